What follows belongs to an exercise in optimizing a design on an open flow for small area, a short achievable clock period and few clock cycles; a production flow would make more cautious choices. Where RTL was checked, it was by simulation tests only, not by an equivalence proof against the original. Order is by start time. A run may have started before the one above it ended, and the first run may already hold edits. Not every run is shown, and edits may drop behaviour that the tests do not exercise. For run 1, only the layout was checked, not whether the RTL still works. Power and IR drop assume default switching activity.

**config.mk**
```make
export PLATFORM = sky130hd
export DESIGN_NAME = mipsPipeline
export DESIGN_NICKNAME = mipsPipeline
export VERILOG_FILES = /design/flow/design.v
export SDC_FILE = /design/flow/constraint.sdc
export NUM_CORES = 4
export LEC_CHECK = 0
export ABC_CLOCK_PERIOD_IN_PS = 2500
export CAP_MARGIN = 20
export CORE_MARGIN = 2
export CORE_UTILIZATION = 40
export SETUP_SLACK_MARGIN = 2.4
export SLEW_MARGIN = 20
```
**constraint.sdc**
```tcl
create_clock -name core_clock -period 5.0 [get_ports {clk}]
set_input_delay 1.0000 -clock core_clock [delete_from_list [all_inputs] [get_ports {clk}]]
set_output_delay 1.0000 -clock core_clock [all_outputs]
set_load 0.01 [all_outputs]
```
**design.v**
```verilog
`default_nettype none
module mipsPipeline (
    input  logic        clk,
    input  logic        rst,
    input  logic        instrAck,
    input  logic [31:0] instrData,
    output logic        instrReq,
    output logic [31:0] instrAddr,
    output logic        wbValid,
    output logic [4:0]  wbReg,
    output logic [31:0] wbData
);
    localparam logic [5:0] opRType = 6'h00;
    localparam logic [5:0] opBeq   = 6'h04;
    localparam logic [5:0] opAddi  = 6'h08;
    localparam logic [5:0] opLw    = 6'h23;
    localparam logic [5:0] opSw    = 6'h2b;
    localparam logic [5:0] fnAdd = 6'h20;
    localparam logic [5:0] fnSub = 6'h22;
    localparam logic [5:0] fnAnd = 6'h24;
    localparam logic [5:0] fnOr  = 6'h25;
    localparam logic [5:0] fnSlt = 6'h2a;
    logic        reqQ;
    logic [29:0] addrQ;
    logic        pendEQ;
    logic        pendDQ;
    logic        killQ;
    logic [31:0] rawQ;
    logic [29:0] tgtQ;
    logic        rawV;
    logic        done;
    logic        rise;
    logic        eSel;
    logic        dSel;
    logic [29:0] nextAddr;
    logic        eTaken;
    logic [29:0] tgtE;
    logic [5:0]  op;
    logic [5:0]  funct;
    logic [4:0]  rsF;
    logic [4:0]  rtF;
    logic [4:0]  rdF;
    logic [15:0] immF;
    logic        fAdd, fSub, fAnd, fOr, fSlt;
    logic        isR, isAddi, isLw, isSw, isBeq;
    logic [4:0]  dDest;
    logic        dWr;
    logic        dRtReg;
    logic        dBeqDyn;
    logic        dRedir;
    assign instrReq  = reqQ;
    assign instrAddr = {addrQ, 2'b00};
    assign done = reqQ & instrAck;
    assign rise = ~reqQ & ~instrAck;
    assign op    = rawQ[31:26];
    assign funct = rawQ[5:0];
    assign rsF   = rawQ[25:21];
    assign rtF   = rawQ[20:16];
    assign rdF   = rawQ[15:11];
    assign immF  = rawQ[15:0];
    assign fAdd   = funct == fnAdd;
    assign fSub   = funct == fnSub;
    assign fAnd   = funct == fnAnd;
    assign fOr    = funct == fnOr;
    assign fSlt   = funct == fnSlt;
    assign isR    = (op == opRType) & (fAdd | fSub | fAnd | fOr | fSlt);
    assign isAddi = op == opAddi;
    assign isLw   = op == opLw;
    assign isSw   = op == opSw;
    assign isBeq  = op == opBeq;
    assign dDest  = isR ? rdF : rtF;
    assign dWr    = (isR | isAddi | isLw) & (dDest != 5'd0);
    assign dRtReg = isR | isSw | isBeq;
    assign dBeqDyn = isBeq & (rsF != rtF) & (immF != 16'd0);
    assign dRedir  = rawV & isBeq & (rsF == rtF);
    assign eSel = eTaken | pendEQ;
    assign dSel = dRedir | pendDQ;
    assign nextAddr = eSel ? tgtE :
                      dSel ? tgtQ : addrQ + 30'd1;
    always_ff @(posedge clk) begin
        if (rst) begin
            reqQ   <= 1'b0;
            pendEQ <= 1'b0;
            pendDQ <= 1'b0;
            killQ  <= 1'b0;
            rawV   <= 1'b0;
            addrQ  <= '1;
        end else begin
            if (done) begin
                reqQ <= 1'b0;
            end else if (rise) begin
                reqQ <= 1'b1;
            end
            if (rise) begin
                addrQ  <= nextAddr;
                pendEQ <= 1'b0;
                pendDQ <= 1'b0;
            end else if (eTaken) begin
                pendEQ <= 1'b1;
                pendDQ <= 1'b0;
            end else if (dRedir) begin
                pendDQ <= 1'b1;
            end
            if (done) begin
                killQ <= 1'b0;
            end else if (eTaken && reqQ) begin
                killQ <= 1'b1;
            end
            rawV <= done & ~killQ & ~eTaken;
        end
    end
    logic [30:0] tgtSum;
    assign tgtSum = {addrQ, 1'b1} + {{14{instrData[15]}}, instrData[15:0], 1'b1};
    always_ff @(posedge clk) begin
        if (reqQ) begin
            rawQ <= instrData;
            tgtQ <= tgtSum[30:1];
        end
    end
    logic [31:0][31:0] rf;
    logic [31:0]       rfV;
    logic [31:0]       rfVNext;
    logic [31:0]       rdSel;
    logic              rdByp;
    logic [4:0]        portNext;
    logic              bypNext;
    logic [31:0]       rdVal;
    logic        mWr;
    logic [4:0]  mDest;
    always_ff @(posedge clk) begin
        for (int i = 1; i < 32; i++) begin
            if (wbValid && wbReg == 5'(i)) begin
                rf[i] <= wbData;
            end
        end
    end
    always_ff @(posedge clk) begin
        if (rst) begin
            rfV <= '0;
        end else if (wbValid) begin
            rfV[wbReg] <= 1'b1;
        end
    end
    always_comb begin
        rfVNext = rfV;
        if (wbValid) begin
            rfVNext[wbReg] = 1'b1;
        end
        rfVNext[0] = 1'b0;
    end
    assign portNext = reqQ ? instrData[25:21] : rtF;
    assign bypNext  = mWr && (mDest == portNext);
    always_ff @(posedge clk) begin
        for (int i = 0; i < 32; i++) begin
            rdSel[i] <= (portNext == 5'(i)) & rfVNext[i] & ~bypNext;
        end
        rdByp <= bypNext;
    end
    always_comb begin
        rdVal = rdByp ? wbData : 32'd0;
        for (int i = 1; i < 32; i++) begin
            rdVal = rdVal | ({32{rdSel[i]}} & rf[i]);
        end
    end
    logic        d2V;
    logic [31:0] regA;
    logic [31:0] regB;
    logic        patchWA;
    logic        fwdMA;
    logic        fwdMB;
    logic [31:0] ldVal;
    logic        eV;
    logic        eWr;
    logic [4:0]  eDest;
    logic        eSub;
    logic        eAnd;
    logic        eOr;
    logic        eSlt;
    logic        eLw;
    logic        eSw;
    logic        eBeq;
    logic [7:0]  eImm;
    always_ff @(posedge clk) begin
        if (rst) begin
            d2V <= 1'b0;
        end else begin
            d2V <= rawV & ~eTaken;
        end
    end
    always_ff @(posedge clk) begin
        patchWA <= mWr && (mDest == rsF);
        fwdMA   <= eV && eWr && (eDest == rsF);
        fwdMB   <= eV && eWr && (eDest == rtF) && dRtReg;
        if (rawV) begin
            regA <= rdVal;
        end else if (d2V) begin
            if (fwdMA) begin
                regA <= ldVal;
            end else if (patchWA) begin
                regA <= wbData;
            end
        end
        if (d2V) begin
            if (fwdMB) begin
                regB <= ldVal;
            end else if (isAddi) begin
                regB <= {{16{immF[15]}}, immF};
            end else begin
                regB <= rdVal;
            end
        end
        if (d2V && dBeqDyn) begin
            tgtE <= tgtQ;
        end
    end
    always_ff @(posedge clk) begin
        if (rst) begin
            eV <= 1'b0;
        end else begin
            eV <= d2V;
        end
    end
    always_ff @(posedge clk) begin
        if (d2V) begin
            eWr   <= dWr;
            eDest <= dDest;
            eSub  <= isR & (fSub | fSlt);
            eAnd  <= isR & fAnd;
            eOr   <= isR & fOr;
            eSlt  <= isR & fSlt;
            eLw   <= isLw;
            eSw   <= isSw;
            eBeq  <= dBeqDyn;
            eImm  <= immF[7:0];
        end
    end
    logic [31:0] opA;
    logic [31:0] opB;
    logic [31:0] opBx;
    logic [32:0] sumX;
    logic [31:0] sum;
    logic        lessThan;
    logic [31:0] aluRes;
    logic [7:0]  memAddr;
    logic [5:0]  memIdx;
    assign opA  = regA;
    assign opB  = regB;
    assign opBx = opB ^ {32{eSub}};
    assign sumX = {opA, 1'b1} + {opBx, eSub};
    assign sum  = sumX[32:1];
    assign lessThan = (opA[31] ^ opB[31]) ? opA[31] : sum[31];
    always_comb begin
        if (eAnd) begin
            aluRes = opA & opB;
        end else if (eOr) begin
            aluRes = opA | opB;
        end else if (eSlt) begin
            aluRes = {31'd0, lessThan};
        end else begin
            aluRes = sum;
        end
    end
    assign eTaken  = eV & eBeq & (opA == opB);
    assign memAddr = opA[7:0] + eImm;
    assign memIdx  = memAddr[7:2];
    logic [63:0][31:0] dmem;
    logic [63:0]       dmemV;
    logic              mV;
    logic              mSw;
    logic              mAlu;
    logic [5:0]        mIdx;
    logic [63:0]       mSel;
    logic [31:0]       mRes;
    logic [31:0]       mStore;
    always_ff @(posedge clk) begin
        if (rst) begin
            mV  <= 1'b0;
            mWr <= 1'b0;
            mSw <= 1'b0;
        end else begin
            mV  <= eV;
            mWr <= eV & eWr;
            mSw <= eV & eSw;
        end
    end
    always_ff @(posedge clk) begin
        mDest  <= eDest;
        mAlu   <= ~eLw;
        mIdx   <= memIdx;
        mRes   <= aluRes;
        mStore <= opB;
        for (int i = 0; i < 64; i++) begin
            mSel[i] <= eV & eLw & (memIdx == 6'(i)) & dmemV[i];
        end
    end
    always_ff @(posedge clk) begin
        for (int i = 0; i < 64; i++) begin
            if (mSw && mIdx == 6'(i)) begin
                dmem[i] <= mStore;
            end
        end
    end
    always_ff @(posedge clk) begin
        if (rst) begin
            dmemV <= '0;
        end else if (mSw) begin
            dmemV[mIdx] <= 1'b1;
        end
    end
    always_comb begin
        ldVal = mAlu ? mRes : 32'd0;
        for (int i = 0; i < 64; i++) begin
            ldVal = ldVal | ({32{mSel[i]}} & dmem[i]);
        end
    end
    always_ff @(posedge clk) begin
        if (rst) begin
            wbValid <= 1'b0;
        end else begin
            wbValid <= mWr;
        end
    end
    always_ff @(posedge clk) begin
        wbReg  <= mDest;
        wbData <= ldVal;
    end
endmodule
`default_nettype wire
```
**run.sh**
```bash
#!/bin/bash
# synth_recipe.tcl (not shown) runs the flow's synth.tcl, then flattens the netlist and writes it again
# the make line also repeats each setting of config.mk as NAME=value (left out here)
make -C /OpenROAD-flow-scripts/flow DESIGN_CONFIG=/design/flow/config.mk WORK_HOME=/design/flow/orfs CLKGATE_MAP_FILE= SYNTH_SCRIPT=/design/flow/synth_recipe.tcl finish
```
==> results.ini, run 1 <==
[routing]
vias_per_cell=6.76
routed.top_layer=met5
avgRoutedWirePerCell_um=41.2
detail-route-antenna-nets=0
dr_total_vias=92500
wl_met3_um=91400
dr_wl_met2_um=240000
wirelength_um=564000
m1WireLength_um=184000
drtIter0Drc=18400
dr.pass1.iters=10
drc_errors=0

[synthesis]
yosys_most_used_dff=edfxtp_1
synth_top_cell_by_area=edfxtp_1
yosysWarnings=1
synth-async-reset-ratio_pct=0
seq_area_frac_synth_pct=78.9
synth_top_area_share_pct=73.6
yosysUniqueCellTypes=79
synth.avg_cell_area_sq_um=16.7
synth_edf_count=3217
synth-seq-cells=3564
synthCells=7848
syn-cell-area_sq_mm=0.131
synth_area_leaders=edfxtp_1 (74%), a22oi_1 (5.3%), dfxtp_1 (5.3%)

[min_path]
min_path_type=in2reg
worstHoldStart=instrData[5]
hold_end=rawQ[5]
holdPathStages=1

[timing]
finalSetupViolCount=0
fin_setup_tns_ns=0
holdWs_ns=0.398
worst_slack_ns=1.77
finClkSkew_ns=0.111
hold_violations=0
period_needed_ns=3.23
max_freq_mhz=310
drv_slew=0
worstMarginPinSlew_ns=1.21
rsz0062_at_grt=yes
relSlewSlack_pct=19.5
fin_crit_sh_pct=64.5

[cts]
clk_latency_ns=0.96
path_clk_slew_ns=0.06
cts_tree=built
cts_num_sinks=3564
holdBufCountCts=0
root_buffer=clkbuf_16
clock_path_buffers=4
cts_buffers=352
htree_levels=5

[setup_path]
slowest_delay_ns=0.41
r2r_setup_slack_ns=1.77
crit_slowest_cell=edfxtp_1
reg2reg_to=mRes[25]
critPathArrivalTime_ns=3.93
worstSetupEndpointType=register
path_common_cell=buf_12
crit_chain=buf_12 > buf_12 > xor2_1 > ha_4 > a21oi_4 > nor4b_2 > a311oi_2 > o21ai_4 > buf_12 > a21boi_4 > o21ai_1 > xnor2_1 > a221oi_1 > a21oi_1
timing.rr.start=eSub
cp-start-kind=register
rr_worst_depth=14
required_ns=5.70
crit_type=reg2reg
path_max_fanout=5

[die]
dieArea_sq_mm=0.333
die_h_um=577
initial_core_util_pct=40.2
core-area_sq_mm=0.327
io_pins=106
die_x_um=577
core.rowCount=210

[layout]
layout_common_cells=edfxtp_1 (3217), a22oi_1 (853), buf_4 (621)
fin_area_sq_mm=0.166
layout_commonest_cell=edfxtp_1
area_growth_syn_to_layout_pct=26.3
drive_gt1_share_pct=27.9
nNetsFinal=9227

[pwr]
p_per_area_mw_per_mm2=367
p_total_mw=60.9
leakagePower_nw=55.3
ir_drop_mv=0.341

[global_routing]
grt_pass1_vias=84600
gr-total-overflow=0
antenna_found_initial=31
grt_max_degree=66
grt_use_total_pct=32.8
grt_pass1_wl_um=741000

[placed_design]
dpl.hpwl_um=292000
place_congestion=0.890
dp_slack_ns=0.482
io_buffer_count=103
placed_area_sq_mm=0.141

[job]
cap_violations=0

[run_status]
status=complete, no violations

[how the worst max path moves through the flow]
stage | endpoint | depth (start not counted) | slack, ns | from
6_report | mRes[25] | 14 | 1.77 | eSub
5_1_grt | mRes[14] | 15 | 1.68 | eSub
4_1_cts | mRes[24] | 15 | 1.80 | eSub
3_5_place_dp | tgtQ[28] | 14 | 0.48 | instrData[0]
3_3_place_gp | tgtQ[28] | 14 | 0.39 | instrData[0]
2_1_floorplan | tgtQ[28] | 13 | 1.42 | instrData[0]
[worst max-delay path, delay by kind of cell (launching register included)]
family	cells	cell delay, ns
compound gates	7	1.35
buf+inv	3	0.48
flops	1	0.41
xor+xnor	2	0.40
fa+ha+maj	1	0.28
simple gates	1	0.08
[cells in the mapped netlist (all sizes together) (49+ instances only)]
| cell type | count |
|---|---|
| ha | 141 |
| buf | 68 |
| and3 | 83 |
| nand2 | 171 |
| nor3 | 63 |
| edfxtp | 3217 |
| a21oi | 234 |
| or4 | 66 |
| a22oi | 930 |
| nor2 | 408 |
| nand3 | 196 |
| dfxtp | 347 |
| xnor2 | 73 |
| xor2 | 79 |
| o21ai | 121 |
| a221oi | 306 |
| nor4 | 49 |
| nand4 | 209 |
| clkbuf | 333 |
| inv | 170 |
| a22o | 289 |
[per-stage QoR]
stage,instances,util [%]
after floorplan,7849,-
after global placement,12300,43.1
after detailed placement,12300,43.1
after CTS,13500,49.8
after global routing,13700,50.7
final,13700,50.7
[logic make-up (layout without fill, tap and decap cells)]
group / Yosys count / count (layout) / synth area share [%]
flops: 3564 / 3564 / 78.9
compound gates: 2063 / 2064 / 11.8
simple gates: 1324 / 1328 / 5.06
buf+inv: 571 / 2037 / 1.65
xor+xnor: 152 / 152 / 1.01
fa+ha+maj: 142 / 142 / 1.36
mux: 31 / 31 / 0.241
other cells: 1 / 27 / 0.00286
[final cells by class]
cell class                 instances  area, sq um
sequential                      3564       104000
fill                           26400       161000
clock buffer                     442         9400
tap                             4346         5440
timing repair buffer            1243        14400
clock inverter                   182         1690
multi-input combinational       3719        30100
antenna                           25         62.6
inverter                         170          651
[power by group]
group	internal, mW	switching [mW]
logic	0.948	1.14
clock network	14.8	11.5
registers	32.3	0.223
total	48.0	12.8
[state kept, by name, summed over array words and instances, names as in the netlist, 5 cells and up]
name	flops
rfV	31
eDest	5
dmem	2048
regA	32
mIdx	6
mSel	64
wbReg	5
addrQ	30
wbData	32
mStore	32
dmemV	64
tgtQ	30
rdSel	31
rawQ	32
mRes	32
regB	32
eImm	8
tgtE	30
mDest	5
rf	992
[layer usage]
metal | track usage, % | up-vias
met1 | 40.7 | 46400
met3 | 12.0 | 2365
met2 | 48.2 | 9163
met5 | 0.560 | -
met4 | 21.6 | 34
li1 | - | 34500
[what timing repair did]
action                                  in CTS  in global routing
resized for setup                         1352                431
cloned                                      46                  4
pin swaps                                  319                233
setup buffers                              583                119
endpoints found under the setup margin    2453                548
==> run 2, diff against run 1 <==
--- a/design.v
+++ b/design.v
@@ -125,8 +125,9 @@
     logic [4:0]        portNext;
     logic              bypNext;
     logic [31:0]       rdVal;
-    logic        mWr;
-    logic [4:0]  mDest;
+    logic        eV;
+    logic        eWr;
+    logic [4:0]  eDest;
     always_ff @(posedge clk) begin
         for (int i = 1; i < 32; i++) begin
             if (wbValid && wbReg == 5'(i)) begin
@@ -149,7 +150,7 @@
         rfVNext[0] = 1'b0;
     end
     assign portNext = reqQ ? instrData[25:21] : rtF;
-    assign bypNext  = mWr && (mDest == portNext);
+    assign bypNext  = eV && eWr && (eDest == portNext);
     always_ff @(posedge clk) begin
         for (int i = 0; i < 32; i++) begin
             rdSel[i] <= (portNext == 5'(i)) & rfVNext[i] & ~bypNext;
@@ -165,21 +166,12 @@
     logic        d2V;
     logic [31:0] regA;
     logic [31:0] regB;
-    logic        patchWA;
-    logic        fwdMA;
-    logic        fwdMB;
-    logic [31:0] ldVal;
-    logic        eV;
-    logic        eWr;
-    logic [4:0]  eDest;
-    logic        eSub;
-    logic        eAnd;
-    logic        eOr;
-    logic        eSlt;
-    logic        eLw;
-    logic        eSw;
-    logic        eBeq;
-    logic [7:0]  eImm;
+    logic        patchA;
+    logic [31:0] baseA;
+    logic [7:0]  memAddr;
+    logic [5:0]  memIdx;
+    logic [63:0][31:0] dmem;
+    logic [63:0]       dmemV;
     always_ff @(posedge clk) begin
         if (rst) begin
             d2V <= 1'b0;
@@ -187,142 +179,94 @@
             d2V <= rawV & ~eTaken;
         end
     end
+    assign baseA = patchA ? wbData : regA;
+    assign memAddr = baseA[7:0] + immF[7:0];
+    assign memIdx  = memAddr[7:2];
     always_ff @(posedge clk) begin
-        patchWA <= mWr && (mDest == rsF);
-        fwdMA   <= eV && eWr && (eDest == rsF);
-        fwdMB   <= eV && eWr && (eDest == rtF) && dRtReg;
+        patchA <= eV && eWr && (eDest == rsF);
         if (rawV) begin
             regA <= rdVal;
         end else if (d2V) begin
-            if (fwdMA) begin
-                regA <= ldVal;
-            end else if (patchWA) begin
-                regA <= wbData;
-            end
-        end
-        if (d2V) begin
-            if (fwdMB) begin
-                regB <= ldVal;
-            end else if (isAddi) begin
-                regB <= {{16{immF[15]}}, immF};
-            end else begin
-                regB <= rdVal;
-            end
+            regA <= baseA;
         end
+        regB <= isAddi ? {{16{immF[15]}}, immF} : rdVal;
         if (d2V && dBeqDyn) begin
             tgtE <= tgtQ;
         end
     end
+    logic        eAdd;
+    logic        eSub;
+    logic        eAnd;
+    logic        eOr;
+    logic        eSlt;
+    logic        eSw;
+    logic        eBeq;
+    logic [5:0]  eIdx;
+    logic [63:0] eLdSel;
     always_ff @(posedge clk) begin
         if (rst) begin
-            eV <= 1'b0;
+            eV  <= 1'b0;
         end else begin
-            eV <= d2V;
+            eV  <= d2V;
         end
     end
     always_ff @(posedge clk) begin
-        if (d2V) begin
-            eWr   <= dWr;
-            eDest <= dDest;
-            eSub  <= isR & (fSub | fSlt);
-            eAnd  <= isR & fAnd;
-            eOr   <= isR & fOr;
-            eSlt  <= isR & fSlt;
-            eLw   <= isLw;
-            eSw   <= isSw;
-            eBeq  <= dBeqDyn;
-            eImm  <= immF[7:0];
-        end
-    end
-    logic [31:0] opA;
-    logic [31:0] opB;
-    logic [31:0] opBx;
-    logic [32:0] sumX;
+        eWr   <= dWr;
+        eDest <= dDest;
+        eAdd  <= isAddi | (isR & fAdd);
+        eSub  <= isR & fSub;
+        eAnd  <= isR & fAnd;
+        eOr   <= isR & fOr;
+        eSlt  <= isR & fSlt;
+        eSw   <= isSw;
+        eBeq  <= dBeqDyn;
+        eIdx  <= memIdx;
+        for (int i = 0; i < 64; i++) begin
+            eLdSel[i] <= isLw & (memIdx == 6'(i)) & dmemV[i];
+        end
+    end
     logic [31:0] sum;
+    logic [31:0] diff;
     logic        lessThan;
-    logic [31:0] aluRes;
-    logic [7:0]  memAddr;
-    logic [5:0]  memIdx;
-    assign opA  = regA;
-    assign opB  = regB;
-    assign opBx = opB ^ {32{eSub}};
-    assign sumX = {opA, 1'b1} + {opBx, eSub};
-    assign sum  = sumX[32:1];
-    assign lessThan = (opA[31] ^ opB[31]) ? opA[31] : sum[31];
+    logic [31:0] exRes;
+    assign sum  = regA + regB;
+    assign diff = regA - regB;
+    assign lessThan = (regA[31] ^ regB[31]) ? regA[31] : diff[31];
     always_comb begin
-        if (eAnd) begin
-            aluRes = opA & opB;
-        end else if (eOr) begin
-            aluRes = opA | opB;
-        end else if (eSlt) begin
-            aluRes = {31'd0, lessThan};
-        end else begin
-            aluRes = sum;
-        end
-    end
-    assign eTaken  = eV & eBeq & (opA == opB);
-    assign memAddr = opA[7:0] + eImm;
-    assign memIdx  = memAddr[7:2];
-    logic [63:0][31:0] dmem;
-    logic [63:0]       dmemV;
-    logic              mV;
-    logic              mSw;
-    logic              mAlu;
-    logic [5:0]        mIdx;
-    logic [63:0]       mSel;
-    logic [31:0]       mRes;
-    logic [31:0]       mStore;
-    always_ff @(posedge clk) begin
-        if (rst) begin
-            mV  <= 1'b0;
-            mWr <= 1'b0;
-            mSw <= 1'b0;
-        end else begin
-            mV  <= eV;
-            mWr <= eV & eWr;
-            mSw <= eV & eSw;
-        end
-    end
-    always_ff @(posedge clk) begin
-        mDest  <= eDest;
-        mAlu   <= ~eLw;
-        mIdx   <= memIdx;
-        mRes   <= aluRes;
-        mStore <= opB;
+        exRes = ({32{eAdd}} & sum) |
+                ({32{eSub}} & diff) |
+                ({32{eAnd}} & (regA & regB)) |
+                ({32{eOr}}  & (regA | regB)) |
+                {31'd0, eSlt & lessThan};
         for (int i = 0; i < 64; i++) begin
-            mSel[i] <= eV & eLw & (memIdx == 6'(i)) & dmemV[i];
+            exRes = exRes | ({32{eLdSel[i]}} & dmem[i]);
         end
     end
+    assign eTaken = eV & eBeq & (regA == regB);
     always_ff @(posedge clk) begin
         for (int i = 0; i < 64; i++) begin
-            if (mSw && mIdx == 6'(i)) begin
-                dmem[i] <= mStore;
+            if (eV && eSw && eIdx == 6'(i)) begin
+                dmem[i] <= regB;
             end
         end
     end
     always_ff @(posedge clk) begin
         if (rst) begin
             dmemV <= '0;
-        end else if (mSw) begin
-            dmemV[mIdx] <= 1'b1;
-        end
-    end
-    always_comb begin
-        ldVal = mAlu ? mRes : 32'd0;
-        for (int i = 0; i < 64; i++) begin
-            ldVal = ldVal | ({32{mSel[i]}} & dmem[i]);
+        end else if (eV && eSw) begin
+            dmemV[eIdx] <= 1'b1;
         end
     end
     always_ff @(posedge clk) begin
         if (rst) begin
             wbValid <= 1'b0;
         end else begin
-            wbValid <= mWr;
+            wbValid <= eV & eWr;
         end
     end
     always_ff @(posedge clk) begin
-        wbReg  <= mDest;
-        wbData <= ldVal;
+        wbReg  <= eDest;
+        wbData <= exRes;
     end
 endmodule
 `default_nettype wire
--- a/config.mk
+++ b/config.mk
@@ -9,5 +9,6 @@
 export CAP_MARGIN = 20
 export CORE_MARGIN = 2
 export CORE_UTILIZATION = 40
-export SETUP_SLACK_MARGIN = 2.4
+export SETUP_SLACK_MARGIN = 1.5
 export SLEW_MARGIN = 20
+export TNS_END_PERCENT = 20
==> run 2 against run 1 <==
Sequential cell count is 82 lower. Largest cell class unchanged. Via count shrank 5.0%. Non-clock buffer count is 661 lower. Clock skew fell by 0.016 ns. Sequential share of layout area is 4.4 points higher. Combinational power shrank 26%. Fmax shrank 24%. Synthesized cell count down 1.4%. Global-route usage down 1.1 points. Still clean.
==> results.ini, run 2 <==
[run_status]
status=complete, no violations

[die]
core-area_sq_mm=0.323
initial_core_util_pct=40.1
io_pins=106
die_x_um=573
core.rowCount=209
dieArea_sq_mm=0.329
die_h_um=573

[cts]
clk_latency_ns=0.94
cts_buffers=353
htree_levels=5
root_buffer=clkbuf_16
cts_tree=built
path_clk_slew_ns=0.07
clock_path_buffers=4
cts_num_sinks=3482
holdBufCountCts=0

[pwr]
ir_drop_mv=0.299
leakagePower_nw=49.2
p_per_area_mw_per_mm2=392

[placed_design]
place_congestion=0.924
io_buffer_count=103
dpl.hpwl_um=316000

[global_routing]
grt_max_degree=70
grt_pass1_vias=80500
antenna_found_initial=36
grt_use_total_pct=31.7
grt_pass1_wl_um=713000
gr-total-overflow=0

[min_path]
holdPathStages=1
min_path_type=reg2reg

[timing]
worstMarginPinSlew_ns=1.38
hold_violations=0
fin_crit_sh_pct=85.3
rsz0062_at_grt=yes
finalSetupViolCount=0
drv_slew=0
period_needed_ns=4.26
relSlewSlack_pct=7.71
fin_setup_tns_ns=0
max_freq_mhz=235
finClkSkew_ns=0.0944

[routing]
dr_total_vias=87900
drc_errors=0
drtIter0Drc=17300
avgRoutedWirePerCell_um=41.8
wirelength_um=539000
dr.pass1.iters=6
detail-route-antenna-nets=0
vias_per_cell=6.81

[setup_path]
slowest_delay_ns=0.48
critPathArrivalTime_ns=5.06
crit_slowest_cell=fa_2
required_ns=5.79
crit_type=reg2reg
cp_top_family=compound AO/OA/AOI/OAI gates
cp-start-kind=register
rr_worst_depth=18
path_max_fanout=4
crit_chain=buf_4 > ha_1 > nor3b_2 > a2111o_1 > a22o_1 > a21oi_4 > o311a_4 > o41a_4 > o21ai_4 > a21oi_2 > o21bai_2 > fa_2 > a22o_1 > a221oi_2 > o2111ai_1 > or4_1 > nor3_2 > o211ai_1
cp.buffers_inverters=1
worstSetupEndpointType=register
path_common_cell=a22o_1
cp.depth=18

[synthesis]
synth_top_area_share_pct=73.3
synth-simple-area-share_pct=5.06
synth_edf_count=3164
syn-cell-area_sq_mm=0.130
synth.avg_cell_area_sq_um=16.8
synth-async-reset-ratio_pct=0
synthCells=7735
synth_top_cell_by_area=edfxtp_1
yosysWarnings=1
synth_comb_area_leader=compound AO/OA/AOI/OAI gates
netlist_top_cells_count=edfxtp_1 (3164), a22oi_1 (794), a221oi_1 (395)
yosysUniqueCellTypes=94
synth_area_leaders=edfxtp_1 (73%), dfxtp_1 (4.9%), a22oi_1 (4.6%)
yosysMostFrequentCell=edfxtp_1
synth_adder_area_share_pct=1.42
seq_area_frac_synth_pct=78.2
synth_xor_area_share_pct=0.654
yosys_most_used_dff=edfxtp_1
synth_mux_area_share_pct=0.299
synth-seq-cells=3482
synth_compound_area_share_pct=12.8

[layout]
largest_reg_flops=2048
top_register=dmem
area_growth_syn_to_layout_pct=16.6
layout_commonest_cell=edfxtp_1
nNetsFinal=8449
drive_gt1_share_pct=15.6
largest_registers=dmem: 2048 flops, rf: 992 flops
final_util_pct=46.8
layout_common_cells=edfxtp_1 (3164), a22oi_1 (791), buf_4 (426)

[job]
cap_violations=0

[run 2: cell types whose count changed after synthesis, sizes merged, moves of 26 or more]
cell and change:
a22o +92, xor2 -43, a222oi -30, nor2 -60, a21oi -38, edfxtp -53, a22oi -136, dfxtp -29
a211oi -30, inv -41, a221oi +90, o211ai +26
[run 2: path summary, 6_finish.rpt]
path             start         end  slack, ns
min reg2reg  dmemV[37]  eLdSel[37]       0.40
max            regA[5]  wbData[31]       0.74
min          dmemV[37]  eLdSel[37]       0.40
max reg2reg    regA[5]  wbData[31]       0.74
[run 2: timing repair]
| item | in CTS | in global routing |
|---|---|---|
| endpoints found under the setup margin | 31 | 54 |
| setup buffers | 20 | 8 |
| pin swaps | 8 | 5 |
| cloned | 0 | 0 |
| gates resized for setup | 28 | 38 |
[run 2: power breakdown]
part	total, mW	switching, mW	internal [mW]
sequential	31.7	0.191	31.5
clock	26.0	11.3	14.7
combinational	1.55	0.926	0.621
total	59.2	12.4	46.8
[run 2: final cells by class]
type / count / area, sq um
flip-flops and latches: 3482 / 102000
diodes: 27 / 67.6
clock inverters: 198 / 1680
multi-input cells: 3721 / 27300
repair buffers: 582 / 5220
fillers: 27500 / 172000
clock buffers: 437 / 9450
well taps: 4325 / 5410
inverters: 129 / 484
[run 2: cell families after synthesis]
logic type,count (synthesis)
simple gates,1288
buf+inv,533
xor+xnor,96
fa+ha+maj,145
flops,3482
compound gates,2155
mux,35
other cells,1
[run 2: per-stage QoR]
step	area [sq um]	std cells	total power, mW	worst slack, ns	hold slack, ns
after floorplan	130000	7736	33.2	0.641	0.373
after global placement	139000	12200	33.8	0.347	0.390
after detailed placement	139000	12200	33.8	0.248	0.388
after CTS	151000	12900	59.1	0.749	0.404
after global routing	151000	12900	60.4	0.633	0.408
final	151000	12900	59.2	0.736	0.403
[run 2: routing by layer]
layer  global-route usage, %  vias to the layer above  part of all wire [%]
met5                       0                        -                 0.035
li1                        -                    33000                     -
met1                    40.2                    44800                    34
met3                    10.5                     1894                    15
met2                    47.2                     8186                    43
met4                    19.0                       28                   7.6
Testbench counts for the RTL of run 2, summed over its fixed seeds: cycles 29,520.
==> run 3, diff against run 2 <==
==> design.v (replaced) <==
`default_nettype none
module fetchUnit (
    input  logic [15:0] pcLo,
    input  logic [15:0] off,
    output logic [15:0] tgtLo,
    output logic        cOut
);
    logic [15:0] p;
    logic [16:0] c;
    logic [15:0] gl [5];
    logic [15:0] tl [5];
    assign p = pcLo ^ off;
    always_comb begin
        gl[0] = pcLo & off;
        tl[0] = pcLo | off;
        gl[0][0] = pcLo[0] | off[0];
        for (int l = 0; l < 4; l++) begin
            for (int i = 0; i < 16; i++) begin
                if (i >= (1 << l)) begin
                    gl[l+1][i] = gl[l][i] | (tl[l][i] & gl[l][i - (1 << l)]);
                    tl[l+1][i] = tl[l][i] & tl[l][i - (1 << l)];
                end else begin
                    gl[l+1][i] = gl[l][i];
                    tl[l+1][i] = tl[l][i];
                end
            end
        end
        c[0] = 1'b1;
        for (int i = 0; i < 16; i++) begin
            c[i+1] = gl[4][i];
        end
    end
    assign tgtLo = p ^ c[15:0];
    assign cOut  = c[16];
endmodule
`default_nettype wire
`default_nettype none
module regFile (
    input  logic [31:0]       rdSel,
    input  logic [31:0][31:0] rf,
    input  logic              rdByp,
    input  logic [31:0]       wbData,
    output logic [31:0]       rdVal
);
    logic [31:0][31:0] rfCol;
    for (genvar j = 0; j < 32; j++) begin : g_rfCol
        assign rfCol[j][0] = rdByp & wbData[j];
        for (genvar i = 1; i < 32; i++) begin : g_word
            assign rfCol[j][i] = rdSel[i] & rf[i][j];
        end
        assign rdVal[j] = |rfCol[j];
    end
endmodule
`default_nettype wire
`default_nettype none
module executeStage (
    input  logic [31:0]       regA,
    input  logic [31:0]       regB,
    input  logic              eArith,
    input  logic              eInv,
    input  logic              eAnd,
    input  logic              eOr,
    input  logic              eSlt,
    input  logic [7:0]        ldHi,
    input  logic [7:0]        memLo,
    input  logic [63:0]       dmemV,
    input  logic [63:0][31:0] dmem,
    output logic [31:0]       exRes,
    output logic              eq
);
    logic [31:0] aG;
    logic [31:0] aT;
    logic [31:0] aP;
    logic [32:0] aC;
    logic        aLess;
    logic [31:0] exRest;
    logic [31:0] exArith;
    logic [31:0][63:0] memCol;
    logic [31:0] memRes;
    logic [63:0] eLdSel;
    logic [31:0] gl [6];
    logic [31:0] tl [6];
    assign aG = regA & regB;
    assign aT = regA | regB;
    assign aP = regA ^ regB;
    always_comb begin
        gl[0] = aG;
        tl[0] = aT;
        gl[0][0] = aG[0] | (aT[0] & eInv);
        for (int l = 0; l < 5; l++) begin
            for (int i = 0; i < 32; i++) begin
                if (i >= (1 << l)) begin
                    gl[l+1][i] = gl[l][i] | (tl[l][i] & gl[l][i - (1 << l)]);
                    tl[l+1][i] = tl[l][i] & tl[l][i - (1 << l)];
                end else begin
                    gl[l+1][i] = gl[l][i];
                    tl[l+1][i] = tl[l][i];
                end
            end
        end
        aC[0] = eInv;
        for (int i = 0; i < 32; i++) begin
            aC[i+1] = gl[5][i];
        end
    end
    assign aLess = (regA[31] == regB[31]) ? regA[31] : (aP[31] ^ aC[31]);
    for (genvar i = 0; i < 64; i++) begin : g_sel
        assign eLdSel[i] = ldHi[i / 8] & memLo[i % 8] & dmemV[i];
    end
    for (genvar j = 0; j < 32; j++) begin : g_memCol
        for (genvar i = 0; i < 64; i++) begin : g_word
            assign memCol[j][i] = eLdSel[i] & dmem[i][j];
        end
        assign memRes[j] = |memCol[j];
    end
    assign exRest = memRes |
                    ({32{eAnd}} & aG) |
                    ({32{eOr}}  & aT) |
                    {31'd0, eSlt & aLess};
    assign exArith = {32{eArith}} & aP;
    for (genvar j = 0; j < 32; j++) begin : g_exRes
        assign exRes[j] = aC[j] ? (exRest[j] | (eArith & ~aP[j]))
                                : (exRest[j] | exArith[j]);
    end
    assign eq = regA == regB;
endmodule
`default_nettype wire
`default_nettype none
module memStage (
    input  logic [7:0]  regA8,
    input  logic [7:0]  wb8,
    input  logic [7:0]  imm8,
    input  logic        patchA,
    input  logic        isLw,
    input  logic        isSw,
    input  logic        d2V,
    output logic [7:0]  ldHiNext,
    output logic [7:0]  swHiNext,
    output logic [7:0]  loNext
);
    logic [7:0] addrR;
    logic [7:0] addrW;
    logic [5:0] idx;
    assign addrR = regA8 + imm8;
    assign addrW = wb8 + imm8;
    assign idx   = patchA ? addrW[7:2] : addrR[7:2];
    always_comb begin
        for (int k = 0; k < 8; k++) begin
            ldHiNext[k] = isLw & (idx[5:3] == 3'(k));
            swHiNext[k] = d2V & isSw & (idx[5:3] == 3'(k));
            loNext[k]   = idx[2:0] == 3'(k);
        end
    end
endmodule
`default_nettype wire
`default_nettype none
module mipsPipeline (
    input  logic        clk,
    input  logic        rst,
    input  logic        instrAck,
    input  logic [31:0] instrData,
    output logic        instrReq,
    output logic [31:0] instrAddr,
    output logic        wbValid,
    output logic [4:0]  wbReg,
    output logic [31:0] wbData
);
    localparam logic [5:0] opRType = 6'h00;
    localparam logic [5:0] opBeq   = 6'h04;
    localparam logic [5:0] opAddi  = 6'h08;
    localparam logic [5:0] opLw    = 6'h23;
    localparam logic [5:0] opSw    = 6'h2b;
    localparam logic [5:0] fnAdd = 6'h20;
    localparam logic [5:0] fnSub = 6'h22;
    localparam logic [5:0] fnAnd = 6'h24;
    localparam logic [5:0] fnOr  = 6'h25;
    localparam logic [5:0] fnSlt = 6'h2a;
    logic        reqQ;
    logic [29:0] addrQ;
    logic        pendEQ;
    logic        pendDQ;
    logic        killQ;
    logic [31:0] rawQ;
    logic [15:0] tgtLoQ;
    logic        tgtUpQ;
    logic        tgtDnQ;
    logic [13:0] tgtHi;
    logic [29:0] tgtQ;
    logic [13:0] tgtHiD;
    logic        rawV;
    logic        done;
    logic        rise;
    logic        eSel;
    logic        dSel;
    logic [29:0] nextAddr;
    logic        takenQ;
    logic [29:0] tgtE;
    logic [5:0]  op;
    logic [5:0]  funct;
    logic [4:0]  rsF;
    logic [4:0]  rtF;
    logic [4:0]  rdF;
    logic [15:0] immF;
    logic        fAdd, fSub, fAnd, fOr, fSlt;
    logic        isR, isAddi, isLw, isSw, isBeq;
    logic [4:0]  dDest;
    logic        dWr;
    logic        dRtReg;
    logic        dInv;
    logic        dBeqDyn;
    logic        dRedir;
    logic        bqBeq;
    logic        bqSame;
    logic        bqImm0;
    logic        bqZs;
    logic        bqZt;
    logic        bqKnown;
    logic [4:0]  iRs;
    logic [4:0]  iRt;
    logic        zTaken;
    logic        zNot;
    logic        dynQ;
    logic [31:0] nzNext;
    logic        eV;
    logic        eWr;
    logic [4:0]  eDest;
    assign instrReq  = reqQ;
    assign instrAddr = {addrQ, 2'b00};
    assign done = reqQ & instrAck;
    assign iRs  = instrData[25:21];
    assign iRt  = instrData[20:16];
    assign rise = ~reqQ & ~instrAck;
    assign op    = rawQ[31:26];
    assign funct = rawQ[5:0];
    assign rsF   = rawQ[25:21];
    assign rtF   = rawQ[20:16];
    assign rdF   = rawQ[15:11];
    assign immF  = rawQ[15:0];
    assign fAdd   = funct == fnAdd;
    assign fSub   = funct == fnSub;
    assign fAnd   = funct == fnAnd;
    assign fOr    = funct == fnOr;
    assign fSlt   = funct == fnSlt;
    assign isR    = (op == opRType) & (fAdd | fSub | fAnd | fOr | fSlt);
    assign isAddi = op == opAddi;
    assign isLw   = op == opLw;
    assign isSw   = op == opSw;
    assign isBeq  = op == opBeq;
    assign dDest  = isR ? rdF : rtF;
    assign dWr    = (isR | isAddi | isLw) & (dDest != 5'd0);
    assign dRtReg = isR | isSw | isBeq;
    assign dInv   = isR & (fSub | fSlt);
    assign zTaken  = bqKnown & bqZs & bqZt;
    assign zNot    = bqKnown & (bqZs ^ bqZt);
    assign dBeqDyn = bqBeq & ~bqSame & ~bqImm0 & ~zTaken & ~zNot;
    assign dRedir  = rawV & bqBeq & (bqSame | zTaken);
    assign eSel = takenQ | pendEQ;
    assign dSel = dRedir | pendDQ;
    assign nextAddr = eSel ? tgtE :
                      dSel ? tgtQ : addrQ + 30'd1;
    always_ff @(posedge clk) begin
        if (rst) begin
            reqQ   <= 1'b0;
            pendEQ <= 1'b0;
            pendDQ <= 1'b0;
            killQ  <= 1'b0;
            rawV   <= 1'b0;
            addrQ  <= '1;
        end else begin
            if (done) begin
                reqQ <= 1'b0;
            end else if (rise) begin
                reqQ <= 1'b1;
            end
            if (rise) begin
                addrQ  <= nextAddr;
                pendEQ <= 1'b0;
                pendDQ <= 1'b0;
            end else if (takenQ) begin
                pendEQ <= 1'b1;
                pendDQ <= 1'b0;
            end else if (dRedir) begin
                pendDQ <= 1'b1;
            end
            if (done) begin
                killQ <= 1'b0;
            end else if (takenQ && reqQ) begin
                killQ <= 1'b1;
            end
            rawV <= done & ~killQ & ~takenQ;
        end
    end
    logic [15:0] tgtLoSum;
    logic        tgtC16;
    fetchUnit u_tgt (
        .pcLo  (addrQ[15:0]),
        .off   (instrData[15:0]),
        .tgtLo (tgtLoSum),
        .cOut  (tgtC16)
    );
    assign tgtHi = tgtUpQ ? addrQ[29:16] + 14'd1 :
                   tgtDnQ ? addrQ[29:16] - 14'd1 : addrQ[29:16];
    assign tgtQ  = {tgtHi, tgtLoQ};
    always_ff @(posedge clk) begin
        if (reqQ) begin
            rawQ    <= instrData;
            tgtLoQ  <= tgtLoSum;
            tgtUpQ  <= tgtC16 & ~instrData[15];
            tgtDnQ  <= ~tgtC16 & instrData[15];
            bqBeq   <= instrData[31:26] == opBeq;
            bqSame  <= iRs == iRt;
            bqImm0  <= instrData[15:0] == 16'd0;
            bqZs    <= (wbValid && wbReg == iRs) ? ~wbNZ : ~nz[iRs];
            bqZt    <= (wbValid && wbReg == iRt) ? ~wbNZ : ~nz[iRt];
            bqKnown <= ~(d2V & dWr & ((dDest == iRs) | (dDest == iRt))) &
                       ~(eV & eWr & ((eDest == iRs) | (eDest == iRt)));
        end
    end
    logic [31:0][31:0] rf;
    logic [31:0]       nz;
    logic              wbNZ;
    logic [31:0]       rdSel;
    logic              rdByp;
    logic [4:0]        portNext;
    logic              bypNext;
    logic [31:0]       rdVal;
    logic [3:0]  wbHi;
    logic [7:0]  wbLo;
    logic [31:0] rfWe;
    for (genvar i = 0; i < 32; i++) begin : g_rfWe
        assign rfWe[i] = wbHi[i / 8] & wbLo[i % 8];
    end
    always_ff @(posedge clk) begin
        for (int i = 1; i < 32; i++) begin
            if (rfWe[i]) begin
                rf[i] <= wbData;
            end
        end
    end
    always_ff @(posedge clk) begin
        if (rst) begin
            nz <= '0;
        end else begin
            nz <= nzNext;
        end
    end
    assign wbNZ = |wbData;
    always_comb begin
        nzNext = (nz & ~rfWe) | (rfWe & {32{wbNZ}});
        nzNext[0] = 1'b0;
    end
    assign portNext = reqQ ? instrData[25:21] : rtF;
    assign bypNext  = eV && eWr && (eDest == portNext);
    always_ff @(posedge clk) begin
        for (int i = 0; i < 32; i++) begin
            rdSel[i] <= (portNext == 5'(i)) & nzNext[i] & ~bypNext;
        end
        rdByp <= bypNext;
    end
    regFile u_rfRead (
        .rdSel  (rdSel),
        .rf     (rf),
        .rdByp  (rdByp),
        .wbData (wbData),
        .rdVal  (rdVal)
    );
    logic        d2V;
    logic [31:0] regA;
    logic [31:0] regB;
    logic        patchA;
    logic [31:0] baseA;
    logic [7:0]  ldHiNext;
    logic [7:0]  swHiNext;
    logic [7:0]  loNext;
    logic [63:0][31:0] dmem;
    logic [63:0]       dmemV;
    always_ff @(posedge clk) begin
        if (rst) begin
            d2V <= 1'b0;
        end else begin
            d2V <= rawV & ~takenQ;
        end
    end
    assign baseA = patchA ? wbData : regA;
    memStage u_addr (
        .regA8     (regA[7:0]),
        .wb8       (wbData[7:0]),
        .imm8      (immF[7:0]),
        .patchA    (patchA),
        .isLw      (isLw),
        .isSw      (isSw),
        .d2V       (d2V & ~takenQ),
        .ldHiNext  (ldHiNext),
        .swHiNext  (swHiNext),
        .loNext    (loNext)
    );
    always_ff @(posedge clk) begin
        patchA <= eV && eWr && (eDest == rsF);
        if (rawV) begin
            regA <= rdVal;
        end else if (d2V) begin
            regA <= baseA;
        end
        regB <= (isAddi ? {{16{immF[15]}}, immF} : rdVal) ^ {32{dInv}};
        if (rawV) begin
            dynQ   <= dBeqDyn;
            tgtHiD <= tgtHi;
        end
        if (d2V && dynQ && !takenQ) begin
            tgtE <= {tgtHiD, tgtLoQ};
        end
    end
    logic        eArith;
    logic        eInv;
    logic        eAnd;
    logic        eOr;
    logic        eSlt;
    logic        eBeq;
    logic [7:0]  ldHi;
    logic [7:0]  swHi;
    logic [7:0]  memLo;
    logic [63:0] dmemWe;
    always_ff @(posedge clk) begin
        if (rst) begin
            eV   <= 1'b0;
            swHi <= '0;
        end else begin
            eV   <= d2V & ~takenQ;
            swHi <= swHiNext;
        end
    end
    always_ff @(posedge clk) begin
        eWr   <= dWr;
        eDest <= dDest;
        eArith <= isAddi | (isR & (fAdd | fSub));
        eInv  <= dInv;
        eAnd  <= isR & fAnd;
        eOr   <= isR & fOr;
        eSlt  <= isR & fSlt;
        eBeq  <= dynQ;
        ldHi  <= ldHiNext;
        memLo <= loNext;
    end
    logic [31:0] exRes;
    logic        eq;
    executeStage u_ex (
        .regA   (regA),
        .regB   (regB),
        .eArith (eArith),
        .eInv   (eInv),
        .eAnd   (eAnd),
        .eOr    (eOr),
        .eSlt   (eSlt),
        .ldHi   (ldHi),
        .memLo  (memLo),
        .dmemV  (dmemV),
        .dmem   (dmem),
        .exRes  (exRes),
        .eq     (eq)
    );
    always_ff @(posedge clk) begin
        if (rst) begin
            takenQ <= 1'b0;
        end else begin
            takenQ <= eV & eBeq & eq;
        end
    end
    for (genvar i = 0; i < 64; i++) begin : g_dmemWe
        assign dmemWe[i] = swHi[i / 8] & memLo[i % 8];
    end
    always_ff @(posedge clk) begin
        for (int i = 0; i < 64; i++) begin
            if (dmemWe[i]) begin
                dmem[i] <= regB;
            end
        end
    end
    always_ff @(posedge clk) begin
        if (rst) begin
            dmemV <= '0;
        end else begin
            dmemV <= dmemV | dmemWe;
        end
    end
    always_ff @(posedge clk) begin
        if (rst) begin
            wbValid <= 1'b0;
            wbHi    <= '0;
        end else begin
            wbValid <= eV & eWr;
            for (int k = 0; k < 4; k++) begin
                wbHi[k] <= eV & eWr & (eDest[4:3] == 2'(k));
            end
        end
    end
    always_ff @(posedge clk) begin
        wbReg  <= eDest;
        for (int k = 0; k < 8; k++) begin
            wbLo[k] <= eDest[2:0] == 3'(k);
        end
        wbData <= exRes;
    end
endmodule
`default_nettype wire
==> config.mk (replaced) <==
export PLATFORM = sky130hd
export DESIGN_NAME = mipsPipeline
export DESIGN_NICKNAME = mipsPipeline
export VERILOG_FILES = /design/flow/design.v
export SDC_FILE = /design/flow/constraint.sdc
export NUM_CORES = 4
export LEC_CHECK = 0
export CAP_MARGIN = 20
export CORE_MARGIN = 2
export CORE_UTILIZATION = 55
export SETUP_SLACK_MARGIN = 2.5
export SLEW_MARGIN = 20
==> run 3 against run 2 <==
First-iteration DRC count up 11%. Synthesized cell count decreased by 2.6%. Count of clock-buffer cells in the layout grew 14. Critical endpoint is now wbData[28].
==> results.ini, run 3 <==
[synthesis]
synth.avg_cell_area_sq_um=17.0
netlist_top_cells_count=edfxtp_1 (3173), a22oi_1 (777), clkbuf_1 (379)
synth_edf_count=3173
synth-seq-cells=3457
synthCells=7535
yosysMostFrequentCell=edfxtp_1
yosysWarnings=8
synth-async-reset-ratio_pct=0
yosys_most_used_dff=edfxtp_1
syn-cell-area_sq_mm=0.128
synth_top_cell_by_area=edfxtp_1
synth_area_leaders=edfxtp_1 (74%), a22oi_1 (4.5%), dfxtp_1 (4.4%)
synth_top_area_share_pct=74.3
seq_area_frac_synth_pct=78.7
yosysUniqueCellTypes=74

[layout]
layout_commonest_cell=edfxtp_1
top_register=dmem
final_cells=11800
area_growth_syn_to_layout_pct=22.2
nNetsFinal=8593
final_util_pct=67.5
largest_reg_flops=2048
drive_gt1_share_pct=25.7
layout_common_cells=edfxtp_1 (3173), a22oi_1 (753), buf_4 (581)
largest_registers=dmem: 2048 flops, rf: 992 flops, dmemV: 64 flops

[cts]
path_clk_slew_ns=0.06
cts_num_sinks=3457
clk_latency_ns=0.98
root_buffer=clkbuf_16
htree_levels=5
holdBufCountCts=0
clock_path_buffers=4
cts_tree=built
cts_buffers=358

[setup_path]
r2r_setup_slack_ns=1.85
cp.buffers_inverters=1
crit_slowest_cell=nand4_1
required_ns=5.81
path_max_fanout=6
critPathArrivalTime_ns=3.96
crit_type=reg2reg
worstSetupEndpointType=register
cp.depth=9
slowest_delay_ns=0.62
rr_worst_depth=9
cp-start-kind=register
crit_chain=and3_4 > buf_8 > a22o_1 > a221oi_4 > nand4_1 > nor3_4 > nand4_1 > nor3_2 > o211ai_1
cp_top_family=simple AND/OR/NAND/NOR gates
path_common_cell=nand4_1

[job]
cap_violations=0

[global_routing]
gr-total-overflow=0
grt_pass1_wl_um=725000
antenna_found_initial=37
grt_use_total_pct=46.0
grt_pass1_vias=80900
grt_max_degree=73

[die]
core.rowCount=177
io_pins=106
initial_core_util_pct=55.2
core-area_sq_mm=0.232
die_x_um=487
die_h_um=487
dieArea_sq_mm=0.237

[pwr]
p_per_area_mw_per_mm2=374
p_sw_share_pct=20.2
intPower_mw=46.8
ir_drop_mv=0.342
pwr-share-seq_pct=53.3
leakagePower_nw=54.1
p_clk_share_pct=45.2
p_sw_mw=11.8
combPwrFrac_pct=1.5

[placed_design]
placed_cells=10600
dpl.hpwl_um=293000
io_buffer_count=103
place_congestion=0.922

[run_status]
status=complete, no violations

[timing]
fin_setup_tns_ns=0
hold_violations=0
drv_slew=0
fin_crit_sh_pct=63.0
rsz0062_at_grt=yes
period_needed_ns=3.15
worstMarginPinSlew_ns=1.31
finClkSkew_ns=0.0600
max_freq_mhz=318
finalSetupViolCount=0
relSlewSlack_pct=12.8

[min_path]
min_path_type=in2reg
holdPathStages=1

[routing]
wirelength_um=562000
detail-route-antenna-nets=0
dr_total_vias=89600
vias_per_cell=7.60
dr.pass1.iters=12
drc_errors=0
avgRoutedWirePerCell_um=47.7
drtIter0Drc=19200

-- run 3: cell types whose count changed in the layout (fill, tap and decap cells not counted), sizes merged, moves of 34 or more --
| cell | before | now |
|---|---|---|
| buf | 477 | 942 |
| ha | 141 | 104 |
| a221oi | 396 | 360 |
| a222oi | 2 | 62 |
| nor2 | 348 | 283 |
| a21oi | 196 | 53 |
| and2 | 13 | 102 |
| xnor2 | 60 | 96 |
| inv | 139 | 179 |
| clkdlybuf4s50 | 102 | 23 |
| dfxtp | 318 | 284 |
-- run 3: cell type report --
| type | count | area [sq um] |
|---|---|---|
| clock buffer | 451 | 9740 |
| multi-input combinational | 3458 | 28100 |
| timing repair buffer | 1008 | 11300 |
| tap | 3043 | 3810 |
| clock inverter | 173 | 1640 |
| antenna | 28 | 70.1 |
| sequential | 3457 | 101000 |
| fill | 15300 | 75500 |
| inverter | 170 | 653 |
-- run 3: cells by family after synthesis --
group           share of synthesized area [%]
simple gates                             5.07
mux                                     0.870
flops                                    78.7
xor+xnor                                 1.07
buf+inv                                  1.82
compound gates                           11.4
other cells                           0.00292
fa+ha+maj                                1.03
-- run 3: layer usage --
metal	share of wire, %	vias up	global-route usage [%]
met3	17	2528	17.6
met5	0.10	-	0.531
met2	42	9588	66.8
li1	-	32800	-
met4	8.8	32	30.2
met1	32	44700	57.8
-- run 3: through the flow --
stage / setup slack, ns / area (sq um) / hold WS, ns / power (mW)
floorplan: 2.01 / 129000 / 0.329 / 32.3
global placement: 0.789 / 135000 / 0.370 / 32.6
detailed placement: 0.851 / 135000 / 0.363 / 32.6
CTS: 2.24 / 153000 / 0.377 / 58.4
global route: 1.99 / 157000 / 0.340 / 59.6
finish: 1.85 / 157000 / 0.354 / 58.6
-- run 3: what timing repair did --
action                                  in CTS  in global routing
endpoints found under the setup margin     526                256
pin swaps                                  197                223
setup buffers                              365                164
gates resized for setup                   1142                358
gates cloned                                26                  9
-- run 3: worst reg2reg max path, cell delays in order, from the launching register on --
cell and delay, ns:
dfxtp_4 0.40, and3_4 0.18, buf_8 0.13, a22o_1 0.24
a221oi_4 0.33, nand4_1 0.27, nor3_4 0.31, nand4_1 0.62
nor3_2 0.40, o211ai_1 0.12
-- run 3: power groups by stage --
stage | sequential [mW] | clock (mW) | combinational [mW]
floorplan | 31.9 | 0 | 0.426
global placement | 31.9 | 0 | 0.659
detailed placement | 31.9 | 0 | 0.660
CTS | 31.2 | 26.3 | 0.819
global route | 31.2 | 27.4 | 0.951
finish | 31.2 | 26.5 | 0.896
-- run 3: path summary, 6_finish.rpt --
| check | endpoint | startpoint |
|---|---|---|
| worst max-delay path | wbData[28] | memLo[4] |
| worst min register to register | eBeq | dynQ |
| worst max register to register | wbData[28] | memLo[4] |
| worst min-delay path | rawQ[3] | instrData[3] |
Testbench counts for the RTL of run 3, summed over its fixed seeds: cycles 29,060.
==> run 4, diff against run 3 <==
--- a/design.v
+++ b/design.v
@@ -367,6 +367,7 @@
     logic        d2V;
     logic [31:0] regA;
     logic [31:0] regB;
+    logic [31:0] regS;
     logic        patchA;
     logic [31:0] baseA;
     logic [7:0]  ldHiNext;
@@ -402,6 +403,7 @@
             regA <= baseA;
         end
         regB <= (isAddi ? {{16{immF[15]}}, immF} : rdVal) ^ {32{dInv}};
+        regS <= rdVal;
         if (rawV) begin
             dynQ   <= dBeqDyn;
             tgtHiD <= tgtHi;
@@ -471,7 +473,7 @@
     always_ff @(posedge clk) begin
         for (int i = 0; i < 64; i++) begin
             if (dmemWe[i]) begin
-                dmem[i] <= regB;
+                dmem[i] <= regS;
             end
         end
     end
--- a/config.mk
+++ b/config.mk
@@ -8,5 +8,7 @@
 export CAP_MARGIN = 20
 export CORE_MARGIN = 2
 export CORE_UTILIZATION = 55
+export CTS_CLUSTER_DIAMETER = 60
+export CTS_CLUSTER_SIZE = 24
 export SETUP_SLACK_MARGIN = 2.5
 export SLEW_MARGIN = 20
==> run 4 against run 3 <==
Sequential share of layout area increased by 2.2 points. Utilization decreased by 2.0 points. Area after synthesis increased by 0.65%. Non-clock buffer count decreased by 51. Clock power decreased by 28%. Largest cell class unchanged. Final area decreased by 2.7%. Total power decreased by 12%. Highest routed layer unchanged. First-iteration DRC count decreased by 1.6%. Combinational power increased by 3.6%. Cell count decreased by 1.6%. Sequential cell count increased by 32. Synthesized cell count increased by 0.53%.
==> results.ini, run 4 <==
[setup_path]
crit_chain=buf_4 > a222oi_1 > nand2_1 > a221oi_2 > nand4_1 > nor3_1 > o21ai_1
cp_top_family=simple AND/OR/NAND/NOR gates
critPathArrivalTime_ns=4.04
required_ns=5.81
crit_type=reg2reg
path_max_fanout=32
cp-start-kind=register
worstSetupEndpointType=register
crit_slowest_cell=a222oi_1
cp.buffers_inverters=1
slowest_delay_ns=0.92

[cts]
clk_latency_ns=0.93
holdBufCountCts=0
cts_buffers=202
path_clk_slew_ns=0.11
cts_tree=built
htree_levels=4
cts_num_sinks=3489
root_buffer=clkbuf_16
clock_path_buffers=3

[min_path]
min_path_type=reg2reg

[routing]
dr_total_vias=88300
vias_per_cell=7.61
avgRoutedWirePerCell_um=48.4
detail-route-antenna-nets=0
drc_errors=0
dr.pass1.iters=10
wirelength_um=562000
drtIter0Drc=18900

[layout]
largest_reg_flops=2048
fin_area_sq_mm=0.152
top_register=dmem
nNetsFinal=8422
drive_gt1_share_pct=24.9
final_util_pct=65.5
n_fill_cell=16200
largest_registers=dmem: 2048 flops, rf: 992 flops, dmemV: 64 flops
layout_common_cells=edfxtp_1 (3173), a22oi_1 (772), buf_4 (588)
area_growth_syn_to_layout_pct=18.1
layout_commonest_cell=edfxtp_1

[die]
dieArea_sq_mm=0.239
die_h_um=489
core.rowCount=177
die_x_um=489
initial_core_util_pct=55.4
core-area_sq_mm=0.233
io_pins=106

[placed_design]
io_buffer_count=103
placed_area_sq_mm=0.136
dpl.hpwl_um=306000
place_congestion=0.971

[timing]
fin_crit_sh_pct=64.6
holdWs_ns=0.426
max_freq_mhz=310
period_needed_ns=3.23
finClkSkew_ns=0.0589
rsz0062_at_grt=yes
relSlewSlack_pct=14.3
worstMarginPinSlew_ns=1.28
finalSetupViolCount=0
drv_slew=0
hold_violations=0
fin_setup_tns_ns=0

[synthesis]
syn-cell-area_sq_mm=0.129
yosysUniqueCellTypes=94
synth_area_leaders=edfxtp_1 (74%), dfxtp_1 (4.9%), a22oi_1 (4.6%)
synthCells=7575
synth_top_area_share_pct=73.8
yosysWarnings=8
synth_adder_area_share_pct=1.02
synth_comb_area_leader=compound AO/OA/AOI/OAI gates
synth_compound_area_share_pct=11.3
seq_area_frac_synth_pct=78.7
synth_xor_area_share_pct=1.06
synth-simple-area-share_pct=5.15
synth_mux_area_share_pct=0.922
synth_top_cell_by_area=edfxtp_1
synth_edf_count=3173
synth-seq-cells=3489
yosys_most_used_dff=edfxtp_1
synth.avg_cell_area_sq_um=17.0
netlist_top_cells_count=edfxtp_1 (3173), a22oi_1 (796), clkbuf_1 (375)
synth-async-reset-ratio_pct=0
yosysMostFrequentCell=edfxtp_1

[job]
cap_violations=0

[global_routing]
antenna_found_initial=30
grt_pass1_wl_um=728000
grt_max_degree=65
grt_use_total_pct=46.3
gr-total-overflow=0
grt_pass1_vias=79500

[run_status]
status=complete, no violations

[pwr]
ir_drop_mv=0.370
p_per_area_mw_per_mm2=336
leakagePower_nw=51.2

run 4: metal layers:
layer,global-route usage [%],share of wire (%),vias to the layer above
met5,0.674,0.091,-
met4,31.5,8.9,32
li1,-,-,32400
met1,57.8,32,44300
met2,67.1,43,9221
met3,17.5,17,2386
run 4: layout make-up:
class,count,area [sq um],area share [%]
tap,3132,3920,2.57
multi-input combinational,3473,28600,18.8
clock buffer,237,5320,3.49
sequential,3489,102000,66.9
timing repair buffer,957,10300,6.77
inverter,159,636,0.417
clock inverter,133,1550,1.01
antenna,25,62.6,0.0410
run 4: worst paths after layout:
path	startpoint	endpoint	slack, ns	cells past startpoint
worst min register to register	tgtHiD[8]	tgtE[24]	0.43	0
worst max-delay path	eOr	wbData[27]	1.77	7
worst min-delay path	tgtHiD[8]	tgtE[24]	0.43	0
worst max register to register	eOr	wbData[27]	1.77	7
run 4: kinds of logic after synthesis:
kind of cell,after synthesis
compound gates,1859
xor+xnor,156
fa+ha+maj,105
buf+inv,617
flops,3489
mux,88
other cells,1
simple gates,1260
run 4: where the power goes:
group | switching [mW] | total, mW | internal (mW)
Clock | 10.4 | 19.0 | 8.55
Combinational | 0.548 | 0.928 | 0.380
Sequential | 0.0806 | 31.4 | 31.3
run 4: timing repair:
action / in CTS / in global routing
hold endpoints to repair: 0 / 0
pin swaps: 194 / 202
gates cloned: 32 / 6
resized for setup: 1170 / 361
setup buffers: 300 / 140
endpoints found under the setup margin: 662 / 206
run 4: metrics by stage:
| stage | setup WS [ns] | std cells | total power, mW |
|---|---|---|---|
| 2_1_floorplan | 2.07 | 7576 | 32.6 |
| 3_3_place_gp | 0.594 | 10700 | 32.9 |
| 3_5_place_dp | 0.992 | 10700 | 32.9 |
| 4_1_cts | 2.28 | 11400 | 51.1 |
| 5_1_grt | 1.87 | 11600 | 52.2 |
| 6_report | 1.77 | 11600 | 51.3 |
Testbench counts for the RTL of run 4, summed over its fixed seeds: cycles 29,060.
==> run 5, diff against run 4 <==
--- a/design.v
+++ b/design.v
@@ -65,7 +65,8 @@
     input  logic [7:0]        memLo,
     input  logic [63:0]       dmemV,
     input  logic [63:0][31:0] dmem,
-    output logic [31:0]       exRes,
+    output logic [31:0]       aluRes,
+    output logic [31:0]       memRes,
     output logic              eq
 );
     logic [31:0] aG;
@@ -76,7 +77,6 @@
     logic [31:0] exRest;
     logic [31:0] exArith;
     logic [31:0][63:0] memCol;
-    logic [31:0] memRes;
     logic [63:0] eLdSel;
     logic [31:0] gl [6];
     logic [31:0] tl [6];
@@ -113,13 +113,12 @@
         end
         assign memRes[j] = |memCol[j];
     end
-    assign exRest = memRes |
-                    ({32{eAnd}} & aG) |
+    assign exRest = ({32{eAnd}} & aG) |
                     ({32{eOr}}  & aT) |
                     {31'd0, eSlt & aLess};
     assign exArith = {32{eArith}} & aP;
-    for (genvar j = 0; j < 32; j++) begin : g_exRes
-        assign exRes[j] = aC[j] ? (exRest[j] | (eArith & ~aP[j]))
+    for (genvar j = 0; j < 32; j++) begin : g_aluRes
+        assign aluRes[j] = aC[j] ? (exRest[j] | (eArith & ~aP[j]))
                                 : (exRest[j] | exArith[j]);
     end
     assign eq = regA == regB;
@@ -365,6 +364,7 @@
         .rdVal  (rdVal)
     );
     logic        d2V;
+    logic [31:0] regD;
     logic [31:0] regA;
     logic [31:0] regB;
     logic [31:0] regS;
@@ -382,9 +382,9 @@
             d2V <= rawV & ~takenQ;
         end
     end
-    assign baseA = patchA ? wbData : regA;
+    assign baseA = patchA ? wbData : regD;
     memStage u_addr (
-        .regA8     (regA[7:0]),
+        .regA8     (regD[7:0]),
         .wb8       (wbData[7:0]),
         .imm8      (immF[7:0]),
         .patchA    (patchA),
@@ -398,10 +398,9 @@
     always_ff @(posedge clk) begin
         patchA <= eV && eWr && (eDest == rsF);
         if (rawV) begin
-            regA <= rdVal;
-        end else if (d2V) begin
-            regA <= baseA;
+            regD <= rdVal;
         end
+        regA <= baseA;
         regB <= (isAddi ? {{16{immF[15]}}, immF} : rdVal) ^ {32{dInv}};
         regS <= rdVal;
         if (rawV) begin
@@ -443,7 +442,10 @@
         ldHi  <= ldHiNext;
         memLo <= loNext;
     end
-    logic [31:0] exRes;
+    logic [31:0] aluRes;
+    logic [31:0] memRes;
+    logic [31:0] wbAlu;
+    logic [31:0] wbMem;
     logic        eq;
     executeStage u_ex (
         .regA   (regA),
@@ -457,7 +459,8 @@
         .memLo  (memLo),
         .dmemV  (dmemV),
         .dmem   (dmem),
-        .exRes  (exRes),
+        .aluRes (aluRes),
+        .memRes (memRes),
         .eq     (eq)
     );
     always_ff @(posedge clk) begin
@@ -495,12 +498,14 @@
             end
         end
     end
+    assign wbData = wbAlu | wbMem;
     always_ff @(posedge clk) begin
         wbReg  <= eDest;
         for (int k = 0; k < 8; k++) begin
             wbLo[k] <= eDest[2:0] == 3'(k);
         end
-        wbData <= exRes;
+        wbAlu  <= aluRes;
+        wbMem  <= memRes;
     end
 endmodule
 `default_nettype wire
==> run 5 against run 4 <==
Still clean. Cell count is 1.1% lower. Clock power is 2% higher. Sequential cell count is 64 higher. Clock skew is 0.0024 ns lower. First-iteration DRC count is 6.5% lower. Register-to-register slack better by 0.17 ns. Critical path depth is 7 higher. Total power is 1.8% higher. Worst setup slack better by 0.17 ns. Combinational power is 5.4% lower. Sequential share of layout area is 0.86 points higher. Critical endpoint is now wbAlu[31].
==> results.ini, run 5 <==
[pwr]
ir_drop_mv=0.392
intPower_mw=41.1
p_sw_share_pct=21.2
p_per_area_mw_per_mm2=343
p_clk_share_pct=37.2
leakagePower_nw=49.1
combPwrFrac_pct=1.7
p_sw_mw=11.1
pwr-share-seq_pct=61.2

[die]
initial_core_util_pct=55.3
core.rowCount=178
io_pins=106
dieArea_sq_mm=0.240
die_h_um=490
core-area_sq_mm=0.235
die_x_um=490

[layout]
top_register=dmem
nNetsFinal=8276
seqCellArea_sq_mm=0.103
n_fill_cell=16300
largest_registers=dmem: 2048 flops, rf: 992 flops, dmemV: 64 flops
area_growth_syn_to_layout_pct=17.2
largest_reg_flops=2048
drive_gt1_share_pct=24.0
final_util_pct=64.8
layout_commonest_cell=edfxtp_1
layout_common_cells=edfxtp_1 (3173), a22o_1 (608), buf_4 (542)
multi_input_area_sq_mm=0.0281

[timing]
hold_violations=0
drv_slew=0
fin_crit_sh_pct=61.1
finClkSkew_ns=0.0565
max_freq_mhz=327
relSlewSlack_pct=8.85
worstMarginPinSlew_ns=1.37
finalSetupViolCount=0
fin_setup_tns_ns=0
rsz0062_at_grt=yes
period_needed_ns=3.06

[setup_path]
critPathArrivalTime_ns=3.81
crit_type=reg2reg
path_max_fanout=2
required_ns=5.76
slowest_delay_ns=0.36
cp.buffers_inverters=3
cp-start-kind=register
worstSetupEndpointType=register
crit_slowest_cell=or3_4
cp_top_family=compound AO/OA/AOI/OAI gates
crit_chain=inv_2 > ha_4 > nand2b_4 > a221oi_2 > or3_4 > a2111oi_4 > buf_4 > o31a_4 > o221ai_4 > o31a_1 > a221oi_4 > buf_6 > xnor2_1 > a221o_1

[placed_design]
place_congestion=0.905
dpl.hpwl_um=285000
io_buffer_count=103

[synthesis]
synth_top_area_share_pct=73.2
yosysWarnings=8
synth.avg_cell_area_sq_um=17.4
synth-async-reset-ratio_pct=0
netlist_top_cells_count=edfxtp_1 (3173), a221oi_1 (611), a22o_1 (609)
seq_area_frac_synth_pct=79.1
synth_edf_count=3173
synth_area_leaders=edfxtp_1 (73%), dfxtp_1 (5.8%), a221oi_1 (4.1%)
synthCells=7487
syn-cell-area_sq_mm=0.130
yosys_most_used_dff=edfxtp_1
yosysMostFrequentCell=edfxtp_1
synth-seq-cells=3553
yosysUniqueCellTypes=77
synth_top_cell_by_area=edfxtp_1

[global_routing]
grt_max_degree=77
grt_use_total_pct=43.9
grt_pass1_wl_um=707000
grt_pass1_vias=78000
antenna_found_initial=46
gr-total-overflow=0

[cts]
cts_num_sinks=3553
cts_tree=built
clock_path_buffers=3
path_clk_slew_ns=0.09
cts_buffers=202
root_buffer=clkbuf_16
clk_latency_ns=0.92
htree_levels=4

[routing]
drtIter0Drc=17600
drc_errors=0
vias_per_cell=7.54
dr_total_vias=86500
dr.pass1.iters=8
detail-route-antenna-nets=0
wirelength_um=547000
avgRoutedWirePerCell_um=47.7

[run_status]
status=complete, no violations

[job]
cap_violations=0

[min_path]
min_path_type=in2reg

## run 5: cell types whose count changed after synthesis, sizes merged, moves of 29 or more
cell / previous run / this run
nor2: 270 / 305
a22oi: 796 / 287
clkbuf: 376 / 417
buf: 82 / 35
dfxtp: 316 / 380
a221oi: 355 / 612
nor4: 53 / 21
a22o: 339 / 609
nand3: 179 / 33
mux2i: 28 / 57
## run 5: what timing repair did
action,4_1_cts,5_1_grt
gates resized for setup,1008,327
gates cloned,38,12
hold buffers,0,0
pin swaps,143,133
endpoints found under the setup margin,614,264
setup buffers,324,98
## run 5: final cells by class
class                           instances  area share (%)
Inverter                              161           0.417
Clock inverter                        124           0.990
Timing Repair inverter                  2         0.00657
Multi-Input combinational cell       3336            18.4
Antenna cell                           24          0.0394
Tap cell                             3150            2.59
Sequential cell                      3553            67.8
Clock buffer                          252            3.60
Timing Repair Buffer                  880            6.15
## run 5: path summary, 6_finish.rpt
kind	from	end	slack (ns)	cells past startpoint
setup / recovery	regB[16]	wbAlu[31]	1.94	14
hold / removal	instrData[1]	rawQ[1]	0.38	1
setup reg to reg	regB[16]	wbAlu[31]	1.94	14
hold reg to reg	killQ	rawV	0.42	1
## run 5: power groups by stage
| stage | clock [mW] | sequential, mW | combinational, mW |
|---|---|---|---|
| detailed placement | 0 | 32.7 | 0.610 |
| floorplan | 0 | 32.6 | 0.431 |
| finish | 19.4 | 31.9 | 0.878 |
| global route | 20.2 | 31.9 | 0.940 |
| CTS | 19.3 | 31.9 | 0.797 |
| global placement | 0 | 32.7 | 0.608 |
## run 5: worst register-to-register path: stages, from the launching register on
cell	delay, ns
dfxtp_2	0.35
inv_2	0.07
ha_4	0.14
nand2b_4	0.12
a221oi_2	0.06
or3_4	0.36
a2111oi_4	0.27
buf_4	0.20
o31a_4	0.16
o221ai_4	0.10
o31a_1	0.31
a221oi_4	0.24
buf_6	0.17
xnor2_1	0.07
a221o_1	0.29
## run 5: metal layers
metal / track usage [%] / part of all wire (%) / vias up
li1: - / - / 32000
met3: 13.9 / 16 / 2096
met2: 66.1 / 44 / 8482
met1: 55.1 / 32 / 43900
met4: 28.3 / 8.6 / 42
met5: 0 / 0.048 / -
## run 5: kinds of logic after synthesis
kind of cell | count (synthesis) | synth area share [%]
DFF | 3553 | 79.1
AOI/OAI and AO/OA | 1799 | 11.4
and+or+nand+nor | 1150 | 4.60
buffers and inverters | 613 | 1.77
xor gates and xnor gates | 167 | 1.12
adders and majority gates | 105 | 1.02
muxes | 99 | 0.958
other | 1 | 0.00288
## run 5: metrics by stage
step	std cells	setup WS, ns	instance area, sq um	hold slack, ns	total power, mW
after floorplan	7488	1.72	130000	0.329	33.1
after global placement	10600	0.768	137000	0.393	33.3
after detailed placement	10600	0.815	137000	0.402	33.3
after CTS	11300	1.78	150000	0.419	52.0
after global routing	11500	1.84	152000	0.375	53.1
final	11500	1.94	152000	0.382	52.2
Testbench counts for the RTL of run 5, summed over its fixed seeds: cycles 29,060.
==> run 6, diff against run 5 <==
--- a/config.mk
+++ b/config.mk
@@ -7,8 +7,9 @@
 export LEC_CHECK = 0
 export CAP_MARGIN = 20
 export CORE_MARGIN = 2
-export CORE_UTILIZATION = 55
+export CORE_UTILIZATION = 60
 export CTS_CLUSTER_DIAMETER = 60
 export CTS_CLUSTER_SIZE = 24
+export PLACE_DENSITY = 0.7
 export SETUP_SLACK_MARGIN = 2.5
 export SLEW_MARGIN = 20
==> run 6 against run 5 <==
Critical endpoint is now rdSel[22]. Final area fell by 2.1%. Non-clock buffer count shrank 138. Combinational power down 3.4%. Critical path depth is 6 lower. Cell count is 3.9% lower. Largest cell class unchanged. Largest power group unchanged. Still clean.
==> results.ini, run 6 <==
[timing]
rsz0062_at_grt=yes
fin_crit_sh_pct=59.7
drv_slew=0
period_needed_ns=2.99
finClkSkew_ns=0.0498
relSlewSlack_pct=10.9
max_freq_mhz=335
finalSetupViolCount=0
hold_violations=0
fin_setup_tns_ns=0
worstMarginPinSlew_ns=1.34

[placed_design]
placed_area_sq_mm=0.136
place_congestion=0.911
io_buffer_count=103
dpl.hpwl_um=269000

[layout]
n_fill_cell=13400
drive_gt1_share_pct=22.0
multi_input_area_sq_mm=0.0277
layout_common_cells=edfxtp_1 (3173), a22o_1 (609), a221oi_1 (561)
fin_area_sq_mm=0.149
top_register=dmem
nNetsFinal=8137
area_growth_syn_to_layout_pct=14.8
layout_commonest_cell=edfxtp_1
largest_reg_flops=2048
seqCellArea_sq_mm=0.103
largest_registers=dmem: 2048 flops, rf: 992 flops, dmemV: 64 flops

[pwr]
p_clk_share_pct=35.9
ir_drop_mv=0.492
leakagePower_nw=47.7
p_sw_share_pct=20.6
intPower_mw=40.7
p_sw_mw=10.6
combPwrFrac_pct=1.7
pwr-share-seq_pct=62.4
p_per_area_mw_per_mm2=343

[synthesis]
netlist_top_cells_count=edfxtp_1 (3173), a221oi_1 (611), a22o_1 (609)
synth_top_area_share_pct=73.2
seq_area_frac_synth_pct=79.1
yosys_most_used_dff=edfxtp_1
yosysWarnings=8
synth-async-reset-ratio_pct=0
synth_top_cell_by_area=edfxtp_1
yosysMostFrequentCell=edfxtp_1
yosysUniqueCellTypes=77
synth_edf_count=3173
synth-seq-cells=3553
synth.avg_cell_area_sq_um=17.4
synthCells=7487
synth_area_leaders=edfxtp_1 (73%), dfxtp_1 (5.8%), a221oi_1 (4.1%)
syn-cell-area_sq_mm=0.130

[cts]
htree_levels=4
root_buffer=clkbuf_16
cts_buffers=193
clk_latency_ns=0.92
clock_path_buffers=3
cts_tree=built
cts_num_sinks=3553
path_clk_slew_ns=0.09

[global_routing]
antenna_found_initial=45
grt_max_degree=79
gr-total-overflow=0
grt_pass1_wl_um=668000
grt_use_total_pct=44.9
grt_pass1_vias=78200

[die]
dieArea_sq_mm=0.221
die_h_um=470
core.rowCount=170
core-area_sq_mm=0.215
io_pins=106
initial_core_util_pct=60.5
die_x_um=470

[setup_path]
crit_type=reg2reg
timing.rr.start=wbMem[9]
worstSetupEndpointType=register
cp-start-kind=register
path_max_fanout=8
required_ns=5.74
reg2reg_to=rdSel[22]
critPathArrivalTime_ns=3.72
r2r_setup_slack_ns=2.01
rr_worst_depth=8

[min_path]
hold_end=rawV
holdPathStages=1
min_path_type=reg2reg
worstHoldStart=killQ

[routing]
detail-route-antenna-nets=0
drc_errors=0
dr_total_vias=86700
wirelength_um=507000
vias_per_cell=7.86
avgRoutedWirePerCell_um=46.0
drtIter0Drc=18900
dr.pass1.iters=7

[run_status]
status=complete, no violations

[job]
cap_violations=0

[run 6: what timing repair did]
item | CTS | global route
gates resized for setup | 948 | 291
pin swaps | 142 | 124
setup buffers | 249 | 82
setup endpoints to repair | 719 | 217
cloned | 39 | 2
hold buffers | 0 | 0
[run 6: worst max-delay path by stage]
stage,startpoint,end,cells after the start
floorplan,instrData[0],tgtUpQ,13
global placement,instrData[0],tgtDnQ,14
detailed placement,instrData[0],tgtUpQ,14
CTS,regB[16],wbAlu[31],13
global route,regB[16],wbAlu[30],14
finish,wbMem[9],rdSel[22],8
[run 6: cell families (layout without fill, tap and decap cells)]
kind of cell	after synthesis	count (layout)	synth area share [%]
compound gates	1799	1799	11.4
fa+ha+maj	105	105	1.02
other cells	1	38	0.00288
buf+inv	613	1263	1.77
flops	3553	3553	79.1
simple gates	1150	1169	4.60
mux	99	99	0.958
xor+xnor	167	167	1.12
[run 6: metrics by stage]
| stage | hold WS, ns | total power [mW] | util [%] | std cells | setup WS [ns] |
|---|---|---|---|---|---|
| after floorplan | 0.329 | 33.1 | - | 7488 | 1.72 |
| after global placement | 0.399 | 33.3 | 63.2 | 10300 | 0.699 |
| after detailed placement | 0.394 | 33.3 | 63.2 | 10300 | 0.760 |
| after CTS | 0.406 | 51.0 | 68.4 | 10900 | 1.87 |
| after global routing | 0.431 | 52.1 | 69.4 | 11000 | 1.93 |
| final | 0.405 | 51.2 | 69.4 | 11000 | 2.01 |
[run 6: cell type report]
cell class                 count  share of cell area [%]
multi-input combinational   3341                    18.6
antenna                       36                  0.0603
timing repair buffer         742                    4.92
inverter                     161                   0.432
timing repair inverter         5                  0.0168
clock inverter                96                   0.747
clock buffer                 259                    3.64
tap                         2838                    2.38
sequential                  3553                    69.2
[run 6: power by group through the flow]
stage          Sequential [mW]  Clock [mW]  Combinational [mW]
2_1_floorplan             32.6           0               0.431
3_3_place_gp              32.7           0               0.620
3_5_place_dp              32.7           0               0.626
4_1_cts                   32.0        18.2               0.761
5_1_grt                   32.0        19.2               0.900
6_report                  32.0        18.4               0.848
[run 6: critical path, stage by stage (launching register included)]
cell,delay (ns)
dfxtp_4,0.35
or2_4,0.25
buf_12,0.13
or4_1,0.51
or4_4,0.43
or4_4,0.68
buf_16,0.24
mux2i_4,0.16
nor3_1,0.07
[run 6: metal layers]
metal,GRT usage (%),vias to the layer above,share of wire (%)
li1,-,31700,-
met4,32.2,56,9.7
met5,0,-,0.14
met3,17.8,2680,17
met2,65.6,9675,43
met1,54.7,42600,30
==> run 7, diff against run 6 <==
--- a/design.v
+++ b/design.v
@@ -76,8 +76,6 @@
     logic        aLess;
     logic [31:0] exRest;
     logic [31:0] exArith;
-    logic [31:0][63:0] memCol;
-    logic [63:0] eLdSel;
     logic [31:0] gl [6];
     logic [31:0] tl [6];
     assign aG = regA & regB;
@@ -104,14 +102,24 @@
         end
     end
     assign aLess = (regA[31] == regB[31]) ? regA[31] : (aP[31] ^ aC[31]);
+    logic [63:0]       loSel;
+    logic [7:0][31:0]  grp;
+    logic [31:0][7:0]  grpCol;
     for (genvar i = 0; i < 64; i++) begin : g_sel
-        assign eLdSel[i] = ldHi[i / 8] & memLo[i % 8] & dmemV[i];
+        assign loSel[i] = memLo[i % 8] & dmemV[i];
     end
-    for (genvar j = 0; j < 32; j++) begin : g_memCol
-        for (genvar i = 0; i < 64; i++) begin : g_word
-            assign memCol[j][i] = eLdSel[i] & dmem[i][j];
+    for (genvar h = 0; h < 8; h++) begin : g_grp
+        for (genvar j = 0; j < 32; j++) begin : g_bit
+            logic [7:0] col;
+            for (genvar l = 0; l < 8; l++) begin : g_word
+                assign col[l] = loSel[8 * h + l] & dmem[8 * h + l][j];
+            end
+            assign grp[h][j] = |col;
+            assign grpCol[j][h] = ldHi[h] & grp[h][j];
         end
-        assign memRes[j] = |memCol[j];
+    end
+    for (genvar j = 0; j < 32; j++) begin : g_memRes
+        assign memRes[j] = |grpCol[j];
     end
     assign exRest = ({32{eAnd}} & aG) |
                     ({32{eOr}}  & aT) |
==> run 7 against run 6 <==
Largest power group unchanged. Still clean on timing, DRC and antenna. Sequential power about the same. First-iteration DRC count fell by 18%. Utilization shrank 0.49 points. Clock skew rose by 0.0017 ns. Sequential share of layout area is 0.20 points lower. Fmax up 1.1%. Hold slack gained 0.0033 ns.
==> results.ini, run 7 <==
[layout]
drive_gt1_share_pct=21.2
largest_registers=dmem: 2048 flops, rf: 992 flops, dmemV: 64 flops
layout_common_cells=edfxtp_1 (3173), a22oi_1 (1330), buf_4 (423)
top_register=dmem
layout_commonest_cell=edfxtp_1
nNetsFinal=8369
largest_reg_flops=2048
area_growth_syn_to_layout_pct=14.2

[global_routing]
grt_max_degree=72
grt_use_total_pct=36.9
grt_pass1_wl_um=574000
antenna_found_initial=47
gr-total-overflow=0
grt_pass1_vias=74800

[job]
cap_violations=0

[cts]
path_clk_slew_ns=0.09
cts_buffers=191
cts_tree=built
htree_levels=4
cts_num_sinks=3553
holdBufCountCts=0
root_buffer=clkbuf_16
clock_path_buffers=3
clk_latency_ns=0.90

[timing]
rsz0062_at_grt=yes
max_freq_mhz=338
fin_setup_tns_ns=0
worstMarginPinSlew_ns=1.25
period_needed_ns=2.96
finClkSkew_ns=0.0515
finalSetupViolCount=0
drv_slew=0
holdWs_ns=0.408
relSlewSlack_pct=16.3
hold_violations=0
fin_crit_sh_pct=59.1

[routing]
avgRoutedWirePerCell_um=37.6
wirelength_um=424000
m1WireLength_um=144000
wl_met3_um=70500
drtIter0Drc=15500
dr_wl_met2_um=186000
drc_errors=0
dr_total_vias=81400
routed.top_layer=met5
detail-route-antenna-nets=0
dr.pass1.iters=10
vias_per_cell=7.23

[placed_design]
dpl.hpwl_um=219000
place_congestion=0.917
io_buffer_count=103

[synthesis]
synth_top_area_share_pct=72.6
syn-cell-area_sq_mm=0.131
synth.avg_cell_area_sq_um=16.8
yosysMostFrequentCell=edfxtp_1
synth_edf_count=3173
yosysUniqueCellTypes=84
netlist_top_cells_count=edfxtp_1 (3173), a22oi_1 (1423), clkbuf_1 (429)
synth_top_cell_by_area=edfxtp_1
yosys_most_used_dff=edfxtp_1
synth_area_leaders=edfxtp_1 (73%), a22oi_1 (8.1%), dfxtp_1 (5.8%)
synth-async-reset-ratio_pct=0
yosysWarnings=8
seq_area_frac_synth_pct=78.4
synthCells=7787
synth-seq-cells=3553

[min_path]
min_path_type=reg2reg

[setup_path]
cp.buffers_inverters=3
crit_chain=nor2_4 > buf_6 > clkinvlp_4 > buf_6
cp-start-kind=register
path_common_cell=buf_6
slowest_delay_ns=0.33
required_ns=4.00
path_max_fanout=2
worstSetupEndpointType=primary output
crit_type=reg2out
cp_top_family=buffers and inverters
critPathArrivalTime_ns=1.96
crit_slowest_cell=dfxtp_2

[die]
initial_core_util_pct=60.4
core-area_sq_mm=0.217
io_pins=106
core.rowCount=171
die_x_um=472
die_h_um=472
dieArea_sq_mm=0.222

[pwr]
leakagePower_nw=46.6
ir_drop_mv=0.378
p_per_area_mw_per_mm2=343

[run_status]
status=complete, no violations

[run 7: cell count changes after synthesis, moves of 58 or more]
| cell | change |
|---|---|
| a22o_1 | -512 |
| and3_1 | -58 |
| a22oi_1 | +1136 |
| and2_1 | +69 |
| a221oi_1 | -506 |
| nand4_1 | +168 |
[run 7: cells by family after synthesis]
| family | Yosys count | synth area share (%) |
|---|---|---|
| muxes | 100 | 1.23 |
| xor gates and xnor gates | 161 | 1.08 |
| DFF | 3553 | 78.4 |
| adders and majority gates | 105 | 1.01 |
| other | 1 | 0.00286 |
| buffers and inverters | 639 | 1.88 |
| and+or+nand+nor | 1297 | 5.23 |
| AOI/OAI and AO/OA | 1931 | 11.1 |
[run 7: final cells by class]
type | instances | area (sq um)
clock inverters | 107 | 1510
multi-input cells | 3626 | 28300
flip-flops and latches | 3553 | 103000
inverters | 166 | 688
fillers | 13700 | 67400
well taps | 2854 | 3570
diodes | 17 | 42.5
repair buffers | 689 | 7120
clock buffers | 245 | 5110
repair inverters | 2 | 10.0
[run 7: stage by stage]
step                      power, mW  util [%]  setup WS (ns)  instance area, sq um  std cells
final                          51.3      68.9           2.04                150000      11300
after CTS                      51.2      67.9           2.06                147000      11100
after global placement         33.3      62.6          0.777                136000      10500
after global routing           52.3      68.9           2.04                150000      11200
after floorplan                33.1         -           1.77                131000       7788
after detailed placement       33.4      62.6          0.738                136000      10500
[run 7: power by group]
group | total (mW) | internal [mW] | switching [mW]
combinational | 0.993 | 0.433 | 0.560
sequential | 31.9 | 31.9 | 0.0818
clock | 18.4 | 8.49 | 9.89
total | 51.3 | 40.8 | 10.5
[run 7: what timing repair did]
item                                    in CTS  in global routing
endpoints found under the setup margin     377                231
pin swaps                                  116                142
cloned                                      46                 16
endpoints found under the hold margin        0                  0
setup buffers                              241                106
gates resized for setup                    998                300
[run 7: path summary, 6_finish.rpt]
check	start	depth (start not counted)	to	slack (ns)
setup / recovery	wbMem[6]	4	wbData[6]	2.04
hold / removal	dynQ	0	eBeq	0.41
setup reg to reg	addrQ[0]	15	tgtDnQ	2.15
hold reg to reg	dynQ	0	eBeq	0.41
[run 7: per-layer routing]
metal / vias up / global-route usage (%)
met5: - / 0
met4: 34 / 16.3
met3: 1207 / 13.1
met2: 6982 / 53.9
met1: 40800 / 50.3
li1: 32400 / -
Testbench counts for the RTL of run 7, summed over its fixed seeds: cycles 29,060.
==> run 8, diff against run 7 <==
--- a/design.v
+++ b/design.v
@@ -135,7 +135,8 @@
 `default_nettype none
 module memStage (
     input  logic [7:0]  regA8,
-    input  logic [7:0]  wb8,
+    input  logic [7:0]  wbAlu8,
+    input  logic [7:0]  wbMem8,
     input  logic [7:0]  imm8,
     input  logic        patchA,
     input  logic        isLw,
@@ -149,7 +150,7 @@
     logic [7:0] addrW;
     logic [5:0] idx;
     assign addrR = regA8 + imm8;
-    assign addrW = wb8 + imm8;
+    assign addrW = (wbAlu8 | wbMem8) + imm8;
     assign idx   = patchA ? addrW[7:2] : addrR[7:2];
     always_comb begin
         for (int k = 0; k < 8; k++) begin
@@ -182,6 +183,8 @@
     localparam logic [5:0] fnAnd = 6'h24;
     localparam logic [5:0] fnOr  = 6'h25;
     localparam logic [5:0] fnSlt = 6'h2a;
+    logic [31:0] wbAlu;
+    logic [31:0] wbMem;
     logic        reqQ;
     logic [29:0] addrQ;
     logic        pendEQ;
@@ -393,7 +396,8 @@
     assign baseA = patchA ? wbData : regD;
     memStage u_addr (
         .regA8     (regD[7:0]),
-        .wb8       (wbData[7:0]),
+        .wbAlu8    (wbAlu[7:0]),
+        .wbMem8    (wbMem[7:0]),
         .imm8      (immF[7:0]),
         .patchA    (patchA),
         .isLw      (isLw),
@@ -452,8 +456,6 @@
     end
     logic [31:0] aluRes;
     logic [31:0] memRes;
-    logic [31:0] wbAlu;
-    logic [31:0] wbMem;
     logic        eq;
     executeStage u_ex (
         .regA   (regA),
--- a/config.mk
+++ b/config.mk
@@ -13,3 +13,4 @@
 export PLACE_DENSITY = 0.7
 export SETUP_SLACK_MARGIN = 2.5
 export SLEW_MARGIN = 20
+export SYNTH_HIERARCHICAL = 1
==> run 8 against run 7 <==
Synthesized cell count is 2.2% higher. Sequential power about the same. Via count decreased by 1.5%. Total power rose by 0.85%. Worst setup slack worse by 0.026 ns. Clock power hardly changed. Highest routed layer unchanged.
==> results.ini, run 8 <==
[synthesis]
synth-seq-cells=3553
yosysUniqueCellTypes=111
synth_mux_area_share_pct=1.01
yosysWarnings=78
synth.avg_cell_area_sq_um=16.7
synthCells=7956
synth_xor_area_share_pct=0.917
seq_area_frac_synth_pct=77.6
synth_edf_count=3173
yosys_most_used_dff=edfxtp_1
synth_top_area_share_pct=71.9
netlist_top_cells_count=edfxtp_1 (3173), a22oi_1 (1697), nand4_1 (439)
synth_top_cell_by_area=edfxtp_1
synth-async-reset-ratio_pct=0
synth_area_leaders=edfxtp_1 (72%), a22oi_1 (9.6%), dfxtp_1 (5.7%)
synth_compound_area_share_pct=12.1
synth_comb_area_leader=compound AO/OA/AOI/OAI gates
yosysMostFrequentCell=edfxtp_1
synth-simple-area-share_pct=5.40
syn-cell-area_sq_mm=0.133
synth_adder_area_share_pct=1.02

[pwr]
p_total_mw=51.7
leakagePower_nw=46.2
ir_drop_mv=0.417
p_per_area_mw_per_mm2=346

[global_routing]
grt_pass1_wl_um=558000
grt_max_degree=73
grt_use_total_pct=35.0
antenna_found_initial=32
grt_pass1_vias=75100
gr-total-overflow=0

[min_path]
min_path_type=reg2reg
worstHoldStart=dynQ
hold_end=eBeq
holdPathStages=0

[timing]
fin_crit_sh_pct=59.6
finClkSkew_ns=0.0540
rsz0062_at_grt=yes
max_freq_mhz=335
finalSetupViolCount=0
period_needed_ns=2.98
relSlewSlack_pct=20.0
holdWs_ns=0.374
hold_violations=0
worst_slack_ns=2.02
drv_slew=0
fin_setup_tns_ns=0
worstMarginPinSlew_ns=1.20

[die]
core-area_sq_mm=0.220
dieArea_sq_mm=0.225
io_pins=106
core.rowCount=172
die_x_um=474
die_h_um=474
initial_core_util_pct=60.4

[routing]
vias_per_cell=7.02
drc_errors=0
avgRoutedWirePerCell_um=35.1
drtIter0Drc=12700
wirelength_um=401000
dr.pass1.iters=6
detail-route-antenna-nets=0
dr_total_vias=80200

[layout]
area_growth_syn_to_layout_pct=12.8
largest_registers=dmem: 2048 flops, rf: 992 flops, dmemV: 64 flops
fin_area_sq_mm=0.150
nNetsFinal=8440
top_register=dmem
multi_input_area_sq_mm=0.0292
seqCellArea_sq_mm=0.103
largest_reg_flops=2048
layout_common_cells=edfxtp_1 (3173), a22oi_1 (1632), nand4_1 (439)
n_fill_cell=14300
layout_commonest_cell=edfxtp_1
drive_gt1_share_pct=18.6

[setup_path]
timing.rr.start=wbMem[1]
crit_chain=nor2_4 > buf_6 > clkinvlp_4 > buf_6
required_ns=4.00
worstSetupEndpointType=primary output
crit_slowest_cell=dfxtp_4
slowest_delay_ns=0.40
rr_worst_depth=11
r2r_setup_slack_ns=2.15
critPathArrivalTime_ns=1.98
crit_type=reg2out
path_common_cell=buf_6
cp-start-kind=register
cp.buffers_inverters=3
cp_top_family=buffers and inverters
path_max_fanout=3
reg2reg_to=regB[1]

[placed_design]
dp_slack_ns=1.28
placed_area_sq_mm=0.137
dpl.hpwl_um=222000
io_buffer_count=103
place_congestion=0.920

[cts]
root_buffer=clkbuf_16
path_clk_slew_ns=0.09
clk_latency_ns=0.91
cts_num_sinks=3553
holdBufCountCts=0
clock_path_buffers=3
cts_tree=built
cts_buffers=196
htree_levels=4

[run_status]
status=complete, no violations

[job]
cap_violations=0

-- run 8: cell types whose count changed after synthesis, moves of 29 or more --
cell      change
a21oi_1      +51
a221oi_1     -98
a222oi_1     -29
a22o_1       -94
a22oi_1     +274
buf_2        +39
clkbuf_1     -30
mux2i_1      +31
nand2_1      -86
nand4_1      +35
nor2_1      -111
o21a_1       +71
or4_1        +33
-- run 8: worst max path at each step --
stage                        startpoint    endpoint  slack, ns  cells past startpoint
after floorplan            instrData[0]  tgtLoQ[14]       2.46                      8
after global placement    instrData[21]   rdSel[12]       1.25                      7
after detailed placement  instrData[21]        bqZs       1.28                      5
after CTS                      wbAlu[9]   wbData[9]       2.00                      4
after global routing           wbMem[1]   wbData[1]       2.01                      4
final                          wbMem[1]   wbData[1]       2.02                      4
-- run 8: what timing repair did --
item                                    4_1_cts  5_1_grt
endpoints found under the setup margin      333      237
cloned                                       32        8
pin swaps                                    81       77
resized for setup                           851      259
setup buffers                               207       46
-- run 8: per-layer routing --
layer	wire length [um]	up-vias	track usage, %
met3	51800	849	8.22
met1	145000	40500	48.1
met2	182000	5761	53.0
met5	133	-	0
met4	22100	20	17.4
li1	-	33100	-
-- run 8: modules after synthesis (local to each module, per instance) --
module | area (sq um) | flops+latches | copies in the design | cells inside
fetchUnit | 1230 | 0 | 1 | 170
executeStage | 15400 | 0 | 1 | 2284
regFile | 5380 | 0 | 1 | 768
memStage | 714 | 0 | 1 | 108
mipsPipeline | 110000 | 3553 | 1 | 4626
-- run 8: power by group --
part	switching, mW	internal, mW	total (mW)	leakage (nW)
Clock	9.97	8.28	18.2	3.17
Combinational	0.871	0.589	1.46	12.6
Sequential	0.117	31.9	32.0	30.4
Total	11.0	40.8	51.7	46.2
-- run 8: kinds of logic after synthesis --
logic type,after synthesis
multiplexers,108
XOR/XNOR,138
other,1
AO/OA/AOI/OAI,2162
flip-flops,3553
adder cells (fa/ha/maj),108
AND/OR/NAND/NOR,1233
buffers and inverters,653
-- run 8: worst reg2reg max path, delay by kind of cell, from the launching register on --
kind,cells,cell delay (ns)
xor+xnor,1,0.08
flops,1,0.40
mux,1,0.21
compound gates,1,0.21
buf+inv,5,0.92
simple gates,3,0.92
-- run 8: metrics by stage --
stage                     cells  util, %
after detailed placement  10800     62.5
final                     11400     68.1
after global placement    10800     62.5
after CTS                 11400     67.3
after global routing      11400     68.1
after floorplan            7957        -
-- run 8: layout make-up --
class / instances / share of cell area (%)
sequential: 3553 / 69.0
timing repair buffer: 606 / 4.13
inverter: 178 / 0.476
tap: 2958 / 2.47
antenna: 13 / 0.0217
clock inverter: 109 / 0.898
clock buffer: 248 / 3.48
multi-input combinational: 3762 / 19.5
Testbench counts for the RTL of run 8, summed over its fixed seeds: cycles 29,060.
==> run 9, diff against run 8 <==
--- a/design.v
+++ b/design.v
@@ -135,8 +135,7 @@
 `default_nettype none
 module memStage (
     input  logic [7:0]  regA8,
-    input  logic [7:0]  wbAlu8,
-    input  logic [7:0]  wbMem8,
+    input  logic [7:0]  wb8,
     input  logic [7:0]  imm8,
     input  logic        patchA,
     input  logic        isLw,
@@ -150,7 +149,7 @@
     logic [7:0] addrW;
     logic [5:0] idx;
     assign addrR = regA8 + imm8;
-    assign addrW = (wbAlu8 | wbMem8) + imm8;
+    assign addrW = wb8 + imm8;
     assign idx   = patchA ? addrW[7:2] : addrR[7:2];
     always_comb begin
         for (int k = 0; k < 8; k++) begin
@@ -183,8 +182,6 @@
     localparam logic [5:0] fnAnd = 6'h24;
     localparam logic [5:0] fnOr  = 6'h25;
     localparam logic [5:0] fnSlt = 6'h2a;
-    logic [31:0] wbAlu;
-    logic [31:0] wbMem;
     logic        reqQ;
     logic [29:0] addrQ;
     logic        pendEQ;
@@ -396,8 +393,7 @@
     assign baseA = patchA ? wbData : regD;
     memStage u_addr (
         .regA8     (regD[7:0]),
-        .wbAlu8    (wbAlu[7:0]),
-        .wbMem8    (wbMem[7:0]),
+        .wb8       (wbData[7:0]),
         .imm8      (immF[7:0]),
         .patchA    (patchA),
         .isLw      (isLw),
@@ -456,6 +452,8 @@
     end
     logic [31:0] aluRes;
     logic [31:0] memRes;
+    logic [31:0] wbAlu;
+    logic [31:0] wbMem;
     logic        eq;
     executeStage u_ex (
         .regA   (regA),
--- a/config.mk
+++ b/config.mk
@@ -7,10 +7,9 @@
 export LEC_CHECK = 0
 export CAP_MARGIN = 20
 export CORE_MARGIN = 2
-export CORE_UTILIZATION = 60
+export CORE_UTILIZATION = 65
 export CTS_CLUSTER_DIAMETER = 60
 export CTS_CLUSTER_SIZE = 24
-export PLACE_DENSITY = 0.7
+export PLACE_DENSITY = 0.75
 export SETUP_SLACK_MARGIN = 2.5
 export SLEW_MARGIN = 20
-export SYNTH_HIERARCHICAL = 1
==> run 9 against run 8 <==
Synthesized cell count shrank 2.1%. Critical endpoint is now wbData[25]. Largest cell class unchanged. Critical path depth is the same. Sequential cell count is the same. Worst setup slack gained 0.037 ns. Area after synthesis shrank 1.1%. Non-clock buffer count shrank 27. Wire length grew 2.5%. Utilization grew 5.5 points. Count of clock-buffer cells in the layout grew 22. Combinational power shrank 36%. Clock skew grew 0.029 ns.
==> results.ini, run 9 <==
[run_status]
status=complete, no violations

[synthesis]
synth_top_area_share_pct=72.6
yosysUniqueCellTypes=84
synth_adder_area_share_pct=1.01
synth-simple-area-share_pct=5.23
syn-cell-area_sq_mm=0.131
synth_top_cell_by_area=edfxtp_1
synth_xor_area_share_pct=1.08
synth-async-reset-ratio_pct=0
yosysMostFrequentCell=edfxtp_1
yosysWarnings=8
synth_mux_area_share_pct=1.23
synth-seq-cells=3553
synth_compound_area_share_pct=11.1
seq_area_frac_synth_pct=78.4
synth_comb_area_leader=compound AO/OA/AOI/OAI gates
synth_edf_count=3173
synth.avg_cell_area_sq_um=16.8
synth_area_leaders=edfxtp_1 (73%), a22oi_1 (8.1%), dfxtp_1 (5.8%)
yosys_most_used_dff=edfxtp_1
synthCells=7787
netlist_top_cells_count=edfxtp_1 (3173), a22oi_1 (1423), clkbuf_1 (429)

[layout]
largest_reg_flops=2048
nNetsFinal=8250
top_register=dmem
layout_common_cells=edfxtp_1 (3173), a22oi_1 (1376), nand4_1 (404)
area_growth_syn_to_layout_pct=12.2
layout_commonest_cell=edfxtp_1
drive_gt1_share_pct=18.8
largest_registers=dmem: 2048 flops, rf: 992 flops, dmemV: 64 flops

[setup_path]
cp_top_family=flip-flops
cp.buffers_inverters=3
timing.rr.start=wbMem[25]
crit_slowest_cell=dfxtp_4
required_ns=4.00
crit_chain=nor2_4 > inv_2 > buf_12 > buf_6
slowest_delay_ns=0.38
critPathArrivalTime_ns=1.94
cp-start-kind=register
path_max_fanout=5
critPathLaunch=wbMem[25]
crit_type=reg2out
worstSetupEndpointType=primary output

[global_routing]
grt_use_total_pct=39.3
grt_pass1_wl_um=564000
grt_pass1_vias=75800
antenna_found_initial=44
gr-total-overflow=0
grt_max_degree=73

[timing]
hold_violations=0
rsz0062_at_grt=yes
fin_setup_tns_ns=0
holdWs_ns=0.419
worstMarginPinSlew_ns=1.17
max_freq_mhz=340
drv_slew=0
period_needed_ns=2.94
finClkSkew_ns=0.0833
relSlewSlack_pct=22.1
fin_crit_sh_pct=58.9
finalSetupViolCount=0

[routing]
vias_per_cell=7.47
dr.pass1.iters=10
detail-route-antenna-nets=0
avgRoutedWirePerCell_um=37.6
drc_errors=0
wirelength_um=411000
dr_total_vias=81800
drtIter0Drc=16400

[placed_design]
dpl.hpwl_um=219000
place_congestion=0.954
io_buffer_count=103

[die]
die_x_um=453
die_h_um=453
initial_core_util_pct=65.6
dieArea_sq_mm=0.205
core.rowCount=164
io_pins=106
core-area_sq_mm=0.200

[min_path]
min_path_type=reg2reg
worstHoldStart=killQ

[pwr]
ir_drop_mv=0.401
p_per_area_mw_per_mm2=344
leakagePower_nw=45.6

[cts]
cts_tree=built
cts_buffers=189
root_buffer=clkbuf_16
cts_num_sinks=3553
clock_path_buffers=3
path_clk_slew_ns=0.09
clk_latency_ns=0.93
htree_levels=4

[job]
cap_violations=0

==> run 9: cell types whose count changed after synthesis, moves of 28 or more <==
| cell | before | now |
|---|---|---|
| a222oi_1 | 3 | 32 |
| a21oi_1 | 122 | 71 |
| buf_2 | 42 | 3 |
| nand4_1 | 439 | 404 |
| nand2_1 | 87 | 173 |
| clkbuf_1 | 399 | 429 |
| a221oi_1 | 7 | 105 |
| or4_1 | 39 | 6 |
| mux2i_4 | 0 | 28 |
| nor2_1 | 180 | 291 |
| o21a_1 | 74 | 3 |
| a22o_1 | 3 | 97 |
| a22oi_1 | 1697 | 1423 |
| mux2i_1 | 59 | 28 |
==> run 9: timing repair <==
action	CTS	global route
hold buffers	0	0
setup buffers	196	54
gates resized for setup	895	252
pin swaps	122	88
endpoints found under the setup margin	314	234
hold endpoints to repair	0	0
gates cloned	38	5
==> run 9: area by class of cell <==
type	count	area, sq um
Sequential cell	3553	103000
Fill cell	11400	52900
Multi-Input combinational cell	3617	27800
Timing Repair Buffer	579	5650
Clock buffer	270	5220
Tap cell	2656	3320
Clock inverter	87	1110
Inverter	166	676
Antenna cell	16	40.0
Timing Repair inverter	4	23.8
==> run 9: cells by family after synthesis <==
kind of cell | Yosys count
xor gates and xnor gates | 161
other | 1
muxes | 100
buffers and inverters | 639
AOI/OAI and AO/OA | 1931
and+or+nand+nor | 1297
adders and majority gates | 105
DFF | 3553
==> run 9: power breakdown <==
group / total [mW] / internal (mW) / leakage (nW) / switching (mW)
Sequential: 31.9 / 31.9 / 30.5 / 0.0948
Clock: 17.8 / 7.99 / 3.04 / 9.79
Combinational: 0.936 / 0.415 / 12.1 / 0.522
==> run 9: path summary, 6_finish.rpt <==
path                                    to  slack [ns]  cells after the start
worst max-delay path            wbData[25]        2.06                      4
worst min register to register        rawV        0.42                      1
worst max register to register     rf[505]        2.18                     18
worst min-delay path                  rawV        0.42                      1
==> run 9: through the flow <==
step | cell area [sq um] | total power, mW | worst slack (ns) | cells | util, %
6_report | 147000 | 50.7 | 2.06 | 10900 | 73.6
5_1_grt | 147000 | 51.6 | 2.07 | 10900 | 73.6
4_1_cts | 146000 | 50.4 | 2.09 | 10900 | 72.8
3_5_place_dp | 136000 | 33.3 | 0.773 | 10300 | 67.8
3_3_place_gp | 136000 | 33.3 | 0.769 | 10300 | 67.8
2_1_floorplan | 131000 | 33.1 | 1.77 | 7788 | -
==> run 9: routing by layer <==
layer  vias to the layer above  track usage (%)  routed length [um]
met1                     40600             54.1              137000
met4                        36             18.4               24000
met2                      7733             55.5              176000
li1                      32200                -                   -
met3                      1322             15.2               73700
met5                         -            0.793                 517
Testbench counts for the RTL of run 9, summed over its fixed seeds: cycles 29,060.
==> run 10, diff against run 9 <==
--- a/design.v
+++ b/design.v
@@ -135,7 +135,8 @@
 `default_nettype none
 module memStage (
     input  logic [7:0]  regA8,
-    input  logic [7:0]  wb8,
+    input  logic [7:0]  wbAlu8,
+    input  logic [7:0]  wbMem8,
     input  logic [7:0]  imm8,
     input  logic        patchA,
     input  logic        isLw,
@@ -149,7 +150,7 @@
     logic [7:0] addrW;
     logic [5:0] idx;
     assign addrR = regA8 + imm8;
-    assign addrW = wb8 + imm8;
+    assign addrW = (wbAlu8 | wbMem8) + imm8;
     assign idx   = patchA ? addrW[7:2] : addrR[7:2];
     always_comb begin
         for (int k = 0; k < 8; k++) begin
@@ -182,6 +183,8 @@
     localparam logic [5:0] fnAnd = 6'h24;
     localparam logic [5:0] fnOr  = 6'h25;
     localparam logic [5:0] fnSlt = 6'h2a;
+    logic [31:0] wbAlu;
+    logic [31:0] wbMem;
     logic        reqQ;
     logic [29:0] addrQ;
     logic        pendEQ;
@@ -393,7 +396,8 @@
     assign baseA = patchA ? wbData : regD;
     memStage u_addr (
         .regA8     (regD[7:0]),
-        .wb8       (wbData[7:0]),
+        .wbAlu8    (wbAlu[7:0]),
+        .wbMem8    (wbMem[7:0]),
         .imm8      (immF[7:0]),
         .patchA    (patchA),
         .isLw      (isLw),
@@ -452,8 +456,6 @@
     end
     logic [31:0] aluRes;
     logic [31:0] memRes;
-    logic [31:0] wbAlu;
-    logic [31:0] wbMem;
     logic        eq;
     executeStage u_ex (
         .regA   (regA),
--- a/config.mk
+++ b/config.mk
@@ -13,3 +13,4 @@
 export PLACE_DENSITY = 0.75
 export SETUP_SLACK_MARGIN = 2.5
 export SLEW_MARGIN = 20
+export SYNTH_HIERARCHICAL = 1
==> run 10 against run 9 <==
Combinational power grew 61%. Highest routed layer unchanged. Register-to-register slack lost 0.07 ns. Critical path depth is the same. Total power grew 2.1%. Global-route usage shrank 1.9 points. Area after synthesis grew 1.1%. Critical path type unchanged.
==> results.ini, run 10 <==
[timing]
finClkSkew_ns=0.0534
fin_crit_sh_pct=58.2
finalSetupViolCount=0
hold_violations=0
relSlewSlack_pct=19.0
period_needed_ns=2.91
fin_setup_tns_ns=0
max_freq_mhz=344
worstMarginPinSlew_ns=1.21
rsz0062_at_grt=yes
drv_slew=0

[cts]
path_clk_slew_ns=0.09
htree_levels=4
cts_num_sinks=3553
clock_path_buffers=3
cts_tree=built
clk_latency_ns=0.92
holdBufCountCts=0
cts_buffers=190
root_buffer=clkbuf_16

[routing]
vias_per_cell=7.31
drc_errors=0
wirelength_um=402000
avgRoutedWirePerCell_um=36.1
dr.pass1.iters=7
detail-route-antenna-nets=0
drtIter0Drc=14400
dr_total_vias=81500

[setup_path]
crit_type=reg2out
required_ns=4.00
critPathArrivalTime_ns=1.91
cp-start-kind=register
worstSetupEndpointType=primary output
crit_chain=nor2_4 > clkinvlp_4 > buf_8 > buf_6
crit_slowest_cell=dfxtp_2
slowest_delay_ns=0.35
path_max_fanout=2

[placed_design]
io_buffer_count=103
dpl.hpwl_um=213000
place_congestion=0.916
placed_area_sq_mm=0.137
placed_cells=10500

[layout]
drive_gt1_share_pct=18.4
n_fill_cell=11700
layout_commonest_cell=edfxtp_1
largest_reg_flops=2048
top_register=dmem
multi_input_area_sq_mm=0.0293
seqCellArea_sq_mm=0.103
largest_registers=dmem: 2048 flops, rf: 992 flops, dmemV: 64 flops
final_util_pct=73.8
fin_area_sq_mm=0.149
layout_common_cells=edfxtp_1 (3173), a22oi_1 (1639), nand4_1 (439)
nNetsFinal=8442
area_growth_syn_to_layout_pct=12.6
final_cells=11100

[global_routing]
grt_pass1_vias=75500
grt_pass1_wl_um=555000
grt_util_met3_pct=9.95
antenna_found_initial=34
top_usage_layer=met2
grt_max_degree=70
use_met1_pct=50.9
gr-total-overflow=0
grt_use_total_pct=37.4
grt_util_met2_pct=55.7

[die]
core.rowCount=165
io_pins=106
core-area_sq_mm=0.203
die_h_um=456
die_x_um=456
initial_core_util_pct=65.5
dieArea_sq_mm=0.208

[job]
cap_violations=0

[synthesis]
synth.avg_cell_area_sq_um=16.7
yosysWarnings=78
syn-cell-area_sq_mm=0.133
netlist_top_cells_count=edfxtp_1 (3173), a22oi_1 (1697), nand4_1 (439)
synth_edf_count=3173
synthCells=7956
yosysMostFrequentCell=edfxtp_1
seq_area_frac_synth_pct=77.6
synth_top_area_share_pct=71.9
synth-seq-cells=3553
synth_area_leaders=edfxtp_1 (72%), a22oi_1 (9.6%), dfxtp_1 (5.7%)
synth-async-reset-ratio_pct=0
synth_top_cell_by_area=edfxtp_1
yosysUniqueCellTypes=111
yosys_most_used_dff=edfxtp_1

[min_path]
min_path_type=reg2reg

[pwr]
ir_drop_mv=0.391
p_total_mw=51.7
leakagePower_nw=46.3
p_per_area_mw_per_mm2=346

[run_status]
status=complete, no violations

run 10: changes by cell type after synthesis, sizes merged, moves of 35 or more:
cell    change
nand4      +35
nor2      -109
or4        +36
a22o       -94
a221oi     -98
a22oi     +275
nand2      -86
a21oi      +56
o21a       +71
run 10: per-layer routing:
metal	wire length, um	up-vias
met5	182	-
met4	25600	30
met3	57700	1049
met2	181000	6562
met1	138000	40800
li1	-	33100
run 10: final timing paths:
kind                            startpoint        end  slack [ns]  cells past startpoint
worst max-delay path              wbMem[8]  wbData[8]        2.09                      4
worst min-delay path                  dynQ       eBeq        0.37                      0
worst max register to register   wbMem[23]  rdSel[12]        2.11                      9
worst min register to register        dynQ       eBeq        0.37                      0
run 10: logic make-up after synthesis:
kind of cell | synth area share [%]
AO/OA/AOI/OAI | 12.1
XOR/XNOR | 0.917
adder cells (fa/ha/maj) | 1.02
other | 0.00283
buffers and inverters | 1.98
flip-flops | 77.6
AND/OR/NAND/NOR | 5.40
multiplexers | 1.01
run 10: power breakdown:
part | switching [mW] | internal [mW]
clock network | 9.69 | 8.48
registers | 0.105 | 31.9
logic | 0.904 | 0.608
run 10: worst max-delay path, delay by kind of cell (launching register included):
family	cells	cell delay (ns)
buf+inv	3	0.40
flops	1	0.35
simple gates	1	0.23
run 10: final cells by class:
class | instances | share of cell area [%]
antenna | 13 | 0.0218
clock buffer | 263 | 3.54
clock inverter | 86 | 0.820
inverter | 178 | 0.475
multi-input combinational | 3780 | 19.6
sequential | 3553 | 69.1
tap | 2672 | 2.24
timing repair buffer | 594 | 4.21
timing repair inverter | 2 | 0.00670
run 10: timing repair:
item | 4_1_cts | 5_1_grt
gates resized for setup | 871 | 231
setup buffers | 187 | 74
pin swaps | 79 | 84
gates cloned | 47 | 21
setup endpoints to repair | 289 | 182
run 10: metrics by stage:
stage                     hold slack, ns  worst slack, ns
after global placement             0.351             1.33
after floorplan                    0.329             2.46
final                              0.369             2.09
after CTS                          0.372             2.10
after detailed placement           0.364             1.30
after global routing               0.373             2.07
run 10: Yosys stat by module (local to each module, per instance):
module        cells inside  area, sq um  flops+latches  copies in the design
mipsPipeline          4626       110000           3553                     1
executeStage          2284        15400              0                     1
regFile                768         5380              0                     1
fetchUnit              170         1230              0                     1
memStage               108          714              0                     1
Testbench counts for the RTL of run 10, summed over its fixed seeds: cycles 29,060.
==> run 11, diff against run 10 <==
--- a/design.v
+++ b/design.v
@@ -135,8 +135,7 @@
 `default_nettype none
 module memStage (
     input  logic [7:0]  regA8,
-    input  logic [7:0]  wbAlu8,
-    input  logic [7:0]  wbMem8,
+    input  logic [7:0]  wb8,
     input  logic [7:0]  imm8,
     input  logic        patchA,
     input  logic        isLw,
@@ -150,7 +149,7 @@
     logic [7:0] addrW;
     logic [5:0] idx;
     assign addrR = regA8 + imm8;
-    assign addrW = (wbAlu8 | wbMem8) + imm8;
+    assign addrW = wb8 + imm8;
     assign idx   = patchA ? addrW[7:2] : addrR[7:2];
     always_comb begin
         for (int k = 0; k < 8; k++) begin
@@ -183,8 +182,6 @@
     localparam logic [5:0] fnAnd = 6'h24;
     localparam logic [5:0] fnOr  = 6'h25;
     localparam logic [5:0] fnSlt = 6'h2a;
-    logic [31:0] wbAlu;
-    logic [31:0] wbMem;
     logic        reqQ;
     logic [29:0] addrQ;
     logic        pendEQ;
@@ -396,8 +393,7 @@
     assign baseA = patchA ? wbData : regD;
     memStage u_addr (
         .regA8     (regD[7:0]),
-        .wbAlu8    (wbAlu[7:0]),
-        .wbMem8    (wbMem[7:0]),
+        .wb8       (wbData[7:0]),
         .imm8      (immF[7:0]),
         .patchA    (patchA),
         .isLw      (isLw),
@@ -456,6 +452,8 @@
     end
     logic [31:0] aluRes;
     logic [31:0] memRes;
+    logic [31:0] wbAlu;
+    logic [31:0] wbMem;
     logic        eq;
     executeStage u_ex (
         .regA   (regA),
--- a/config.mk
+++ b/config.mk
@@ -7,10 +7,9 @@
 export LEC_CHECK = 0
 export CAP_MARGIN = 20
 export CORE_MARGIN = 2
-export CORE_UTILIZATION = 65
+export CORE_UTILIZATION = 70
 export CTS_CLUSTER_DIAMETER = 60
 export CTS_CLUSTER_SIZE = 24
-export PLACE_DENSITY = 0.75
+export PLACE_DENSITY = 0.8
 export SETUP_SLACK_MARGIN = 2.5
 export SLEW_MARGIN = 20
-export SYNTH_HIERARCHICAL = 1
==> run 11 against run 10 <==
Combinational power decreased by 38%. Global-route usage increased by 5.1 points. Register-to-register slack got worse by 0.04 ns. Utilization increased by 5.6 points. Wire length increased by 3.1%. Critical path type unchanged. Largest cell class unchanged. Largest power group unchanged.
==> results.ini, run 11 <==
[run_status]
status=complete, no violations

[routing]
dr.pass1.iters=12
m1WireLength_um=130000
dr_total_vias=83000
avgRoutedWirePerCell_um=38.4
routed.top_layer=met5
vias_per_cell=7.69
wl_met3_um=77900
drtIter0Drc=17500
detail-route-antenna-nets=0
wirelength_um=415000
drc_errors=0
dr_wl_met2_um=178000

[synthesis]
synth_edf_count=3173
synth_top_area_share_pct=72.6
yosys_most_used_dff=edfxtp_1
yosysWarnings=8
syn-cell-area_sq_mm=0.131
synth.avg_cell_area_sq_um=16.8
yosysMostFrequentCell=edfxtp_1
synth_area_leaders=edfxtp_1 (73%), a22oi_1 (8.1%), dfxtp_1 (5.8%)
netlist_top_cells_count=edfxtp_1 (3173), a22oi_1 (1423), clkbuf_1 (429)
synth-async-reset-ratio_pct=0
yosysUniqueCellTypes=84
synth_top_cell_by_area=edfxtp_1
synth-seq-cells=3553
seq_area_frac_synth_pct=78.4
synthCells=7787

[global_routing]
grt_pass1_wl_um=570000
gr-total-overflow=0
grt_pass1_vias=78000
grt_use_total_pct=42.5
antenna_found_initial=34
grt_max_degree=65

[timing]
drv_slew=0
worstMarginPinSlew_ns=1.34
hold_violations=0
fin_setup_tns_ns=0
relSlewSlack_pct=9.54
finalSetupViolCount=0
rsz0062_at_grt=yes
fin_crit_sh_pct=59.4
max_freq_mhz=337
worst_slack_ns=2.03
finClkSkew_ns=0.0539
period_needed_ns=2.97

[setup_path]
timing.rr.start=wbMem[8]
crit_chain=nor2_4 > clkinvlp_4 > buf_6 > buf_6
cp.buffers_inverters=3
critPathLaunch=wbMem[10]
required_ns=4.00
cp-start-kind=register
crit_slowest_cell=dfxtp_4
crit_type=reg2out
path_common_cell=buf_6
slowest_delay_ns=0.40
worstSetupEndpointType=primary output
critPathArrivalTime_ns=1.97
path_max_fanout=2
cp_top_family=buffers and inverters

[cts]
clk_latency_ns=0.92
path_clk_slew_ns=0.09
clock_path_buffers=3
cts_num_sinks=3553
htree_levels=4
cts_buffers=186
cts_tree=built
root_buffer=clkbuf_16

[layout]
drive_gt1_share_pct=19.3
largest_registers=dmem: 2048 flops, rf: 992 flops, dmemV: 64 flops
area_growth_syn_to_layout_pct=12.5
largest_reg_flops=2048
layout_common_cells=edfxtp_1 (3173), a22oi_1 (1364), nand4_1 (404)
top_register=dmem
nNetsFinal=8268
layout_commonest_cell=edfxtp_1
final_cells=10800

[pwr]
ir_drop_mv=0.400
leakagePower_nw=45.8
p_per_area_mw_per_mm2=344

[die]
core.rowCount=158
die_h_um=437
core-area_sq_mm=0.186
io_pins=106
initial_core_util_pct=70.6
die_x_um=437
dieArea_sq_mm=0.191

[placed_design]
dp_slack_ns=0.824
io_buffer_count=103
dpl.hpwl_um=216000
placed_cells=10100
place_congestion=0.961

[job]
cap_violations=0

[min_path]
min_path_type=in2reg
worstHoldStart=instrData[3]

run 11: cell type report:
type                       count  area (sq um)
sequential                  3553        103000
fill                        9140         38300
clock buffer                 270          5290
tap                         2480          3100
antenna                       31          77.6
inverter                     166           686
timing repair inverter         3          15.0
timing repair buffer         602          6020
multi-input combinational   3616         27900
clock inverter                79          1030
run 11: cell families after synthesis:
| logic type | Yosys count | share of synthesized area, % |
|---|---|---|
| other | 1 | 0.00286 |
| xor gates and xnor gates | 161 | 1.08 |
| DFF | 3553 | 78.4 |
| buffers and inverters | 639 | 1.88 |
| AOI/OAI and AO/OA | 1931 | 11.1 |
| muxes | 100 | 1.23 |
| adders and majority gates | 105 | 1.01 |
| and+or+nand+nor | 1297 | 5.23 |
run 11: path summary, 6_finish.rpt:
check | end | slack, ns | cells after the start
worst max-delay path | wbData[10] | 2.03 | 4
worst min-delay path | rawQ[3] | 0.33 | 1
worst max register to register | rdSel[12] | 2.07 | 7
worst min register to register | eBeq | 0.41 | 0
run 11: power by group:
group | leakage, nW | internal (mW) | total, mW | switching [mW]
sequential | 30.5 | 31.9 | 31.9 | 0.0926
clock | 3.07 | 8.25 | 17.9 | 9.62
combinational | 12.3 | 0.402 | 0.943 | 0.540
total | 45.8 | 40.5 | 50.8 | 10.3
run 11: what timing repair did:
action / 4_1_cts / 5_1_grt
setup endpoints to repair: 406 / 231
pin swaps: 104 / 91
resized for setup: 881 / 244
setup buffers: 196 / 85
gates cloned: 42 / 3
hold buffers: 0 / 0
run 11: stage by stage:
| step | util (%) | hold WS (ns) | cell area [sq um] | power, mW |
|---|---|---|---|---|
| floorplan | - | 0.329 | 131000 | 33.1 |
| global placement | 72.8 | 0.391 | 135000 | 33.3 |
| detailed placement | 72.8 | 0.405 | 135000 | 33.4 |
| CTS | 78.4 | 0.415 | 146000 | 50.4 |
| global route | 79.3 | 0.326 | 147000 | 51.6 |
| finish | 79.4 | 0.328 | 147000 | 50.8 |
run 11: per-layer routing:
metal	vias up	global-route usage [%]
met5	-	0
met4	18	21.9
met3	1695	16.9
met2	8630	60.9
met1	40500	56.8
li1	32200	-
Testbench counts for the RTL of run 11, summed over its fixed seeds: cycles 29,060.
==> run 12, diff against run 11 <==
--- a/config.mk
+++ b/config.mk
@@ -7,9 +7,9 @@
 export LEC_CHECK = 0
 export CAP_MARGIN = 20
 export CORE_MARGIN = 2
-export CORE_UTILIZATION = 70
+export CORE_UTILIZATION = 65
 export CTS_CLUSTER_DIAMETER = 60
 export CTS_CLUSTER_SIZE = 24
-export PLACE_DENSITY = 0.8
-export SETUP_SLACK_MARGIN = 2.5
+export PLACE_DENSITY = 0.75
+export SETUP_SLACK_MARGIN = 3.0
 export SLEW_MARGIN = 20
==> run 12 against run 11 <==
Still clean on timing, DRC and antenna. Clock power about the same. Synthesized cell count unchanged. Non-clock buffer count up 408. Combinational power up 33%. Highest routed layer unchanged.
==> results.ini, run 12 <==
[min_path]
min_path_type=in2reg
holdPathStages=1
hold_end=rawQ[3]
worstHoldStart=instrData[3]

[setup_path]
worstSetupEndpointType=primary output
r2r_setup_slack_ns=2.06
timing.rr.start=wbMem[5]
cp_top_family=buffers and inverters
cp.depth=5
rr_worst_depth=9
crit_slowest_cell=dfxtp_4
cp-start-kind=register
path_common_cell=buf_12
path_max_fanout=2
crit_type=reg2out
required_ns=4.00
critPathArrivalTime_ns=1.99
slowest_delay_ns=0.39
crit_chain=nor2_4 > inv_4 > buf_12 > buf_12 > buf_6
reg2reg_to=rdSel[10]
cp.buffers_inverters=4

[timing]
fin_setup_tns_ns=0
drv_slew=0
finClkSkew_ns=0.0530
rsz0062_at_grt=yes
hold_violations=0
fin_crit_sh_pct=59.7
finalSetupViolCount=0
worstMarginPinSlew_ns=1.24
period_needed_ns=2.99
relSlewSlack_pct=16.8
max_freq_mhz=335

[routing]
vias_per_cell=7.65
dr.pass1.iters=13
detail-route-antenna-nets=0
dr_total_vias=87300
drc_errors=0
avgRoutedWirePerCell_um=40.3
wirelength_um=460000
drtIter0Drc=19000

[layout]
largest_reg_flops=2048
drive_gt1_share_pct=28.9
nNetsFinal=8709
largest_registers=dmem: 2048 flops, rf: 992 flops, dmemV: 64 flops
layout_common_cells=edfxtp_1 (3173), a22oi_1 (1159), buf_4 (514)
top_register=dmem
fin_area_sq_mm=0.156
final_util_pct=78.1
area_growth_syn_to_layout_pct=19.2
layout_commonest_cell=edfxtp_1

[cts]
cts_tree=built
root_buffer=clkbuf_16
cts_num_sinks=3553
path_clk_slew_ns=0.09
cts_buffers=189
htree_levels=4
holdBufCountCts=0
clock_path_buffers=3
clk_latency_ns=0.91

[die]
die_x_um=453
io_pins=106
core-area_sq_mm=0.200
dieArea_sq_mm=0.205
die_h_um=453
core.rowCount=164
initial_core_util_pct=65.6

[synthesis]
synth_top_cell_by_area=edfxtp_1
synth.avg_cell_area_sq_um=16.8
yosysUniqueCellTypes=84
yosys_most_used_dff=edfxtp_1
yosysWarnings=8
yosysMostFrequentCell=edfxtp_1
synth_top_area_share_pct=72.6
synth_edf_count=3173
synthCells=7787
syn-cell-area_sq_mm=0.131
netlist_top_cells_count=edfxtp_1 (3173), a22oi_1 (1423), clkbuf_1 (429)
synth_area_leaders=edfxtp_1 (73%), a22oi_1 (8.1%), dfxtp_1 (5.8%)
synth-seq-cells=3553
synth-async-reset-ratio_pct=0
seq_area_frac_synth_pct=78.4

[run_status]
status=complete, no violations

[global_routing]
grt_max_degree=65
gr-total-overflow=0
grt_pass1_wl_um=605000
grt_use_total_pct=42.5
antenna_found_initial=45
grt_pass1_vias=79400

[placed_design]
placed_area_sq_mm=0.136
io_buffer_count=103
dpl.hpwl_um=221000
place_congestion=0.916

[pwr]
leakagePower_nw=49.6
p_per_area_mw_per_mm2=328
ir_drop_mv=0.415

[job]
cap_violations=0

run 12: cell types whose count changed in the layout (fill, tap and decap cells not counted), moves of 44 or more:
cell      delta
buf_6      +170
and2_4      +74
a221oi_2    +58
buf_4      +133
a22oi_2    +205
a22oi_1    -205
buf_12      +92
and2_2      -44
a221oi_1    -60
run 12: stage by stage:
stage	power, mW	hold WS, ns	worst slack (ns)	instances
floorplan	33.1	0.329	1.78	7788
global placement	33.4	0.388	0.761	10300
detailed placement	33.4	0.388	0.743	10300
CTS	50.8	0.394	2.06	11200
global route	52.1	0.374	2.05	11400
finish	51.2	0.363	2.01	11400
run 12: logic make-up after synthesis:
group / Yosys count / synth area share [%]
DFF: 3553 / 78.4
AOI/OAI and AO/OA: 1931 / 11.1
and+or+nand+nor: 1297 / 5.23
buffers and inverters: 639 / 1.88
xor gates and xnor gates: 161 / 1.08
adders and majority gates: 105 / 1.01
muxes: 100 / 1.23
other: 1 / 0.00286
run 12: repair_timing:
action	4_1_cts	5_1_grt
pin swaps	416	358
setup endpoints to repair	2485	638
gates resized for setup	1573	530
gates cloned	71	16
setup buffers	477	196
run 12: how the worst max path moves through the flow:
stage                  from          to  slack [ns]
6_report          wbMem[15]  wbData[15]        2.01
5_1_grt           wbMem[15]  wbData[15]        2.05
4_1_cts           wbMem[25]  wbData[25]        2.06
3_5_place_dp   instrData[0]      tgtDnQ        0.74
3_3_place_gp   instrData[0]      tgtUpQ        0.76
2_1_floorplan  instrData[0]      tgtUpQ        1.78
run 12: layer usage:
metal  up-vias  wire length, um  GRT usage [%]
li1      33200                -              -
met1     42900           143000           55.7
met2      9097           194000           60.1
met3      2076            86000           18.2
met4        44            35400           23.5
met5         -              967              0
run 12: worst reg2reg max path, stage by stage (launching register included):
cell and delay (ns):
dfxtp_4 0.42, or2_4 0.29, buf_6 0.15, or4_1 0.41, or4_1 0.40, or4_4 0.52
buf_6 0.18, buf_16 0.16, mux2i_4 0.20, nor3_1 0.08
run 12: area by class of cell:
| cell class | instances | area [sq um] |
|---|---|---|
| fill | 9830 | 43800 |
| antenna | 25 | 62.6 |
| tap | 2656 | 3320 |
| multi-input combinational | 3642 | 31000 |
| clock inverter | 81 | 925 |
| clock buffer | 272 | 5430 |
| timing repair inverter | 7 | 123 |
| timing repair buffer | 1010 | 11400 |
| inverter | 166 | 706 |
| sequential | 3553 | 103000 |
run 12: report_power, final:
part	internal [mW]	switching, mW
logic	0.578	0.668
registers	31.8	0.0961
clock network	8.21	9.82
total	40.6	10.6

[static timing again, ports no longer ideal]
The results above use ideal ports. As a check the final layouts listed here were re-extracted and re-timed, cells and wires unchanged.
Step 1 sets driving cells, clkbuf_16 on the clock port and buf_2 on the other inputs (assumed; they add their load-dependent delay and slew).
Step 2 also shifts input and output timing later by t, the mid clock arrival at the registers, as if the neighbouring blocks saw the same clock.
Three values: ideal, step 1, step 2; two values: the first two.
run	shift t [ns]	setup slack, ns	hold slack, ns	slew at the worst register clock pin (ns)	worst slew at a driven data input, ns
run 1	1.014	1.773 / 1.773 / 1.092	0.398 / 0.315 / 0.409	0.07 / 0.07	0.10
run 2	0.995	0.736 / 0.736 / 0.564	0.403 / 0.403 / 0.403	0.07 / 0.07	0.20
run 3	1.058	1.852 / 1.852 / 1.454	0.354 / 0.278 / 0.376	0.07 / 0.07	0.06
run 4	1.012	1.771 / 1.771 / 1.552	0.426 / 0.383 / 0.426	0.11 / 0.11	0.07
run 5	0.987	1.943 / 1.917 / 1.312	0.382 / 0.308 / 0.421	0.10 / 0.10	0.04
run 6	0.984	2.013 / 2.013 / 1.274	0.405 / 0.383 / 0.405	0.10 / 0.10	0.05
run 7	0.959	2.045 / 1.965 / 1.233	0.408 / 0.364 / 0.408	0.10 / 0.10	0.09
run 8	0.994	2.019 / 1.912 / 1.525	0.374 / 0.374 / 0.374	0.10 / 0.10	0.10
run 9	0.980	2.056 / 1.969 / 1.331	0.419 / 0.386 / 0.419	0.10 / 0.10	0.09
run 10	0.991	2.092 / 1.997 / 1.459	0.369 / 0.369 / 0.369	0.10 / 0.10	0.10
run 11	0.986	2.032 / 1.938 / 1.373	0.328 / 0.259 / 0.411	0.11 / 0.11	0.07
run 12	0.986	2.014 / 1.913 / 1.418	0.363 / 0.288 / 0.409	0.11 / 0.11	0.06
After both steps setup and hold are still met in every run listed. The setup slack of run 7, which loses most, moves by -0.080 ns with the drivers and by -0.812 ns with both steps.
